Source: an optimization exercise on an open RTL-to-GDS flow (aim: small area, a short achievable clock period and few clock cycles per item). Production flows keep margins and buffers that such runs may drop. In this exercise RTL edits were held to simulation tests only and were not proved equivalent to the original. Order is by start time. A run may have started before the one above it ended, and the first run may already hold edits. Some runs may be left out. An edit can pass the tests and still lose a function that they never use. No activity file was given, so power comes from the tool's default toggle rates.

$ cat design/flow/run.sh
#!/bin/bash
# synth_recipe.tcl (not shown) runs the flow's synth.tcl, then flattens the netlist and writes it again
# the make line also repeats each setting of config.mk as NAME=value (left out here)
make -C /OpenROAD-flow-scripts/flow DESIGN_CONFIG=/design/flow/config.mk WORK_HOME=/design/flow/orfs CLKGATE_MAP_FILE= SYNTH_SCRIPT=/design/flow/synth_recipe.tcl finish
$ cat design/flow/config.mk
export PLATFORM = sky130hd
export DESIGN_NAME = circular_deque
export DESIGN_NICKNAME = circular_deque
export VERILOG_FILES = /design/flow/design.v
export SDC_FILE = /design/flow/constraint.sdc
export NUM_CORES = 4
export LEC_CHECK = 0
export CAP_MARGIN = 20
export CORE_MARGIN = 2
export CORE_UTILIZATION = 50
export PLACE_DENSITY = 0.6
export SLEW_MARGIN = 20
$ cat design/flow/constraint.sdc
create_clock -name core_clock -period 5.5 [get_ports {clk}]
set_input_delay 1.1000 -clock core_clock [delete_from_list [all_inputs] [get_ports {clk}]]
set_output_delay 1.1000 -clock core_clock [all_outputs]
set_load 0.01 [all_outputs]
$ cat design/flow/design.v
`default_nettype none
package cd_pkg;
  localparam int DEPTH_DEFAULT = 128;
  localparam int DATA_W        = 32;
  localparam logic [1:0] ACT_PUSH_FRONT = 2'd0;
  localparam logic [1:0] ACT_PUSH_REAR  = 2'd1;
  localparam logic [1:0] ACT_POP_FRONT  = 2'd2;
  localparam logic [1:0] ACT_POP_REAR   = 2'd3;
  localparam logic [1:0] ST_DONE       = 2'd0;
  localparam logic [1:0] ST_FULL       = 2'd1;
  localparam logic [1:0] ST_EMPTY      = 2'd2;
  localparam logic [1:0] ST_RESERVED   = 2'd3;
  typedef struct packed {
    logic [1:0]               action;
    logic signed [DATA_W-1:0] push_value;
  } in_item_t;
  typedef struct packed {
    logic signed [DATA_W-1:0] pop_value;
    logic [1:0]               status;
    logic                     now_empty;
    logic                     now_full;
  } out_item_t;
  typedef struct packed {
    logic accept;     
    logic load_out;   
  } cd_cmd_t;
  typedef struct packed {
    logic out_busy;   
  } cd_sts_t;
endpackage
`default_nettype wire
`default_nettype none
module cd_ctrl (
  input  wire logic         clk,
  input  wire logic         rst_n,
  input  wire logic         in_valid,
  output logic              in_stall,
  input  wire cd_pkg::cd_sts_t sts,
  output cd_pkg::cd_cmd_t   cmd
);
  localparam logic STATE_IDLE = 1'b0;
  localparam logic STATE_FIN  = 1'b1;
  logic state_r;
  logic state_nxt;
  always_comb begin
    state_nxt    = state_r;
    cmd.accept   = 1'b0;
    cmd.load_out = 1'b0;
    unique case (state_r)
      STATE_IDLE: begin
        if (in_valid) begin
          cmd.accept = 1'b1;
          state_nxt  = STATE_FIN;
        end
      end
      STATE_FIN: begin
        if (!sts.out_busy) begin
          cmd.load_out = 1'b1;
          state_nxt    = STATE_IDLE;
        end
      end
      default: state_nxt = STATE_IDLE;
    endcase
  end
  assign in_stall = (state_r != STATE_IDLE);
  always_ff @(posedge clk) begin
    if (!rst_n) begin
      state_r <= STATE_IDLE;
    end else begin
      state_r <= state_nxt;
    end
  end
endmodule
`default_nettype wire
`default_nettype none
module cd_dpath #(
  parameter int DEPTH = cd_pkg::DEPTH_DEFAULT
) (
  input  wire logic          clk,
  input  wire logic          rst_n,
  input  wire cd_pkg::in_item_t in_data,
  input  wire cd_pkg::cd_cmd_t  cmd,
  output cd_pkg::cd_sts_t    sts,
  output logic               out_valid,
  input  wire logic          out_stall,
  output cd_pkg::out_item_t  out_data
);
  localparam int IDX_W = $clog2(DEPTH);
  localparam logic [IDX_W-1:0] IDX_LAST = IDX_W'(DEPTH - 1);
  localparam logic [IDX_W-1:0] IDX_ZERO = '0;
  logic signed [cd_pkg::DATA_W-1:0] store_mem [DEPTH];
  logic [IDX_W-1:0] head_r, head_nxt;
  logic [IDX_W-1:0] tail_r, tail_nxt;
  logic             empty_r, empty_nxt;
  logic [1:0]       pend_status_r;
  logic             pend_empty_r;
  logic             pend_full_r;
  logic             pend_pop_r;
  logic signed [cd_pkg::DATA_W-1:0] rd_data_r;
  logic             out_valid_r;
  cd_pkg::out_item_t out_data_r;
  logic             full_now;
  logic             wr_en;
  logic [IDX_W-1:0] wr_addr;
  logic [IDX_W-1:0] rd_addr;
  logic             pop_ok;
  logic [1:0]       status_nxt;
  function automatic logic [IDX_W-1:0] wrap_up(input logic [IDX_W-1:0] idx);
    wrap_up = (idx == IDX_LAST) ? IDX_ZERO : idx + IDX_W'(1);
  endfunction
  function automatic logic [IDX_W-1:0] wrap_down(input logic [IDX_W-1:0] idx);
    wrap_down = (idx == IDX_ZERO) ? IDX_LAST : idx - IDX_W'(1);
  endfunction
  assign full_now = !empty_r && (wrap_up(tail_r) == head_r);
  always_comb begin
    head_nxt   = head_r;
    tail_nxt   = tail_r;
    empty_nxt  = empty_r;
    wr_en      = 1'b0;
    wr_addr    = IDX_ZERO;
    pop_ok     = 1'b0;
    status_nxt = cd_pkg::ST_DONE;
    rd_addr    = (in_data.action == cd_pkg::ACT_POP_FRONT) ? head_r : tail_r;
    unique case (in_data.action)
      cd_pkg::ACT_PUSH_FRONT, cd_pkg::ACT_PUSH_REAR: begin
        if (full_now) begin
          status_nxt = cd_pkg::ST_FULL;
        end else if (empty_r) begin
          head_nxt  = IDX_ZERO;
          tail_nxt  = IDX_ZERO;
          empty_nxt = 1'b0;
          wr_en     = 1'b1;
          wr_addr   = IDX_ZERO;
        end else if (in_data.action == cd_pkg::ACT_PUSH_FRONT) begin
          head_nxt = wrap_down(head_r);
          wr_en    = 1'b1;
          wr_addr  = wrap_down(head_r);
        end else begin
          tail_nxt = wrap_up(tail_r);
          wr_en    = 1'b1;
          wr_addr  = wrap_up(tail_r);
        end
      end
      cd_pkg::ACT_POP_FRONT, cd_pkg::ACT_POP_REAR: begin
        if (empty_r) begin
          status_nxt = cd_pkg::ST_EMPTY;
        end else begin
          pop_ok = 1'b1;
          if (head_r == tail_r) begin
            head_nxt  = IDX_ZERO;
            tail_nxt  = IDX_ZERO;
            empty_nxt = 1'b1;
          end else if (in_data.action == cd_pkg::ACT_POP_FRONT) begin
            head_nxt = wrap_up(head_r);
          end else begin
            tail_nxt = wrap_down(tail_r);
          end
        end
      end
      default: status_nxt = cd_pkg::ST_RESERVED;
    endcase
  end
  always_ff @(posedge clk) begin
    if (cmd.accept && wr_en) begin
      store_mem[wr_addr] <= in_data.push_value;
    end
    if (cmd.accept) begin
      rd_data_r <= store_mem[rd_addr];
    end
  end
  always_ff @(posedge clk) begin
    if (!rst_n) begin
      head_r  <= IDX_ZERO;
      tail_r  <= IDX_ZERO;
      empty_r <= 1'b1;
    end else if (cmd.accept) begin
      head_r  <= head_nxt;
      tail_r  <= tail_nxt;
      empty_r <= empty_nxt;
    end
  end
  always_ff @(posedge clk) begin
    if (cmd.accept) begin
      pend_status_r <= status_nxt;
      pend_empty_r  <= empty_nxt;
      pend_full_r   <= !empty_nxt && (wrap_up(tail_nxt) == head_nxt);
      pend_pop_r    <= pop_ok;
    end
  end
  always_ff @(posedge clk) begin
    if (!rst_n) begin
      out_valid_r <= 1'b0;
    end else if (cmd.load_out) begin
      out_valid_r <= 1'b1;
    end else if (!out_stall) begin
      out_valid_r <= 1'b0;
    end
  end
  always_ff @(posedge clk) begin
    if (cmd.load_out) begin
      out_data_r.pop_value <= pend_pop_r ? rd_data_r : '0;
      out_data_r.status    <= pend_status_r;
      out_data_r.now_empty <= pend_empty_r;
      out_data_r.now_full  <= pend_full_r;
    end
  end
  assign sts.out_busy = out_valid_r && out_stall;
  assign out_valid    = out_valid_r;
  assign out_data     = out_data_r;
endmodule
`default_nettype wire
`default_nettype none
module circular_deque #(
  parameter int DEPTH = cd_pkg::DEPTH_DEFAULT
) (
  input  wire logic          clk,
  input  wire logic          rst_n,
  input  wire logic          in_valid,
  output logic               in_stall,
  input  wire logic [33:0]   in_data,
  output logic               out_valid,
  input  wire logic          out_stall,
  output logic [35:0]        out_data
);
  cd_pkg::in_item_t  in_item;
  cd_pkg::out_item_t out_item;
  assign in_item  = cd_pkg::in_item_t'(in_data);
  assign out_data = out_item;
  cd_pkg::cd_cmd_t cmd;
  cd_pkg::cd_sts_t sts;
  cd_ctrl u_ctrl (
    .clk      (clk),
    .rst_n    (rst_n),
    .in_valid (in_valid),
    .in_stall (in_stall),
    .sts      (sts),
    .cmd      (cmd)
  );
  cd_dpath #(
    .DEPTH (DEPTH)
  ) u_dpath (
    .clk       (clk),
    .rst_n     (rst_n),
    .in_data   (in_item),
    .cmd       (cmd),
    .sts       (sts),
    .out_valid (out_valid),
    .out_stall (out_stall),
    .out_data  (out_item)
  );
endmodule
`default_nettype wire
==> insert_results.sql, run 1 <==
INSERT INTO impl_metrics (metric_group, metric, value, unit) VALUES
('setup_path', 'timing.critical_path.slowest_cell_delay', '0.51', 'ns'),
('setup_path', 'arrival', '6.01', 'ns'),
('floorplanning', 'die_x', '574', 'um'),
('placement', 'buffer_ports.inserted', '75', ''),
('clock_network', 'clkLatencyLatePin', '0.97', 'ns'),
('drt', 'totalWireLength', '457000', 'um'),
('drt', 'drt-initial-drc-count', '12100', ''),
('clock_network', 'buffer_depth_of_the_longest_clock_path', '4', ''),
('clock_network', 'h_tree_levels', '5', ''),
('drt', 'drt_pass1_iterations', '6', ''),
('drt', 'vias_per_cell', '6.39', ''),
('drt', 'drt_drc_violations_left', '0', ''),
('clock_network', 'postCtsSetupBuffers', '0', ''),
('run', 'cap_viol_max_count', '0', ''),
('placement', 'dp_slack', '-0.695', 'ns'),
('sta', 'max-slew-margin-rel', '19.2', '%'),
('setup_path', 'cpMaxStageDelayCell', 'mux4_2', ''),
('power_and_ir_drop', 'p_leak', '61.3', 'nW'),
('sta', 'setup-violations-final', '0', ''),
('clock_network', 'cts.clk_slew.worst_paths', '0.06', 'ns'),
('sta', 'post-route-worst-setup-slack', '0.191', 'ns'),
('final_layout', 'layout_common_cells', 'edfxtp_1 (4169), mux4_2 (1024), buf_4 (640)', ''),
('setup_path', 'critical-path-top-cell-by-count', 'buf_12', ''),
('clock_network', 'clock_sink_count', '4186', ''),
('setup_path', 'critical_path.max_fanout', '31', ''),
('sta', 'min_period_over_period', '96.5', '%'),
('clock_network', 'cts_repair_resize_count', '0', ''),
('setup_path', 'launching_element_of_the_worst_setup_path', 'in_data[32]', ''),
('final_layout', 'most_common_cell_after_layout_fill_and_taps_aside', 'edfxtp_1', ''),
('placement', 'hpwl_after_detailed_placement', '268000', 'um'),
('grt', 'grt_start_max_net_pins', '129', ''),
('setup_path', 'worstSetupEndpointType', 'flip-flop', ''),
('synth', 'synthArstFlopShare', '0', '%'),
('sta', 'worstMarginPinSlew', '1.21', 'ns'),
('final_layout', 'num-fill-cells', '23500', ''),
('synth', 'synthFlopType', 'edfxtp_1', ''),
('sta', 'maxClockFrequency', '188', 'MHz'),
('setup_path', 'path_cells', 'clkdlybuf4s50_1 > nand2b_1 > buf_12 > nor2_1 > a21oi_4 > buf_12 > buf_4 > buf_12 > buf_12 > buf_4 > mux4_2 > and2_1 > a211oi_1 > a31oi_1 > a21oi_1 > a21oi_1 > a21o_1', ''),
('floorplanning', 'placementRows', '209', ''),
('setup_path', 'setup.worst_path.end', 'u_dpath.rd_data_r[26]$_DFFE_PP_', ''),
('final_layout', 'nets', '8634', ''),
('synth', 'yosysWarnings', '2', ''),
('grt', 'grt-ovfl-total', '0', ''),
('final_layout', 'layout-drive-gt1-share', '29.4', '%'),
('setup_path', 'worst_ep_required_time', '6.20', 'ns'),
('floorplanning', 'core-area', '324000', 'um^2'),
('drt', 'detail_route.wl_per_cell', '34.4', 'um'),
('drt', 'dr_total_vias', '84800', ''),
('setup_path', 'reg2reg_depth', '13', ''),
('setup_path', 'r2r_start', 'u_dpath.tail_r[3]$_SDFFE_PN0P_', ''),
('placement', 'globalplace.congestion', '0.832', ''),
('clock_network', 'number_of_cts_inserted_buffers', '420', ''),
('final_layout', 'post-route-cell-area', '190000', 'um^2'),
('clock_network', 'ctsHoldBuffers', '0', ''),
('floorplanning', 'num_io_pins', '76', ''),
('sta', 'finalCriticalPeriod', '5.31', 'ns'),
('synth', 'cell_count_after_synthesis', '7773', ''),
('synth', 'mappedNetlistNets', '7817', ''),
('setup_path', 'critPathLaunchType', 'input pin', ''),
('power_and_ir_drop', 'powerDensity', '357', 'nW/um^2'),
('drt', 'antenna_left', '0', ''),
('floorplanning', 'die_area', '329000', 'um^2'),
('run_status', 'run_status', 'complete, no violations', ''),
('synth', 'ys_seq_elements', '4186', ''),
('grt', 'grtUsageTotal', '27.5', '%'),
('sta', 'final_hold_vios', '0', ''),
('min_path', 'class_of_the_worst_hold_path', 'flip-flop to flip-flop', ''),
('sta', 'fin_skew', '0.0479', 'ns'),
('synth', 'synth_edf_count', '4169', ''),
('floorplanning', 'die_y', '574', 'um'),
('synth', 'syn_area', '162000', 'um^2');
[metal layers]
layer	share of wire, %	global-route usage (%)	wire, um	vias up
met5	0.0063	0	29	-
met4	2.7	7.26	12500	4
met3	10	5.16	45500	580
met2	47	42.5	214000	4384
met1	41	40.8	185000	45700
li1	-	-	-	34200
[stage by stage]
step	util, %	hold slack (ns)	std cells	total power, mW	setup TNS (ns)
global route	58.6	0.427	13300	69.7	0
detailed placement	54.5	0.409	12500	40.4	-7.62
global placement	54.5	0.408	12500	40.3	-7.97
floorplan	-	0.400	7773	37.9	0
finish	58.6	0.424	13300	67.9	0
CTS	58.6	0.426	13300	68.2	0
[Yosys cell counts (3+ instances only)]
| cell type | number | area (um^2) |
|---|---|---|
| and3_1 | 7 | 43.8 |
| buf_6 | 4 | 45.0 |
| o21a_1 | 4 | 30.0 |
| o211ai_1 | 4 | 30.0 |
| xor2_1 | 6 | 52.6 |
| a221oi_1 | 5 | 43.8 |
| inv_1 | 20 | 75.1 |
| a211oi_1 | 361 | 2710 |
| buf_2 | 52 | 260 |
| o21ai_0 | 16 | 80.1 |
| o221ai_1 | 6 | 52.6 |
| a21o_1 | 33 | 248 |
| ha_1 | 6 | 75.1 |
| nor3_1 | 18 | 90.1 |
| or4_1 | 3 | 22.5 |
| dfxtp_1 | 17 | 340 |
| and2_1 | 291 | 1820 |
| mux2i_1 | 4 | 40.0 |
| nand3_1 | 17 | 85.1 |
| or3_1 | 8 | 50.1 |
| nor4_1 | 3 | 18.8 |
| a311oi_1 | 130 | 1140 |
| clkbuf_1 | 297 | 1110 |
| edfxtp_1 | 4169 | 125000 |
| nor2_1 | 185 | 694 |
| mux4_2 | 1024 | 23100 |
| a31oi_1 | 136 | 851 |
| nand2b_1 | 7 | 43.8 |
| xnor2_1 | 14 | 123 |
| nor2b_1 | 3 | 18.8 |
| nand2_1 | 582 | 2180 |
| buf_1 | 144 | 541 |
| a21boi_0 | 4 | 30.0 |
| a21oi_1 | 136 | 681 |
| nand4_1 | 4 | 25.0 |
[sequential cells by signal, indices dropped and copies added, names as in the netlist]
name,count
u_dpath.out_data_r,36
u_dpath.rd_data_r,32
u_dpath.empty_r,1
u_ctrl.state_r,1
u_dpath.store_mem,4096
u_dpath.head_r,7
u_dpath.pend_pop_r,1
u_dpath.pend_empty_r,1
u_dpath.tail_r,7
u_dpath.pend_full_r,1
u_dpath.out_valid_r,1
u_dpath.pend_status_r,2
[power breakdown]
group,leakage [nW],total [mW],switching (mW),internal [mW]
combinational,17.1,4.49,2.96,1.53
sequential,37.6,35.3,0.0802,35.2
clock,6.56,28.1,12.1,16.0
total,61.3,67.9,15.1,52.8
[worst max-delay path: cells and delay by family]
kind            cells  cell delay [ns]
compound gates      6             1.84
buf+inv             7             1.93
mux                 1             0.51
simple gates        3             0.52
[worst min-delay path by stage]
stage                              startpoint                               to  slack [ns]  cells after the start
6_report        u_dpath.pend_full_r$_DFFE_PP_  u_dpath.out_data_r[0]$_DFFE_PP_        0.42                      0
5_1_grt         u_dpath.pend_full_r$_DFFE_PP_  u_dpath.out_data_r[0]$_DFFE_PP_        0.43                      0
4_1_cts         u_dpath.pend_full_r$_DFFE_PP_  u_dpath.out_data_r[0]$_DFFE_PP_        0.43                      0
3_5_place_dp   u_dpath.pend_empty_r$_DFFE_PP_  u_dpath.out_data_r[1]$_DFFE_PP_        0.41                      0
3_3_place_gp   u_dpath.pend_empty_r$_DFFE_PP_  u_dpath.out_data_r[1]$_DFFE_PP_        0.41                      0
2_1_floorplan   u_dpath.pend_full_r$_DFFE_PP_  u_dpath.out_data_r[0]$_DFFE_PP_        0.40                      0
[cell families after synthesis]
group | count (synthesis) | synth area share [%]
xor gates and xnor gates | 21 | 0.122
DFF | 4186 | 77.3
muxes | 1029 | 14.2
buffers and inverters | 518 | 1.26
adders and majority gates | 6 | 0.0462
and+or+nand+nor | 1143 | 3.22
AOI/OAI and AO/OA | 870 | 3.84
[area by class of cell]
type                    count  area [um^2]  share of cell area (%)
diodes                     12         30.0                  0.0158
flip-flops and latches   4186       126000                    66.1
repair buffers            892         9440                    4.97
multi-input cells        3069        35900                    18.9
well taps                4325         5410                    2.85
clock inverters           272         2490                    1.31
inverters                  21         78.8                  0.0415
clock buffers             498        10900                    5.75
Testbench counts, summed over its fixed seeds: cycles 64,560, items 32,000.
==> run 2, diff against run 1 <==
==> design/flow/design.v (replaced) <==
`default_nettype none
package cd_pkg;
  localparam int DEPTH_DEFAULT = 128;
  localparam int DATA_W        = 32;
  localparam logic [1:0] ACT_PUSH_FRONT = 2'd0;
  localparam logic [1:0] ACT_PUSH_REAR  = 2'd1;
  localparam logic [1:0] ACT_POP_FRONT  = 2'd2;
  localparam logic [1:0] ACT_POP_REAR   = 2'd3;
  localparam logic [1:0] ST_DONE       = 2'd0;
  localparam logic [1:0] ST_FULL       = 2'd1;
  localparam logic [1:0] ST_EMPTY      = 2'd2;
  localparam logic [1:0] ST_RESERVED   = 2'd3;
  localparam int RES_W = DATA_W + 4;
endpackage
`default_nettype wire
`default_nettype none
module cd_ctrl (
  input  wire logic                     clk,
  input  wire logic                     rst_n,
  input  wire logic                     in_valid,
  output logic                          in_stall,
  input  wire logic [33:0]              in_data,
  output logic [33:0]                   op,
  output logic                          op_v,
  input  wire logic [cd_pkg::RES_W-1:0] res,
  output logic                          out_valid,
  input  wire logic                     out_stall,
  output logic [cd_pkg::RES_W-1:0]      out_data
);
  logic                     stall_r;
  logic                     opv_r;
  logic [33:0]              op_r;
  logic                     ov_r, s1v_r, s2v_r;
  logic [cd_pkg::RES_W-1:0] o_r, s1_r, s2_r;
  logic acc, o_free;
  logic [1:0] q_nxt;
  logic [2:0] occ_nxt;
  assign acc    = in_valid && !stall_r;
  assign o_free = !ov_r || !out_stall;
  always_comb begin
    q_nxt = 2'(ov_r) + 2'(s1v_r) + 2'(s2v_r) + 2'(opv_r) - 2'(ov_r && !out_stall);
    occ_nxt = 3'(q_nxt) + 3'(acc);
  end
  always_ff @(posedge clk) begin
    op_r <= in_data;
  end
  always_ff @(posedge clk) begin
    if (!rst_n) begin
      stall_r <= 1'b0;
      opv_r   <= 1'b0;
      ov_r    <= 1'b0;
      s1v_r   <= 1'b0;
      s2v_r   <= 1'b0;
    end else begin
      stall_r <= (occ_nxt >= 3'd3);
      opv_r   <= acc;
      if (o_free) begin
        ov_r  <= s1v_r || opv_r;
        s1v_r <= s1v_r && (s2v_r || opv_r);
        s2v_r <= s2v_r && opv_r;
      end else if (!s1v_r) begin
        s1v_r <= opv_r;
      end else if (!s2v_r) begin
        s2v_r <= opv_r;
      end
    end
  end
  always_ff @(posedge clk) begin
    if (o_free) begin
      o_r <= s1v_r ? s1_r : res;
      if (s2v_r) s1_r <= s2_r;
      else if (s1v_r) s1_r <= res;
      if (s2v_r) s2_r <= res;
    end else begin
      if (!s1v_r) s1_r <= res;
      else if (!s2v_r) s2_r <= res;
    end
  end
  assign in_stall  = stall_r;
  assign op        = op_r;
  assign op_v      = opv_r;
  assign out_valid = ov_r;
  assign out_data  = o_r;
endmodule
`default_nettype wire
`default_nettype none
module cd_dpath #(
  parameter int DEPTH = cd_pkg::DEPTH_DEFAULT
) (
  input  wire logic                     clk,
  input  wire logic                     rst_n,
  input  wire logic                     nxt_rear,   
  input  wire logic [33:0]              op,
  input  wire logic                     op_v,
  output logic [cd_pkg::RES_W-1:0]      res
);
  localparam int IDX_W = $clog2(DEPTH);
  localparam int CNT_W = $clog2(DEPTH + 1);
  logic [cd_pkg::DATA_W-1:0] store_mem [DEPTH];
  logic [IDX_W-1:0] head_r, rear_r, head_nxt, rear_nxt;
  logic [IDX_W-1:0] raddr_r, waddr_r;
  logic [CNT_W-1:0] cnt_r, cnt_nxt;
  logic             empty_r, full_r, empty_nxt, full_nxt;
  logic is_pop, at_rear, push_ok, pop_ok;
  logic [1:0] status;
  logic [cd_pkg::DATA_W-1:0] rd_word;
  assign is_pop  = op[33];
  assign at_rear = op[32];
  assign push_ok = op_v && !is_pop && !full_r;
  assign pop_ok  = op_v &&  is_pop && !empty_r;
  always_comb begin
    head_nxt  = head_r;
    rear_nxt  = rear_r;
    cnt_nxt   = cnt_r;
    empty_nxt = empty_r;
    full_nxt  = full_r;
    if (push_ok) begin
      if (at_rear) rear_nxt = rear_r + 1'b1;
      else         head_nxt = head_r - 1'b1;
      cnt_nxt   = cnt_r + 1'b1;
      empty_nxt = 1'b0;
      full_nxt  = (cnt_r == CNT_W'(DEPTH - 1));
    end
    if (pop_ok) begin
      if (at_rear) rear_nxt = rear_r - 1'b1;
      else         head_nxt = head_r + 1'b1;
      cnt_nxt   = cnt_r - 1'b1;
      empty_nxt = (cnt_r == CNT_W'(1));
      full_nxt  = 1'b0;
    end
  end
  always_ff @(posedge clk) begin
    if (!rst_n) begin
      head_r  <= '0;
      rear_r  <= '1;
      cnt_r   <= '0;
      empty_r <= 1'b1;
      full_r  <= 1'b0;
    end else begin
      head_r  <= head_nxt;
      rear_r  <= rear_nxt;
      cnt_r   <= cnt_nxt;
      empty_r <= empty_nxt;
      full_r  <= full_nxt;
    end
  end
  always_ff @(posedge clk) begin
    raddr_r <= nxt_rear ? rear_nxt : head_nxt;
    waddr_r <= nxt_rear ? rear_nxt + 1'b1 : head_nxt - 1'b1;
  end
  always_ff @(posedge clk) begin
    if (push_ok) store_mem[waddr_r] <= op[31:0];
  end
  assign rd_word = store_mem[raddr_r];
  always_comb begin
    status = cd_pkg::ST_DONE;
    if (op_v && !is_pop && full_r) status = cd_pkg::ST_FULL;
    if (op_v &&  is_pop && empty_r) status = cd_pkg::ST_EMPTY;
  end
  assign res = {pop_ok ? rd_word : '0, status, empty_nxt, full_nxt};
endmodule
`default_nettype wire
`default_nettype none
module circular_deque #(
  parameter int DEPTH = cd_pkg::DEPTH_DEFAULT
) (
  input  wire logic          clk,
  input  wire logic          rst_n,
  input  wire logic          in_valid,
  output logic               in_stall,
  input  wire logic [33:0]   in_data,
  output logic               out_valid,
  input  wire logic          out_stall,
  output logic [35:0]        out_data
);
  logic [33:0]              op;
  logic                     op_v;
  logic [cd_pkg::RES_W-1:0] res;
  cd_ctrl u_ctrl (
    .clk       (clk),
    .rst_n     (rst_n),
    .in_valid  (in_valid),
    .in_stall  (in_stall),
    .in_data   (in_data),
    .op        (op),
    .op_v      (op_v),
    .res       (res),
    .out_valid (out_valid),
    .out_stall (out_stall),
    .out_data  (out_data)
  );
  cd_dpath #(
    .DEPTH (DEPTH)
  ) u_dpath (
    .clk      (clk),
    .rst_n    (rst_n),
    .nxt_rear (in_data[32]),
    .op       (op),
    .op_v     (op_v),
    .res      (res)
  );
endmodule
`default_nettype wire
==> insert_results.sql, run 2 <==
INSERT INTO impl_metrics (metric_group, metric, value, unit) VALUES
('run_status', 'run_status', 'complete, no violations', ''),
('placement', 'postPlaceCellArea', '172000', 'um^2'),
('setup_path', 'setup.worst_path.class', 'flip-flop to flip-flop', ''),
('setup_path', 'critical-path-top-cell-by-count', 'buf_12', ''),
('drt', 'drt_pass1_iterations', '6', ''),
('clock_network', 'cts_repair_resize_count', '0', ''),
('synth', 'syn_area', '163000', 'um^2'),
('grt', 'antenna_found_initial', '45', ''),
('drt', 'vias_per_cell', '6.46', ''),
('power_and_ir_drop', 'p_leak', '57.4', 'nW'),
('clock_network', 'number_of_cts_inserted_buffers', '430', ''),
('synth', 'synth_area_leader_cell', 'edfxtp_1', ''),
('clock_network', 'cts.clk_slew.worst_paths', '0.06', 'ns'),
('final_layout', 'layout_common_cells', 'edfxtp_1 (4204), mux4_2 (1206), clkbuf_16 (439)', ''),
('grt', 'wire_length_of_the_first_global_routing_pass', '613000', 'um'),
('clock_network', 'buffer_depth_of_the_longest_clock_path', '4', ''),
('sta', 'rsz0062_at_grt', 'no', ''),
('power_and_ir_drop', 'powerDensity', '383', 'nW/um^2'),
('run', 'cap_viol_max_count', '0', ''),
('synth', 'yosys-top-cells-count', 'edfxtp_1 (4204), mux4_2 (1206), nor2_1 (195)', ''),
('synth', 'synthesis.area_per_instance', '23.8', 'um^2'),
('floorplanning', 'start_util', '50.3', '%'),
('grt', 'grt-ovfl-total', '0', ''),
('setup_path', 'critical_path.max_fanout', '30', ''),
('sta', 'worstMarginPinSlew', '1.18', 'ns'),
('final_layout', 'layout-drive-gt1-share', '30.5', '%'),
('sta', 'max-slew-margin-rel', '21.5', '%'),
('drt', 'totalWireLength', '441000', 'um'),
('clock_network', 'h_tree_levels', '5', ''),
('sta', 'timing.final.max_slew_violations', '0', ''),
('synth', 'ys_seq_elements', '4281', ''),
('floorplanning', 'die_y', '575', 'um'),
('placement', 'globalplace.congestion', '0.865', ''),
('sta', 'maxClockFrequency', '212', 'MHz'),
('sta', 'setup-violations-final', '0', ''),
('synth', 'post_synth_fa_ha_maj_area_fraction', '0.127', '%'),
('min_path', 'class_of_the_worst_hold_path', 'flip-flop to flip-flop', ''),
('synth', 'synth_xor_area_share', '0.150', '%'),
('setup_path', 'worstSetupEndpointType', 'flip-flop', ''),
('synth', 'yosysWarnings', '2', ''),
('synth', 'synthArstFlopShare', '0', '%'),
('drt', 'met2_wirelength_from_detailed_routing', '209000', 'um'),
('setup_path', 'critical_path_buf_inv_count', '4', ''),
('sta', 'fin_skew', '0.0410', 'ns'),
('clock_network', 'clock_sink_count', '4281', ''),
('synth', 'synth_edf_count', '4204', ''),
('final_layout', 'largest_register_ffs', '4096', ''),
('setup_path', 'timing.critical_path.max_delay_family', 'buffers and inverters', ''),
('drt', 'antenna_left', '0', ''),
('floorplanning', 'die_area', '331000', 'um^2'),
('final_layout', 'area_growth', '14.0', '%'),
('setup_path', 'timing.critical_path.slowest_cell_delay', '0.90', 'ns'),
('clock_network', 'clkLatencyLatePin', '0.97', 'ns'),
('final_layout', 'nets', '7410', ''),
('clock_network', 'cts_root_buffer', 'clkbuf_16', ''),
('power_and_ir_drop', 'worst_ir_drop_vdd', '0.000287', 'V'),
('synth', 'cell_count_after_synthesis', '6853', ''),
('setup_path', 'critPathLaunchType', 'flip-flop', ''),
('sta', 'finalCriticalPeriod', '4.73', 'ns'),
('sta', 'min_period_over_period', '85.9', '%'),
('synth', 'synth_simple_gate_area_share', '1.22', '%'),
('setup_path', 'worst_ep_required_time', '6.16', 'ns'),
('drt', 'dr_total_vias', '78000', ''),
('synth', 'mappedNetlistNets', '6907', ''),
('setup_path', 'regToRegSetupSlack', '0.77', 'ns'),
('setup_path', 'worst_r2r_endpoint', 'u_ctrl.o_r[25]$_DFFE_PN_', ''),
('clock_network', 'postCtsSetupBuffers', '0', ''),
('placement', 'buffer_ports.inserted', '75', ''),
('placement', 'hpwl_after_detailed_placement', '249000', 'um'),
('setup_path', 'path_cells', 'buf_12 > buf_12 > buf_12 > mux4_2 > mux4_2 > a22oi_1 > buf_4 > and4_1 > o31ai_1', ''),
('setup_path', 'cpMaxStageDelayCell', 'a22oi_1', ''),
('synth', 'yosys-mux-area-fraction', '17.5', '%'),
('drt', 'detail_route.wl_per_cell', '36.5', 'um'),
('floorplanning', 'placementRows', '209', ''),
('synth', 'synth_comb_area_leader', 'multiplexers', ''),
('setup_path', 'reg2reg_depth', '9', ''),
('setup_path', 'timing.critical_path.depth', '9', ''),
('setup_path', 'setup.worst_path.end', 'u_ctrl.o_r[25]$_DFFE_PN_', ''),
('drt', 'm1WireLength', '178000', 'um'),
('clock_network', 'cts_tree', 'built', ''),
('sta', 'final_hold_vios', '0', ''),
('final_layout', 'num-fill-cells', '23400', ''),
('grt', 'first_global_vias', '77700', ''),
('synth', 'number_of_library_cell_types_mapped_by_synthesis', '63', ''),
('drt', 'route.met3.wl', '40700', 'um'),
('clock_network', 'ctsHoldBuffers', '0', ''),
('drt', 'top_layer_used', 'met5', ''),
('floorplanning', 'core-area', '324000', 'um^2'),
('synth', 'synthMostInstantiatedCell', 'edfxtp_1', ''),
('synth', 'synth.area.top_cells', 'edfxtp_1 (77%), mux4_2 (17%), dfxtp_1 (0.95%)', ''),
('sta', 'final.setup.tns', '0', 'ns'),
('synth', 'synth_compound_area_share', '1.46', '%'),
('final_layout', 'regMostFlops', 'u_dpath.store_mem', ''),
('final_layout', 'most_common_cell_after_layout_fill_and_taps_aside', 'edfxtp_1', ''),
('grt', 'grt_start_max_net_pins', '129', ''),
('final_layout', 'post-route-cell-area', '186000', 'um^2'),
('floorplanning', 'num_io_pins', '76', ''),
('synth', 'synthFlopType', 'edfxtp_1', ''),
('setup_path', 'arrival', '5.39', 'ns'),
('synth', 'synth_seq_area_share', '78.4', '%'),
('floorplanning', 'die_x', '575', 'um'),
('drt', 'drt_drc_violations_left', '0', ''),
('grt', 'grtUsageTotal', '26.6', '%'),
('synth', 'synth_top_area_share', '77.4', '%'),
('drt', 'drt-initial-drc-count', '10900', '');
run 2: changes by cell type after synthesis, sizes merged, moves of 129 or more:
cell and delta:
and2 -285, a311oi -129, mux2i +133, mux4 +182
a22oi +132, nand2 -498, a211oi -363, a31oi -131
run 2: metal layers:
metal / vias up / GRT usage [%]
met1: 42900 / 39.2
met4: 16 / 7.38
met5: - / 0
met2: 3911 / 41.3
met3: 580 / 4.86
li1: 30600 / -
run 2: cell type report:
class                           instances  area, um^2  area share (%)
Inverter                               26         113          0.0606
Clock inverter                        273        2380            1.28
Clock buffer                          524       11300            6.09
Sequential cell                      4281      128000            68.8
Tap cell                             4325        5410            2.91
Timing Repair Buffer                  449        4160            2.24
Multi-Input combinational cell       2168       34500            18.5
Antenna cell                           23        57.6          0.0310
run 2: worst min-delay path by stage:
stage / start / end / slack [ns] / depth (start not counted)
2_1_floorplan: u_dpath.rear_r[6]$_SDFF_PN1_ / u_dpath.rear_r[6]$_SDFF_PN1_ / 0.50 / 2
3_3_place_gp: u_dpath.cnt_r[1]$_SDFFE_PN0P_ / u_dpath.cnt_r[1]$_SDFFE_PN0P_ / 0.52 / 2
3_5_place_dp: u_dpath.rear_r[6]$_SDFF_PN1_ / u_dpath.rear_r[6]$_SDFF_PN1_ / 0.53 / 2
4_1_cts: in_data[27] / u_ctrl.op_r[27]$_DFF_P_ / 0.49 / 1
5_1_grt: in_data[27] / u_ctrl.op_r[27]$_DFF_P_ / 0.53 / 1
6_report: u_dpath.rear_r[6]$_SDFF_PN1_ / u_dpath.rear_r[6]$_SDFF_PN1_ / 0.55 / 2
run 2: cell families (layout without fill, tap and decap cells):
kind of cell,Yosys count,count (layout)
AO/OA/AOI/OAI,360,360
XOR/XNOR,28,28
adder cells (fa/ha/maj),16,16
buffers and inverters,404,1272
flip-flops,4281,4281
multiplexers,1349,1349
other,0,23
AND/OR/NAND/NOR,415,415
run 2: power by group:
group / internal (mW) / switching, mW / total [mW]
combinational: 2.65 / 3.45 / 6.10
sequential: 36.0 / 0.445 / 36.4
clock: 16.4 / 12.3 / 28.7
run 2: stage by stage:
step	setup WS, ns	instances	hold slack [ns]	total power, mW	util (%)
after floorplan	0.407	6853	0.499	40.7	-
after global placement	0.769	11200	0.525	43.1	53.0
after detailed placement	0.763	11200	0.534	43.2	53.0
after CTS	0.749	12000	0.488	71.6	57.3
after global routing	0.714	12100	0.530	73.1	57.3
final	0.774	12100	0.552	71.2	57.3
run 2: worst register-to-register path, cell delays in order (launching register included):
cell     delay, ns
dfxtp_4       0.83
buf_12        0.31
buf_12        0.34
buf_12        0.34
mux4_2        0.57
mux4_2        0.56
a22oi_1       0.90
buf_4         0.26
and4_1        0.26
o31ai_1       0.08
Testbench counts for the RTL of run 2, summed over its fixed seeds: cycles 36,656, items 32,000.
==> run 3, diff against run 2 <==
==> design/flow/design.v (replaced) <==
`default_nettype none
package cd_pkg;
  localparam int DEPTH_DEFAULT = 128;
  localparam int DATA_W        = 32;
  localparam logic [1:0] ACT_PUSH_FRONT = 2'd0;
  localparam logic [1:0] ACT_PUSH_REAR  = 2'd1;
  localparam logic [1:0] ACT_POP_FRONT  = 2'd2;
  localparam logic [1:0] ACT_POP_REAR   = 2'd3;
  localparam logic [1:0] ST_DONE       = 2'd0;
  localparam logic [1:0] ST_FULL       = 2'd1;
  localparam logic [1:0] ST_EMPTY      = 2'd2;
  localparam logic [1:0] ST_RESERVED   = 2'd3;
  localparam int RES_W = DATA_W + 4;
endpackage
`default_nettype wire
`default_nettype none
module cd_ctrl (
  input  wire logic                     clk,
  input  wire logic                     rst_n,
  input  wire logic                     in_valid,
  output logic                          in_stall,
  output logic                          acc,
  input  wire logic [cd_pkg::RES_W-1:0] res,
  output logic                          out_valid,
  input  wire logic                     out_stall,
  output logic [cd_pkg::RES_W-1:0]      out_data
);
  logic                     three_r;    
  logic                     opv_r;
  logic                     ov_r, s1v_r, rv_r;
  logic [cd_pkg::RES_W-1:0] o_r, s1_r, r_r;
  logic o_free;       
  logic r_to_o;       
  logic r_to_s1;      
  logic r_free;       
  logic [1:0] n_held;
  assign in_stall = three_r && out_stall;
  assign acc      = in_valid && !in_stall;
  assign o_free   = !ov_r || !out_stall;
  assign r_to_o   = o_free && !s1v_r && rv_r;
  assign r_to_s1  = rv_r && !r_to_o && (!s1v_r || o_free);
  assign r_free   = !rv_r || r_to_o || r_to_s1;
  always_comb begin
    n_held = 2'(ov_r) + 2'(s1v_r) + 2'(rv_r) + 2'(opv_r) - 2'(ov_r && !out_stall);
  end
  always_ff @(posedge clk) begin
    if (!rst_n) begin
      three_r <= 1'b0;
      opv_r   <= 1'b0;
      ov_r    <= 1'b0;
      s1v_r   <= 1'b0;
      rv_r    <= 1'b0;
    end else begin
      three_r <= (n_held + 2'(acc)) == 2'd3;
      opv_r   <= acc;
      if (o_free) ov_r <= s1v_r || rv_r;
      if (o_free && s1v_r) s1v_r <= r_to_s1;
      else if (r_to_s1) s1v_r <= 1'b1;
      rv_r    <= opv_r || !r_free;
    end
  end
  always_ff @(posedge clk) begin
    if (!rst_n) begin
      o_r <= '0;
    end else if (o_free) begin
      o_r <= s1v_r ? s1_r : r_r;
    end
  end
  always_ff @(posedge clk) begin
    if (r_to_s1) s1_r <= r_r;
    if (opv_r) r_r <= res;
  end
  assign out_valid = ov_r;
  assign out_data  = o_r;
endmodule
`default_nettype wire
`default_nettype none
module cd_dpath #(
  parameter int DEPTH = cd_pkg::DEPTH_DEFAULT
) (
  input  wire logic                     clk,
  input  wire logic                     rst_n,
  input  wire logic                     acc,       
  input  wire logic [33:0]              in_data,   
  output logic [cd_pkg::RES_W-1:0]      res        
);
  localparam int IDX_W = $clog2(DEPTH);
  localparam int CNT_W = $clog2(DEPTH + 1);
  logic [cd_pkg::DATA_W-1:0] store_mem [DEPTH];
  logic [IDX_W-1:0] head_r, rear_r, head_nxt, rear_nxt;
  logic [CNT_W-1:0] cnt_r, cnt_nxt;
  logic             empty_r, full_r, empty_nxt, full_nxt;
  logic [cd_pkg::DATA_W-1:0] wdata_r;
  logic                      rear_r_op;    
  logic                      push_ok_r, pop_ok_r;
  logic [1:0]                status_r;
  logic [7:0]                wlo_r;        
  logic [DEPTH/8-1:0]        whi_r;        
  logic [IDX_W-1:0]          waddr_nxt;
  logic [DEPTH-1:0]          rsel_r;
  logic [IDX_W-1:0]          raddr_nxt;
  logic [cd_pkg::DATA_W-1:0] rd_word;
  logic                      in_pop, in_rear;
  always_comb begin
    head_nxt  = head_r;
    rear_nxt  = rear_r;
    cnt_nxt   = cnt_r;
    empty_nxt = empty_r;
    full_nxt  = full_r;
    if (push_ok_r) begin
      if (rear_r_op) rear_nxt = rear_r + 1'b1;
      else           head_nxt = head_r - 1'b1;
      cnt_nxt   = cnt_r + 1'b1;
      empty_nxt = 1'b0;
      full_nxt  = (cnt_r == CNT_W'(DEPTH - 1));
    end
    if (pop_ok_r) begin
      if (rear_r_op) rear_nxt = rear_r - 1'b1;
      else           head_nxt = head_r + 1'b1;
      cnt_nxt   = cnt_r - 1'b1;
      empty_nxt = (cnt_r == CNT_W'(1));
      full_nxt  = 1'b0;
    end
  end
  always_ff @(posedge clk) begin
    if (!rst_n) begin
      head_r  <= '0;
      rear_r  <= '1;
      cnt_r   <= '0;
      empty_r <= 1'b1;
      full_r  <= 1'b0;
    end else begin
      head_r  <= head_nxt;
      rear_r  <= rear_nxt;
      cnt_r   <= cnt_nxt;
      empty_r <= empty_nxt;
      full_r  <= full_nxt;
    end
  end
  assign in_pop    = in_data[33];
  assign in_rear   = in_data[32];
  assign raddr_nxt = in_rear ? rear_nxt : head_nxt;
  assign waddr_nxt = in_rear ? rear_nxt + 1'b1 : head_nxt - 1'b1;
  always_ff @(posedge clk) begin
    if (!rst_n) begin
      push_ok_r <= 1'b0;
      pop_ok_r  <= 1'b0;
    end else begin
      push_ok_r <= acc && !in_pop && !full_nxt;
      pop_ok_r  <= acc &&  in_pop && !empty_nxt;
    end
  end
  always_ff @(posedge clk) begin
    wdata_r   <= in_data[31:0];
    rear_r_op <= in_rear;
    status_r  <= in_pop ? (empty_nxt ? cd_pkg::ST_EMPTY : cd_pkg::ST_DONE)
                        : (full_nxt  ? cd_pkg::ST_FULL  : cd_pkg::ST_DONE);
    for (int i = 0; i < 8; i++)
      wlo_r[i] <= acc && !in_pop && !full_nxt && (waddr_nxt[2:0] == 3'(i));
    for (int i = 0; i < DEPTH/8; i++)
      whi_r[i] <= (waddr_nxt[IDX_W-1:3] == (IDX_W-3)'(i));
    for (int i = 0; i < DEPTH; i++)
      rsel_r[i] <= acc && in_pop && !empty_nxt && (raddr_nxt == IDX_W'(i));
  end
  always_ff @(posedge clk) begin
    for (int i = 0; i < DEPTH; i++)
      if (wlo_r[i % 8] && whi_r[i / 8]) store_mem[i] <= wdata_r;
  end
  localparam int RD_G = 8;
  localparam int RD_N = DEPTH / RD_G;
  logic [cd_pkg::DATA_W-1:0] rd_part [RD_N];
  for (genvar g = 0; g < RD_N; g++) begin : g_rd
    logic [RD_G*cd_pkg::DATA_W-1:0] grp_words;
    for (genvar k = 0; k < RD_G; k++) begin : g_w
      assign grp_words[k*cd_pkg::DATA_W +: cd_pkg::DATA_W] = store_mem[g*RD_G+k];
    end
    cd_rdgrp #(.N(RD_G), .W(cd_pkg::DATA_W)) u_grp (
      .sel   (rsel_r[g*RD_G +: RD_G]),
      .words (grp_words),
      .y     (rd_part[g])
    );
  end
  always_comb begin
    rd_word = '0;
    for (int g = 0; g < RD_N; g++) rd_word = rd_word | rd_part[g];
  end
  assign res = {rd_word, status_r, empty_nxt, full_nxt};
endmodule
`default_nettype wire
`default_nettype none
module cd_rdgrp #(
  parameter int N = 8,
  parameter int W = 32
) (
  input  wire logic [N-1:0]   sel,
  input  wire logic [N*W-1:0] words,
  output logic [W-1:0]        y
);
  always_comb begin
    y = '0;
    for (int i = 0; i < N; i++) y = y | (words[i*W +: W] & {W{sel[i]}});
  end
endmodule
`default_nettype wire
`default_nettype none
module circular_deque #(
  parameter int DEPTH = cd_pkg::DEPTH_DEFAULT
) (
  input  wire logic          clk,
  input  wire logic          rst_n,
  input  wire logic          in_valid,
  output logic               in_stall,
  input  wire logic [33:0]   in_data,
  output logic               out_valid,
  input  wire logic          out_stall,
  output logic [35:0]        out_data
);
  logic                     acc;
  logic [cd_pkg::RES_W-1:0] res;
  cd_ctrl u_ctrl (
    .clk       (clk),
    .rst_n     (rst_n),
    .in_valid  (in_valid),
    .in_stall  (in_stall),
    .acc       (acc),
    .res       (res),
    .out_valid (out_valid),
    .out_stall (out_stall),
    .out_data  (out_data)
  );
  cd_dpath #(
    .DEPTH (DEPTH)
  ) u_dpath (
    .clk      (clk),
    .rst_n    (rst_n),
    .acc      (acc),
    .in_data  (in_data),
    .res      (res)
  );
endmodule
`default_nettype wire
--- a/design/flow/config.mk
+++ b/design/flow/config.mk
@@ -9,4 +9,8 @@
 export CORE_MARGIN = 2
 export CORE_UTILIZATION = 50
+export CTS_CLUSTER_DIAMETER = 70
+export CTS_CLUSTER_SIZE = 25
 export PLACE_DENSITY = 0.6
+export SETUP_SLACK_MARGIN = 2.8
 export SLEW_MARGIN = 20
+export SYNTH_HIERARCHICAL = 1
==> insert_results.sql, run 3 <==
INSERT INTO impl_metrics (metric_group, metric, value, unit) VALUES
('final_layout', 'num-fill-cells', '23800', ''),
('grt', 'wire_length_of_the_first_global_routing_pass', '642000', 'um'),
('clock_network', 'clock_sink_count', '4422', ''),
('synth', 'synth_edf_count', '4168', ''),
('setup_path', 'arrival', '3.47', 'ns'),
('synth', 'yosys-top-cells-count', 'edfxtp_1 (4168), a22oi_1 (2050), nand4_1 (552)', ''),
('floorplanning', 'core-area', '312000', 'um^2'),
('synth', 'synth.area.top_cells', 'edfxtp_1 (80%), a22oi_1 (9.8%), dfxtp_1 (3.2%)', ''),
('placement', 'globalplace.congestion', '0.909', ''),
('run', 'cap_viol_max_count', '0', ''),
('synth', 'mappedNetlistNets', '8311', ''),
('sta', 'min_period_over_period', '51.1', '%'),
('setup_path', 'critical_path.max_fanout', '32', ''),
('setup_path', 'timing.critical_path.max_delay_family', 'simple AND/OR/NAND/NOR gates', ''),
('final_layout', 'layout-drive-gt1-share', '12.0', '%'),
('synth', 'ys_seq_elements', '4422', ''),
('clock_network', 'h_tree_levels', '4', ''),
('final_layout', 'reg_top3', 'u_dpath.store_mem x4096, u_dpath.rsel_r x128', ''),
('synth', 'synth_area_leader_cell', 'edfxtp_1', ''),
('synth', 'synthFlopType', 'edfxtp_1', ''),
('setup_path', 'critical-path-top-cell-by-count', 'nand4_1', ''),
('power_and_ir_drop', 'worst_ir_drop_vdd', '0.000340', 'V'),
('clock_network', 'cts_root_buffer', 'clkbuf_16', ''),
('grt', 'first_global_vias', '79100', ''),
('floorplanning', 'num_io_pins', '76', ''),
('drt', 'totalWireLength', '473000', 'um'),
('synth', 'synthMostInstantiatedCell', 'edfxtp_1', ''),
('sta', 'post-route-worst-setup-slack', '2.69', 'ns'),
('sta', 'final.setup.tns', '0', 'ns'),
('final_layout', 'largest_register_ffs', '4096', ''),
('final_layout', 'regMostFlops', 'u_dpath.store_mem', ''),
('drt', 'detail_route.wl_per_cell', '37.3', 'um'),
('synth', 'cell_count_after_synthesis', '8261', ''),
('clock_network', 'cts.clk_slew.worst_paths', '0.10', 'ns'),
('setup_path', 'setup.worst_path.class', 'flip-flop to flip-flop', ''),
('drt', 'antenna_left', '0', ''),
('setup_path', 'worstSetupEndpointType', 'flip-flop', ''),
('clock_network', 'clkLatencyLatePin', '0.96', 'ns'),
('final_layout', 'area_growth', '8.97', '%'),
('synth', 'synthesis.area_per_instance', '19.0', 'um^2'),
('synth', 'syn_area', '157000', 'um^2'),
('setup_path', 'critical_path_buf_inv_count', '1', ''),
('synth', 'synth_top_area_share', '79.6', '%'),
('sta', 'timing.final.max_slew_violations', '0', ''),
('drt', 'drt_pass1_iterations', '6', ''),
('sta', 'worstMarginPinSlew', '1.20', 'ns'),
('power_and_ir_drop', 'p_leak', '51.4', 'nW'),
('setup_path', 'critPathLaunchType', 'flip-flop', ''),
('setup_path', 'path_cells', 'buf_4 > a22oi_1 > nand4_1 > nor4_2 > nand4_1', ''),
('power_and_ir_drop', 'power', '57.0', 'mW'),
('drt', 'dr_total_vias', '85800', ''),
('setup_path', 'cpMaxStageDelayCell', 'nor4_2', ''),
('placement', 'dp_slack', '1.26', 'ns'),
('floorplanning', 'start_util', '50.4', '%'),
('final_layout', 'nets', '8436', ''),
('sta', 'max-slew-margin-rel', '19.7', '%'),
('synth', 'synth_seq_area_share', '82.8', '%'),
('final_layout', 'most_common_cell_after_layout_fill_and_taps_aside', 'edfxtp_1', ''),
('synth', 'number_of_library_cell_types_mapped_by_synthesis', '68', ''),
('drt', 'vias_per_cell', '6.78', ''),
('final_layout', 'layout_common_cells', 'edfxtp_1 (4168), a22oi_1 (2045), nand4_1 (552)', ''),
('synth', 'synthArstFlopShare', '0', '%'),
('placement', 'hpwl_after_detailed_placement', '267000', 'um'),
('sta', 'final_hold_vios', '0', ''),
('clock_network', 'number_of_cts_inserted_buffers', '211', ''),
('sta', 'setup-violations-final', '0', ''),
('grt', 'grt_start_max_net_pins', '82', ''),
('setup_path', 'worst_ep_required_time', '6.16', 'ns'),
('grt', 'grt-ovfl-total', '0', ''),
('sta', 'maxClockFrequency', '356', 'MHz'),
('floorplanning', 'die_x', '565', 'um'),
('floorplanning', 'die_area', '319000', 'um^2'),
('floorplanning', 'die_y', '565', 'um'),
('clock_network', 'buffer_depth_of_the_longest_clock_path', '4', ''),
('synth', 'yosysWarnings', '12', ''),
('drt', 'drt-initial-drc-count', '13600', ''),
('sta', 'rsz0062_at_grt', 'yes', ''),
('grt', 'antenna_found_initial', '50', ''),
('run_status', 'run_status', 'complete, no violations', ''),
('drt', 'drt_drc_violations_left', '0', ''),
('min_path', 'class_of_the_worst_hold_path', 'flip-flop to flip-flop', ''),
('sta', 'finalCriticalPeriod', '2.81', 'ns'),
('setup_path', 'timing.critical_path.slowest_cell_delay', '1.04', 'ns'),
('placement', 'buffer_ports.inserted', '75', ''),
('floorplanning', 'placementRows', '205', ''),
('power_and_ir_drop', 'powerDensity', '332', 'nW/um^2'),
('grt', 'grtUsageTotal', '29.0', '%'),
('clock_network', 'cts_tree', 'built', ''),
('sta', 'fin_skew', '0.0670', 'ns');
[run 3: logic make-up after synthesis]
kind of cell             after synthesis  share of synthesized area [%]
XOR/XNOR                              26                          0.154
AO/OA/AOI/OAI                       2142                           10.3
multiplexers                          41                          0.374
buffers and inverters                480                           1.93
AND/OR/NAND/NOR                     1138                           4.38
flip-flops                          4422                           82.8
adder cells (fa/ha/maj)               12                          0.105
[run 3: cell type report]
type	instances	area [um^2]	area share, %
clock buffers	273	5650	3.30
diodes	20	50.0	0.0292
clock inverters	60	782	0.456
repair buffers	367	3410	1.99
flip-flops and latches	4422	130000	76.1
multi-input cells	3369	25900	15.1
well taps	4140	5180	3.02
inverters	15	65.1	0.0380
[run 3: worst paths after layout]
| path | startpoint | endpoint | slack, ns | cells after the start |
|---|---|---|---|---|
| min reg2reg | u_ctrl.r_r[17]$_DFFE_PP_ | u_ctrl.s1_r[17]$_DFFE_PP_ | 0.46 | 0 |
| max | u_dpath.rsel_r[94]$_DFF_P_ | u_ctrl.r_r[15]$_DFFE_PP_ | 2.69 | 5 |
| max reg2reg | u_dpath.rsel_r[94]$_DFF_P_ | u_ctrl.r_r[15]$_DFFE_PP_ | 2.69 | 5 |
| min | u_ctrl.r_r[17]$_DFFE_PP_ | u_ctrl.s1_r[17]$_DFFE_PP_ | 0.46 | 0 |
[run 3: where the power goes]
group	switching, mW	total (mW)	internal (mW)
Sequential	0.453	37.4	37.0
Combinational	0.951	1.28	0.332
Clock	10.4	18.3	7.88
Total	11.8	57.0	45.2
[run 3: metrics by stage]
| stage | hold WS [ns] | utilization, % | cells | area, um^2 |
|---|---|---|---|---|
| 6_report | 0.462 | 54.9 | 12700 | 171000 |
| 5_1_grt | 0.475 | 54.9 | 12600 | 171000 |
| 4_1_cts | 0.460 | 54.6 | 12600 | 171000 |
| 3_5_place_dp | 0.440 | 52.1 | 12200 | 163000 |
| 3_3_place_gp | 0.435 | 52.1 | 12200 | 163000 |
| 2_1_floorplan | 0.386 | - | 8261 | 157000 |
[run 3: timing repair]
| action | CTS | global route |
|---|---|---|
| pin swaps | 21 | 26 |
| hold endpoints to repair | 0 | 0 |
| hold buffers | 0 | 0 |
| endpoints found under the setup margin | 576 | 970 |
| setup buffers | 29 | 16 |
| resized for setup | 294 | 120 |
| cloned | 12 | 2 |
[run 3: per-layer routing]
| layer | GRT usage, % | routed length (um) | vias to the layer above |
|---|---|---|---|
| met3 | 6.33 | 55100 | 640 |
| met5 | 0 | 105 | - |
| met4 | 10.1 | 17600 | 14 |
| li1 | - | - | 35000 |
| met1 | 41.5 | 182000 | 45100 |
| met2 | 44.3 | 218000 | 5026 |
Testbench counts for the RTL of run 3, summed over its fixed seeds: cycles 36,664, items 32,000.
==> run 4, diff against run 3 <==
--- a/design/flow/config.mk
+++ b/design/flow/config.mk
@@ -8,8 +8,8 @@
 export CAP_MARGIN = 20
 export CORE_MARGIN = 2
-export CORE_UTILIZATION = 50
-export CTS_CLUSTER_DIAMETER = 70
-export CTS_CLUSTER_SIZE = 25
-export PLACE_DENSITY = 0.6
+export CORE_UTILIZATION = 55
+export CTS_CLUSTER_DIAMETER = 60
+export CTS_CLUSTER_SIZE = 20
+export PLACE_DENSITY = 0.65
 export SETUP_SLACK_MARGIN = 2.8
 export SLEW_MARGIN = 20
==> insert_results.sql, run 4 <==
INSERT INTO impl_metrics (metric_group, metric, value, unit) VALUES
('power_and_ir_drop', 'powerDensity', '350', 'nW/um^2'),
('grt', 'grt_start_max_net_pins', '88', ''),
('synth', 'mappedNetlistNets', '8311', ''),
('clock_network', 'buffer_depth_of_the_longest_clock_path', '4', ''),
('final_layout', 'layout-drive-gt1-share', '12.7', '%'),
('drt', 'vias_per_cell', '6.94', ''),
('power_and_ir_drop', 'power', '60.4', 'mW'),
('clock_network', 'h_tree_levels', '5', ''),
('sta', 'worstMarginPinSlew', '1.24', 'ns'),
('sta', 'timing.final.max_slew_violations', '0', ''),
('placement', 'buffer_ports.inserted', '75', ''),
('setup_path', 'worst_ep_required_time', '6.11', 'ns'),
('clock_network', 'clock_sink_count', '4422', ''),
('run_status', 'run_status', 'complete, no violations', ''),
('clock_network', 'ctsHoldBuffers', '0', ''),
('final_layout', 'reg_top3', 'u_dpath.store_mem x4096, u_dpath.rsel_r x128', ''),
('clock_network', 'cts_tree', 'built', ''),
('final_layout', 'regMostFlops', 'u_dpath.store_mem', ''),
('floorplanning', 'core-area', '285000', 'um^2'),
('synth', 'synth.area.top_cells', 'edfxtp_1 (80%), a22oi_1 (9.8%), dfxtp_1 (3.2%)', ''),
('synth', 'yosys-top-cells-count', 'edfxtp_1 (4168), a22oi_1 (2050), nand4_1 (552)', ''),
('setup_path', 'arrival', '3.43', 'ns'),
('final_layout', 'largest_register_ffs', '4096', ''),
('sta', 'finalCriticalPeriod', '2.82', 'ns'),
('synth', 'synthArstFlopShare', '0', '%'),
('setup_path', 'reg2reg_depth', '5', ''),
('final_layout', 'nets', '8516', ''),
('synth', 'synth_top_area_share', '79.6', '%'),
('min_path', 'cells_on_worst_hold_path', '0', ''),
('drt', 'totalWireLength', '458000', 'um'),
('grt', 'antenna_found_initial', '27', ''),
('setup_path', 'worstSetupEndpointType', 'flip-flop', ''),
('sta', 'max-slew-margin-rel', '16.8', '%'),
('clock_network', 'clkLatencyLatePin', '0.93', 'ns'),
('final_layout', 'most_common_cell_after_layout_fill_and_taps_aside', 'edfxtp_1', ''),
('synth', 'yosysWarnings', '12', ''),
('synth', 'synthFlopType', 'edfxtp_1', ''),
('clock_network', 'cts.clk_slew.worst_paths', '0.09', 'ns'),
('drt', 'detail_route.wl_per_cell', '37.0', 'um'),
('final_layout', 'post-route-cell-area', '173000', 'um^2'),
('sta', 'final_hold_vios', '0', ''),
('sta', 'maxClockFrequency', '355', 'MHz'),
('power_and_ir_drop', 'p_leak', '52.5', 'nW'),
('synth', 'cell_count_after_synthesis', '8261', ''),
('drt', 'drt-initial-drc-count', '13800', ''),
('synth', 'synth_seq_area_share', '82.8', '%'),
('grt', 'first_global_vias', '80100', ''),
('floorplanning', 'placementRows', '196', ''),
('clock_network', 'number_of_cts_inserted_buffers', '285', ''),
('drt', 'dr_total_vias', '86100', ''),
('sta', 'rsz0062_at_grt', 'yes', ''),
('min_path', 'class_of_the_worst_hold_path', 'flip-flop to flip-flop', ''),
('placement', 'postPlaceCellArea', '162000', 'um^2'),
('drt', 'antenna_left', '0', ''),
('sta', 'min_period_over_period', '51.2', '%'),
('floorplanning', 'start_util', '55.2', '%'),
('synth', 'synth_edf_count', '4168', ''),
('floorplanning', 'die_y', '539', 'um'),
('synth', 'ys_seq_elements', '4422', ''),
('drt', 'drt_pass1_iterations', '6', ''),
('final_layout', 'area_growth', '9.91', '%'),
('final_layout', 'fin_util', '60.7', '%'),
('floorplanning', 'num_io_pins', '76', ''),
('sta', 'fin_skew', '0.0429', 'ns'),
('final_layout', 'layout_common_cells', 'edfxtp_1 (4168), a22oi_1 (2048), nand4_1 (552)', ''),
('floorplanning', 'die_x', '539', 'um'),
('grt', 'wire_length_of_the_first_global_routing_pass', '625000', 'um'),
('synth', 'synthesis.area_per_instance', '19.0', 'um^2'),
('setup_path', 'critPathLaunchType', 'flip-flop', ''),
('synth', 'number_of_library_cell_types_mapped_by_synthesis', '68', ''),
('synth', 'synth_area_leader_cell', 'edfxtp_1', ''),
('grt', 'grt-ovfl-total', '0', ''),
('grt', 'grtUsageTotal', '30.7', '%'),
('power_and_ir_drop', 'worst_ir_drop_vdd', '0.000354', 'V'),
('placement', 'globalplace.congestion', '0.924', ''),
('synth', 'syn_area', '157000', 'um^2'),
('drt', 'drt_drc_violations_left', '0', ''),
('synth', 'synthMostInstantiatedCell', 'edfxtp_1', ''),
('sta', 'final.setup.tns', '0', 'ns'),
('sta', 'setup-violations-final', '0', ''),
('setup_path', 'setup.worst_path.class', 'flip-flop to flip-flop', ''),
('setup_path', 'critical_path.max_fanout', '32', ''),
('run', 'cap_viol_max_count', '0', ''),
('floorplanning', 'die_area', '290000', 'um^2'),
('clock_network', 'cts_root_buffer', 'clkbuf_16', ''),
('placement', 'hpwl_after_detailed_placement', '253000', 'um'),
('sta', 'hold_slack', '0.413', 'ns');
==> run 4: cell types whose count changed in the layout (fill, tap and decap cells not counted), sizes merged, moves of 3 or more <==
cell | previous run | this run
clkdlybuf4s15 | 32 | 15
bufbuf | 4 | 0
clkinv | 27 | 40
clkbuf | 273 | 350
inv | 28 | 49
dlygate4sd2 | 0 | 22
buf | 296 | 299
==> run 4: worst max-delay path, stage by stage (launching register included) <==
cell	delay, ns
dfxtp_1	0.41
buf_4	0.31
a22oi_1	0.23
nand4_1	0.24
nor4_1	1.02
nand4_1	0.26
==> run 4: path summary, 6_finish.rpt <==
kind / start / end / slack (ns)
setup / recovery: u_dpath.rsel_r[39]$_DFF_P_ / u_ctrl.r_r[22]$_DFFE_PP_ / 2.68
hold / removal: u_dpath.status_r[1]$_SDFF_PN0_ / u_ctrl.r_r[3]$_DFFE_PP_ / 0.41
setup reg to reg: u_dpath.rsel_r[39]$_DFF_P_ / u_ctrl.r_r[22]$_DFFE_PP_ / 2.68
hold reg to reg: u_dpath.status_r[1]$_SDFF_PN0_ / u_ctrl.r_r[3]$_DFFE_PP_ / 0.41
==> run 4: cell type report <==
| cell class | count | area, um^2 |
|---|---|---|
| diodes | 19 | 47.5 |
| clock buffers | 349 | 7730 |
| clock inverters | 94 | 1060 |
| fillers | 19800 | 112000 |
| inverters | 15 | 62.6 |
| multi-input cells | 3370 | 25700 |
| flip-flops and latches | 4422 | 130000 |
| well taps | 3762 | 4710 |
| repair buffers | 372 | 3200 |
==> run 4: per-stage QoR <==
step | instances | setup WS, ns
floorplan | 8261 | 2.52
global placement | 11900 | 1.33
detailed placement | 11900 | 1.25
CTS | 12400 | 2.66
global route | 12400 | 2.75
finish | 12400 | 2.68
==> run 4: layer usage <==
metal	share of wire, %	wire, um	global-route usage [%]
met1	36	167000	42.2
met5	0.038	172	0
met4	5.1	23200	13.5
met3	12	56400	7.40
met2	46	211000	47.2
==> run 4: repair_timing <==
| action | in CTS | in global routing |
|---|---|---|
| endpoints found under the setup margin | 662 | 189 |
| gates cloned | 10 | 1 |
| resized for setup | 194 | 103 |
| pin swaps | 14 | 17 |
| setup buffers | 30 | 20 |
==> run 4: report_power, final <==
| group | switching (mW) | internal [mW] | leakage [nW] |
|---|---|---|---|
| logic | 0.934 | 0.318 | 8.63 |
| registers | 0.461 | 37.0 | 39.6 |
| clock network | 11.2 | 10.6 | 4.28 |
| total | 12.6 | 47.9 | 52.5 |
==> run 4: cell families (layout without fill, tap and decap cells) <==
| family | count (synthesis) | after routing | synth area share [%] |
|---|---|---|---|
| xor gates and xnor gates | 26 | 26 | 0.154 |
| muxes | 41 | 41 | 0.374 |
| other | 0 | 19 | 0 |
| DFF | 4422 | 4422 | 82.8 |
| buffers and inverters | 480 | 830 | 1.93 |
| and+or+nand+nor | 1138 | 1144 | 4.38 |
| AOI/OAI and AO/OA | 2142 | 2147 | 10.3 |
| adders and majority gates | 12 | 12 | 0.105 |
==> run 5, diff against run 4 <==
--- a/design/flow/design.v
+++ b/design/flow/design.v
@@ -140,6 +140,18 @@
   assign in_pop    = in_data[33];
   assign in_rear   = in_data[32];
-  assign raddr_nxt = in_rear ? rear_nxt : head_nxt;
-  assign waddr_nxt = in_rear ? rear_nxt + 1'b1 : head_nxt - 1'b1;
+  logic rear_up, rear_dn, head_up, head_dn;    
+  assign rear_up = push_ok_r &&  rear_r_op;
+  assign rear_dn = pop_ok_r  &&  rear_r_op;
+  assign head_dn = push_ok_r && !rear_r_op;
+  assign head_up = pop_ok_r  && !rear_r_op;
+  always_comb begin
+    if (in_rear) begin
+      raddr_nxt = rear_up ? rear_r + 7'd1 : rear_dn ? rear_r - 7'd1 : rear_r;
+      waddr_nxt = rear_up ? rear_r + 7'd2 : rear_dn ? rear_r        : rear_r + 7'd1;
+    end else begin
+      raddr_nxt = head_up ? head_r + 7'd1 : head_dn ? head_r - 7'd1 : head_r;
+      waddr_nxt = head_up ? head_r        : head_dn ? head_r - 7'd2 : head_r - 7'd1;
+    end
+  end
   always_ff @(posedge clk) begin
     if (!rst_n) begin
@@ -161,5 +173,5 @@
       whi_r[i] <= (waddr_nxt[IDX_W-1:3] == (IDX_W-3)'(i));
     for (int i = 0; i < DEPTH; i++)
-      rsel_r[i] <= acc && in_pop && !empty_nxt && (raddr_nxt == IDX_W'(i));
+      rsel_r[i] <= in_pop && !empty_nxt && (raddr_nxt == IDX_W'(i));
   end
   always_ff @(posedge clk) begin
--- a/design/flow/config.mk
+++ b/design/flow/config.mk
@@ -8,8 +8,8 @@
 export CAP_MARGIN = 20
 export CORE_MARGIN = 2
-export CORE_UTILIZATION = 55
-export CTS_CLUSTER_DIAMETER = 60
-export CTS_CLUSTER_SIZE = 20
-export PLACE_DENSITY = 0.65
+export CORE_UTILIZATION = 50
+export CTS_CLUSTER_DIAMETER = 70
+export CTS_CLUSTER_SIZE = 25
+export PLACE_DENSITY = 0.6
 export SETUP_SLACK_MARGIN = 2.8
 export SLEW_MARGIN = 20
==> insert_results.sql, run 5 <==
INSERT INTO impl_metrics (metric_group, metric, value, unit) VALUES
('run_status', 'run_status', 'complete, no violations', ''),
('synth', 'number_of_library_cell_types_mapped_by_synthesis', '69', ''),
('final_layout', 'largest_register_ffs', '4096', ''),
('power_and_ir_drop', 'powerDensity', '331', 'nW/um^2'),
('synth', 'synth_xor_area_share', '0.214', '%'),
('synth', 'post_synth_fa_ha_maj_area_fraction', '0.136', '%'),
('sta', 'hold_slack', '0.406', 'ns'),
('clock_network', 'h_tree_levels', '4', ''),
('clock_network', 'cts.clk_slew.worst_paths', '0.10', 'ns'),
('setup_path', 'regToRegSetupSlack', '2.70', 'ns'),
('sta', 'rsz0062_at_grt', 'no', ''),
('synth', 'synthArstFlopShare', '0', '%'),
('final_layout', 'post-route-cell-area', '171000', 'um^2'),
('sta', 'fin_skew', '0.0617', 'ns'),
('setup_path', 'critical_path.max_fanout', '32', ''),
('placement', 'buffer_ports.inserted', '75', ''),
('floorplanning', 'die_y', '566', 'um'),
('synth', 'yosys-mux-area-fraction', '0.401', '%'),
('final_layout', 'area_growth', '8.28', '%'),
('sta', 'final.setup.tns', '0', 'ns'),
('placement', 'dpl.cell_count', '12300', ''),
('synth', 'synth_top_area_share', '79.4', '%'),
('floorplanning', 'num_io_pins', '76', ''),
('placement', 'dp_slack', '1.09', 'ns'),
('drt', 'drt-initial-drc-count', '13300', ''),
('synth', 'syn_area', '158000', 'um^2'),
('drt', 'drt_drc_violations_left', '0', ''),
('sta', 'worstMarginPinSlew', '1.22', 'ns'),
('synth', 'synth_comb_area_leader', 'compound AO/OA/AOI/OAI gates', ''),
('sta', 'finalCriticalPeriod', '2.80', 'ns'),
('floorplanning', 'start_util', '50.2', '%'),
('drt', 'vias_per_cell', '6.75', ''),
('synth', 'synthesis.area_per_instance', '19.0', 'um^2'),
('clock_network', 'buffer_depth_of_the_longest_clock_path', '4', ''),
('grt', 'grt-ovfl-total', '0', ''),
('drt', 'dr_total_vias', '85800', ''),
('min_path', 'class_of_the_worst_hold_path', 'flip-flop to flip-flop', ''),
('synth', 'synth_seq_area_share', '82.6', '%'),
('drt', 'drt_pass1_iterations', '6', ''),
('power_and_ir_drop', 'worst_ir_drop_vdd', '0.000281', 'V'),
('final_layout', 'regMostFlops', 'u_dpath.store_mem', ''),
('sta', 'max-slew-margin-rel', '18.2', '%'),
('clock_network', 'ctsHoldBuffers', '0', ''),
('setup_path', 'worstSetupEndpointType', 'flip-flop', ''),
('sta', 'post-route-worst-setup-slack', '2.70', 'ns'),
('floorplanning', 'die_area', '320000', 'um^2'),
('run', 'cap_viol_max_count', '0', ''),
('clock_network', 'number_of_cts_inserted_buffers', '211', ''),
('drt', 'totalWireLength', '469000', 'um'),
('grt', 'grt_start_max_net_pins', '75', ''),
('floorplanning', 'die_x', '566', 'um'),
('synth', 'mappedNetlistNets', '8352', ''),
('synth', 'cell_count_after_synthesis', '8298', ''),
('sta', 'min_period_over_period', '50.9', '%'),
('floorplanning', 'core-area', '314000', 'um^2'),
('setup_path', 'critPathLaunchType', 'flip-flop', ''),
('sta', 'timing.final.max_slew_violations', '0', ''),
('clock_network', 'cts_tree', 'built', ''),
('sta', 'setup-violations-final', '0', ''),
('floorplanning', 'placementRows', '206', ''),
('setup_path', 'worst_ep_required_time', '6.07', 'ns'),
('synth', 'synth_area_leader_cell', 'edfxtp_1', ''),
('clock_network', 'cts_root_buffer', 'clkbuf_16', ''),
('synth', 'synth.area.top_cells', 'edfxtp_1 (79%), a22oi_1 (9.8%), dfxtp_1 (3.2%)', ''),
('placement', 'hpwl_after_detailed_placement', '264000', 'um'),
('grt', 'first_global_vias', '79000', ''),
('final_layout', 'layout_common_cells', 'edfxtp_1 (4168), a22oi_1 (2047), nand4_1 (549)', ''),
('power_and_ir_drop', 'p_leak', '51.3', 'nW'),
('setup_path', 'setup.worst_path.class', 'flip-flop to flip-flop', ''),
('sta', 'final_hold_vios', '0', ''),
('grt', 'antenna_found_initial', '50', ''),
('synth', 'synthMostInstantiatedCell', 'edfxtp_1', ''),
('grt', 'grtUsageTotal', '28.6', '%'),
('clock_network', 'clock_sink_count', '4422', ''),
('synth', 'synth_edf_count', '4168', ''),
('synth', 'synth_simple_gate_area_share', '4.39', '%'),
('grt', 'wire_length_of_the_first_global_routing_pass', '636000', 'um'),
('final_layout', 'layout-drive-gt1-share', '11.4', '%'),
('synth', 'yosysWarnings', '12', ''),
('synth', 'ys_seq_elements', '4422', ''),
('placement', 'postPlaceCellArea', '163000', 'um^2'),
('synth', 'synth_compound_area_share', '10.3', '%'),
('final_layout', 'nets', '8466', ''),
('drt', 'detail_route.wl_per_cell', '36.9', 'um'),
('final_layout', 'most_common_cell_after_layout_fill_and_taps_aside', 'edfxtp_1', ''),
('setup_path', 'arrival', '3.37', 'ns'),
('clock_network', 'clkLatencyLatePin', '0.95', 'ns'),
('placement', 'globalplace.congestion', '0.900', ''),
('final_layout', 'post_layout_nonfiller_instances', '12700', ''),
('sta', 'maxClockFrequency', '357', 'MHz'),
('synth', 'synthFlopType', 'edfxtp_1', ''),
('drt', 'antenna_left', '0', ''),
('synth', 'yosys-top-cells-count', 'edfxtp_1 (4168), a22oi_1 (2054), nand4_1 (549)', ''),
('final_layout', 'reg_top3', 'u_dpath.store_mem x4096, u_dpath.rsel_r x128', '');
-- run 5: changes by cell type after synthesis, sizes merged, moves of 6 or more --
cell    previous run  this run
nor3             150       141
clkbuf            52        46
xor2              10        16
buf              413       426
nand2             25        47
nand3             14         4
and3              15         9
-- run 5: what timing repair did --
| action | in CTS | in global routing |
|---|---|---|
| gates cloned | 6 | 2 |
| gates resized for setup | 244 | 93 |
| setup buffers | 16 | 8 |
| pin swaps | 6 | 11 |
| endpoints found under the setup margin | 806 | 272 |
-- run 5: final timing paths --
path	start	to	depth (start not counted)
worst max-delay path	u_dpath.wlo_r[2]$_DFF_P_	u_dpath.store_mem[82][27]$_DFFE_PP_	2
worst max register to register	u_dpath.wlo_r[2]$_DFF_P_	u_dpath.store_mem[82][27]$_DFFE_PP_	2
worst min-delay path	u_dpath.status_r[0]$_SDFF_PP0_	u_ctrl.r_r[2]$_DFFE_PP_	0
worst min register to register	u_dpath.status_r[0]$_SDFF_PP0_	u_ctrl.r_r[2]$_DFFE_PP_	0
-- run 5: report_power, final --
part / switching, mW / leakage [nW] / internal [mW] / total, mW
registers: 0.456 / 39.6 / 36.9 / 37.4
logic: 0.947 / 8.65 / 0.296 / 1.24
clock network: 10.4 / 3.04 / 7.54 / 17.9
-- run 5: critical path, cell delays in order (launching register included) --
cell,delay (ns)
dfxtp_1,0.95
buf_4,0.52
and2_2,0.91
-- run 5: logic make-up after synthesis --
| group | Yosys count |
|---|---|
| mux | 45 |
| simple gates | 1131 |
| fa+ha+maj | 16 |
| buf+inv | 492 |
| flops | 4422 |
| xor+xnor | 37 |
| compound gates | 2155 |
-- run 5: stage by stage --
step | total power [mW] | utilization, %
global placement | 39.3 | 51.9
floorplan | 38.5 | -
detailed placement | 39.3 | 51.9
global route | 57.9 | 54.3
finish | 56.6 | 54.3
CTS | 56.6 | 54.1
-- run 5: final cells by class --
| class | count | area [um^2] |
|---|---|---|
| fill | 24100 | 144000 |
| timing repair buffer | 368 | 3290 |
| multi-input combinational | 3388 | 25400 |
| clock inverter | 56 | 548 |
| timing repair inverter | 1 | 7.51 |
| inverter | 20 | 78.8 |
| tap | 4160 | 5200 |
| sequential | 4422 | 130000 |
| clock buffer | 271 | 5730 |
| antenna | 28 | 70.1 |
-- run 5: per-layer routing --
metal	global-route usage, %	vias up	wire length, um	share of wire [%]
met4	10.6	20	19600	4.2
met1	40.5	45100	181000	39
met2	44.8	4920	218000	46
met3	5.00	688	50400	11
met5	0	-	135	0.029
li1	-	35100	-	-
Testbench counts for the RTL of run 5, summed over its fixed seeds: cycles 36,664, items 32,000.
==> run 6, diff against run 5 <==
--- a/design/flow/config.mk
+++ b/design/flow/config.mk
@@ -9,8 +9,8 @@
 export CORE_MARGIN = 2
 export CORE_UTILIZATION = 50
-export CTS_CLUSTER_DIAMETER = 70
+export CTS_CLUSTER_DIAMETER = 80
 export CTS_CLUSTER_SIZE = 25
 export PLACE_DENSITY = 0.6
-export SETUP_SLACK_MARGIN = 2.8
+export SETUP_SLACK_MARGIN = 2.7
 export SLEW_MARGIN = 20
 export SYNTH_HIERARCHICAL = 1
==> insert_results.sql, run 6 <==
INSERT INTO impl_metrics (metric_group, metric, value, unit) VALUES
('synth', 'yosys-mux-area-fraction', '0.401', '%'),
('sta', 'setup-violations-final', '0', ''),
('power_and_ir_drop', 'combPwrFrac', '2.2', '%'),
('power_and_ir_drop', 'power.share.clock', '30.9', '%'),
('drt', 'drt_pass1_iterations', '9', ''),
('power_and_ir_drop', 'total_net_switching_power', '11.5', 'mW'),
('synth', 'syn_area', '158000', 'um^2'),
('setup_path', 'regToRegSetupSlack', '2.62', 'ns'),
('final_layout', 'multi_input_area', '25200', 'um^2'),
('power_and_ir_drop', 'powerDensity', '329', 'nW/um^2'),
('floorplanning', 'start_util', '50.2', '%'),
('final_layout', 'reg_top3', 'u_dpath.store_mem x4096, u_dpath.rsel_r x128', ''),
('power_and_ir_drop', 'power', '55.9', 'mW'),
('synth', 'synth_comb_area_leader', 'compound AO/OA/AOI/OAI gates', ''),
('setup_path', 'reg2reg_depth', '2', ''),
('power_and_ir_drop', 'power_internal', '44.3', 'mW'),
('synth', 'synthesis.area_per_instance', '19.0', 'um^2'),
('grt', 'grtUsageTotal', '28.6', '%'),
('power_and_ir_drop', 'p_leak', '50.9', 'nW'),
('floorplanning', 'placementRows', '206', ''),
('setup_path', 'launching_element_of_the_worst_setup_path', 'u_dpath.wlo_r[6]$_DFF_P_', ''),
('clock_network', 'clock_sink_count', '4422', ''),
('placement', 'buffer_ports.inserted', '75', ''),
('setup_path', 'worst_ep_required_time', '6.04', 'ns'),
('sta', 'min_period_over_period', '52.3', '%'),
('sta', 'final.setup.tns', '0', 'ns'),
('setup_path', 'setup.worst_path.end', 'u_dpath.store_mem[38][28]$_DFFE_PP_', ''),
('placement', 'globalplace.congestion', '0.900', ''),
('floorplanning', 'die_area', '320000', 'um^2'),
('grt', 'grt_start_max_net_pins', '75', ''),
('synth', 'synth_simple_gate_area_share', '4.39', '%'),
('sta', 'post-route-worst-setup-slack', '2.62', 'ns'),
('final_layout', 'layout_common_cells', 'edfxtp_1 (4168), a22oi_1 (2054), nand4_1 (549)', ''),
('grt', 'wire_length_of_the_first_global_routing_pass', '635000', 'um'),
('final_layout', 'post_layout_nonfiller_instances', '12700', ''),
('synth', 'yosysWarnings', '12', ''),
('sta', 'rsz0062_at_grt', 'yes', ''),
('synth', 'number_of_library_cell_types_mapped_by_synthesis', '69', ''),
('floorplanning', 'die_x', '566', 'um'),
('sta', 'fin_skew', '0.0510', 'ns'),
('setup_path', 'critical_path.max_fanout', '32', ''),
('power_and_ir_drop', 'swShare', '20.6', '%'),
('clock_network', 'cts_root_buffer', 'clkbuf_16', ''),
('final_layout', 'layout-drive-gt1-share', '10.3', '%'),
('sta', 'maxClockFrequency', '348', 'MHz'),
('grt', 'grt-ovfl-total', '0', ''),
('synth', 'synthMostInstantiatedCell', 'edfxtp_1', ''),
('final_layout', 'register_area', '130000', 'um^2'),
('clock_network', 'cts_tree', 'built', ''),
('power_and_ir_drop', 'worst_ir_drop_vdd', '0.000279', 'V'),
('final_layout', 'largest_register_ffs', '4096', ''),
('clock_network', 'cts.clk_slew.worst_paths', '0.10', 'ns'),
('sta', 'timing.final.max_slew_violations', '0', ''),
('floorplanning', 'die_y', '566', 'um'),
('drt', 'drt-initial-drc-count', '13400', ''),
('setup_path', 'worstSetupEndpointType', 'flip-flop', ''),
('synth', 'yosys-top-cells-count', 'edfxtp_1 (4168), a22oi_1 (2054), nand4_1 (549)', ''),
('synth', 'synth_area_leader_cell', 'edfxtp_1', ''),
('clock_network', 'h_tree_levels', '4', ''),
('synth', 'synth_xor_area_share', '0.214', '%'),
('sta', 'final_hold_vios', '0', ''),
('run', 'cap_viol_max_count', '0', ''),
('drt', 'drt_drc_violations_left', '0', ''),
('synth', 'synth_compound_area_share', '10.3', '%'),
('synth', 'mappedNetlistNets', '8352', ''),
('placement', 'dp_slack', '1.09', 'ns'),
('final_layout', 'nets', '8445', ''),
('synth', 'synth_top_area_share', '79.4', '%'),
('sta', 'worstMarginPinSlew', '1.28', 'ns'),
('synth', 'post_synth_fa_ha_maj_area_fraction', '0.136', '%'),
('synth', 'cell_count_after_synthesis', '8298', ''),
('clock_network', 'buffer_depth_of_the_longest_clock_path', '4', ''),
('synth', 'synthFlopType', 'edfxtp_1', ''),
('clock_network', 'clkLatencyLatePin', '0.95', 'ns'),
('final_layout', 'area_growth', '7.65', '%'),
('setup_path', 'r2r_start', 'u_dpath.wlo_r[6]$_DFF_P_', ''),
('sta', 'finalCriticalPeriod', '2.88', 'ns'),
('sta', 'hold_slack', '0.402', 'ns'),
('setup_path', 'worst_r2r_endpoint', 'u_dpath.store_mem[38][28]$_DFFE_PP_', ''),
('drt', 'dr_total_vias', '85600', ''),
('run_status', 'run_status', 'complete, no violations', ''),
('floorplanning', 'core-area', '314000', 'um^2'),
('synth', 'synthArstFlopShare', '0', '%'),
('floorplanning', 'num_io_pins', '76', ''),
('drt', 'antenna_left', '0', ''),
('synth', 'ys_seq_elements', '4422', ''),
('sta', 'max-slew-margin-rel', '14.1', '%'),
('drt', 'detail_route.wl_per_cell', '36.9', 'um'),
('clock_network', 'number_of_cts_inserted_buffers', '203', ''),
('grt', 'first_global_vias', '79000', ''),
('synth', 'synth.area.top_cells', 'edfxtp_1 (79%), a22oi_1 (9.8%), dfxtp_1 (3.2%)', ''),
('synth', 'synth_edf_count', '4168', ''),
('setup_path', 'arrival', '3.42', 'ns'),
('final_layout', 'num-fill-cells', '24200', ''),
('final_layout', 'most_common_cell_after_layout_fill_and_taps_aside', 'edfxtp_1', ''),
('placement', 'dpl.cell_count', '12300', ''),
('final_layout', 'regMostFlops', 'u_dpath.store_mem', ''),
('placement', 'hpwl_after_detailed_placement', '264000', 'um'),
('drt', 'totalWireLength', '469000', 'um'),
('min_path', 'class_of_the_worst_hold_path', 'flip-flop to flip-flop', ''),
('grt', 'antenna_found_initial', '57', ''),
('power_and_ir_drop', 'sequential_power_share', '66.9', '%'),
('synth', 'synth_seq_area_share', '82.6', '%'),
('drt', 'vias_per_cell', '6.74', ''),
('setup_path', 'critPathLaunchType', 'flip-flop', ''),
('setup_path', 'setup.worst_path.class', 'flip-flop to flip-flop', '');
-- run 6: changes by cell type in the layout (fill, tap and decap cells not counted), moves of 8 or more --
cell / change
buf_6: -19
and2_4: -17
clkbuf_1: +31
and2_2: +16
dlygate4sd2_1: +23
clkinvlp_4: -8
buf_12: -9
buf_4: +9
diode_2: +12
clkbuf_16: -13
-- run 6: layout make-up --
type	count	share of cell area [%]
Clock buffer	286	3.23
Clock inverter	28	0.164
Timing Repair inverter	1	0.00295
Multi-Input combinational cell	3387	14.8
Inverter	20	0.0464
Sequential cell	4422	76.8
Antenna cell	40	0.0590
Timing Repair Buffer	356	1.77
Tap cell	4160	3.07
-- run 6: per-layer routing --
metal,global-route usage [%],wire (um)
met5,0,168
met4,10.7,19800
met3,4.95,50300
met2,44.9,218000
met1,40.3,180000
-- run 6: per-stage QoR --
stage | util, % | instance area [um^2]
global route | 54.0 | 170000
floorplan | - | 158000
detailed placement | 51.9 | 163000
CTS | 53.9 | 169000
finish | 54.0 | 170000
global placement | 51.9 | 163000
-- run 6: what timing repair did --
action                     in CTS  in global routing
setup endpoints to repair     338                123
setup buffers                   8                  4
hold buffers                    0                  0
gates resized for setup       153                 12
pin swaps                       5                  3
gates cloned                    4                  2
-- run 6: worst max-delay path, stage by stage (launching register included) --
cell	delay (ns)
dfxtp_1	1.05
buf_4	0.50
and2_2	0.87
-- run 6: power groups by stage --
stage | registers [mW] | logic (mW) | clock network [mW]
floorplan | 38.0 | 0.403 | 0
global placement | 38.2 | 1.11 | 0
detailed placement | 38.2 | 1.16 | 0
CTS | 37.4 | 1.18 | 17.4
global route | 37.4 | 1.26 | 18.5
finish | 37.4 | 1.23 | 17.2
-- run 6: worst min-delay path by stage --
stage | from | endpoint | slack (ns) | cells past startpoint
global route | u_dpath.status_r[0]$_SDFF_PP0_ | u_ctrl.r_r[2]$_DFFE_PP_ | 0.43 | 0
floorplan | u_dpath.status_r[0]$_SDFF_PP0_ | u_ctrl.r_r[2]$_DFFE_PP_ | 0.39 | 0
finish | u_dpath.status_r[0]$_SDFF_PP0_ | u_ctrl.r_r[2]$_DFFE_PP_ | 0.40 | 0
CTS | u_dpath.status_r[0]$_SDFF_PP0_ | u_ctrl.r_r[2]$_DFFE_PP_ | 0.42 | 0
detailed placement | u_dpath.status_r[0]$_SDFF_PP0_ | u_ctrl.r_r[2]$_DFFE_PP_ | 0.39 | 0
global placement | u_dpath.status_r[0]$_SDFF_PP0_ | u_ctrl.r_r[2]$_DFFE_PP_ | 0.39 | 0
-- run 6: logic make-up after synthesis --
logic type | after synthesis
mux | 45
buf+inv | 492
flops | 4422
xor+xnor | 37
fa+ha+maj | 16
simple gates | 1131
compound gates | 2155
==> run 7, diff against run 6 <==
==> design/flow/flow/run.sh (new file) <==
#!/bin/bash
set -euo pipefail
export CTS_ARGS="-sink_clustering_enable -repair_clock_nets -sink_clustering_size 25 -sink_clustering_max_diameter 70 -dont_use_dummy_load"
bash standard.sh > standard.log 2>&1
==> design/flow/standard.sh (new file) <==
#!/bin/bash
# synth_recipe.tcl (not shown) runs the flow's synth.tcl, then flattens the netlist and writes it again
# the make line also repeats each setting of config.mk as NAME=value (left out here)
make -C /OpenROAD-flow-scripts/flow DESIGN_CONFIG=/design/flow/config.mk WORK_HOME=/design/flow/orfs CLKGATE_MAP_FILE= SYNTH_SCRIPT=/design/flow/synth_recipe.tcl "${@:-finish}"
--- a/design/flow/config.mk
+++ b/design/flow/config.mk
@@ -9,8 +9,8 @@
 export CORE_MARGIN = 2
 export CORE_UTILIZATION = 50
-export CTS_CLUSTER_DIAMETER = 80
+export CTS_CLUSTER_DIAMETER = 70
 export CTS_CLUSTER_SIZE = 25
 export PLACE_DENSITY = 0.6
-export SETUP_SLACK_MARGIN = 2.7
+export SETUP_SLACK_MARGIN = 2.8
 export SLEW_MARGIN = 20
 export SYNTH_HIERARCHICAL = 1
removed: design/flow/run.sh
==> insert_results.sql, run 7 <==
INSERT INTO impl_metrics (metric_group, metric, value, unit) VALUES
('drt', 'detail_route.wl_per_cell', '37.2', 'um'),
('sta', 'hold_slack', '0.403', 'ns'),
('grt', 'grt_start_max_net_pins', '75', ''),
('floorplanning', 'die_y', '566', 'um'),
('final_layout', 'most_common_cell_after_layout_fill_and_taps_aside', 'edfxtp_1', ''),
('synth', 'synthArstFlopShare', '0', '%'),
('grt', 'grt-ovfl-total', '0', ''),
('floorplanning', 'die_x', '566', 'um'),
('synth', 'ys_seq_elements', '4422', ''),
('floorplanning', 'num_io_pins', '76', ''),
('synth', 'yosys-top-cells-count', 'edfxtp_1 (4168), a22oi_1 (2054), nand4_1 (549)', ''),
('sta', 'final.setup.tns', '0', 'ns'),
('grt', 'antenna_found_initial', '48', ''),
('setup_path', 'arrival', '3.38', 'ns'),
('placement', 'postPlaceCellArea', '163000', 'um^2'),
('drt', 'drt-initial-drc-count', '13200', ''),
('final_layout', 'largest_register_ffs', '4096', ''),
('run', 'cap_viol_max_count', '0', ''),
('power_and_ir_drop', 'worst_ir_drop_vdd', '0.000282', 'V'),
('sta', 'maxClockFrequency', '352', 'MHz'),
('placement', 'buffer_ports.inserted', '75', ''),
('grt', 'grtUsageTotal', '28.6', '%'),
('synth', 'yosysWarnings', '12', ''),
('synth', 'cell_count_after_synthesis', '8298', ''),
('synth', 'synthMostInstantiatedCell', 'edfxtp_1', ''),
('clock_network', 'buffer_depth_of_the_longest_clock_path', '4', ''),
('setup_path', 'worstSetupEndpointType', 'flip-flop', ''),
('setup_path', 'critical_path.max_fanout', '32', ''),
('placement', 'dp_slack', '1.09', 'ns'),
('drt', 'route.met3.wl', '50600', 'um'),
('power_and_ir_drop', 'p_leak', '50.9', 'nW'),
('synth', 'mappedNetlistNets', '8352', ''),
('drt', 'met2_wirelength_from_detailed_routing', '218000', 'um'),
('placement', 'globalplace.congestion', '0.900', ''),
('setup_path', 'worst_ep_required_time', '6.04', 'ns'),
('clock_network', 'number_of_cts_inserted_buffers', '211', ''),
('drt', 'vias_per_cell', '6.78', ''),
('drt', 'top_layer_used', 'met5', ''),
('clock_network', 'cts_root_buffer', 'clkbuf_16', ''),
('final_layout', 'layout_common_cells', 'edfxtp_1 (4168), a22oi_1 (2047), nand4_1 (549)', ''),
('synth', 'synthFlopType', 'edfxtp_1', ''),
('final_layout', 'layout-drive-gt1-share', '10.9', '%'),
('sta', 'rsz0062_at_grt', 'yes', ''),
('synth', 'synth_edf_count', '4168', ''),
('final_layout', 'nets', '8473', ''),
('sta', 'timing.final.max_slew_violations', '0', ''),
('synth', 'synth_top_area_share', '79.4', '%'),
('sta', 'finalCriticalPeriod', '2.84', 'ns'),
('sta', 'fin_skew', '0.123', 'ns'),
('sta', 'final_hold_vios', '0', ''),
('synth', 'synth.area.top_cells', 'edfxtp_1 (79%), a22oi_1 (9.8%), dfxtp_1 (3.2%)', ''),
('synth', 'synthesis.area_per_instance', '19.0', 'um^2'),
('final_layout', 'num-fill-cells', '24100', ''),
('synth', 'number_of_library_cell_types_mapped_by_synthesis', '69', ''),
('final_layout', 'post-route-cell-area', '170000', 'um^2'),
('synth', 'synth_area_leader_cell', 'edfxtp_1', ''),
('synth', 'syn_area', '158000', 'um^2'),
('drt', 'dr_total_vias', '85500', ''),
('floorplanning', 'placementRows', '206', ''),
('floorplanning', 'core-area', '314000', 'um^2'),
('clock_network', 'clkLatencyLatePin', '0.95', 'ns'),
('sta', 'setup-violations-final', '0', ''),
('drt', 'antenna_left', '1', ''),
('synth', 'synth_seq_area_share', '82.6', '%'),
('grt', 'first_global_vias', '78900', ''),
('clock_network', 'h_tree_levels', '4', ''),
('placement', 'hpwl_after_detailed_placement', '264000', 'um'),
('final_layout', 'reg_top3', 'u_dpath.store_mem x4096, u_dpath.rsel_r x128', ''),
('floorplanning', 'start_util', '50.2', '%'),
('final_layout', 'regMostFlops', 'u_dpath.store_mem', ''),
('setup_path', 'critPathLaunchType', 'flip-flop', ''),
('power_and_ir_drop', 'powerDensity', '326', 'nW/um^2'),
('sta', 'post-route-worst-setup-slack', '2.66', 'ns'),
('setup_path', 'regToRegSetupSlack', '2.66', 'ns'),
('final_layout', 'area_growth', '7.67', '%'),
('drt', 'drt_drc_violations_left', '0', ''),
('drt', 'totalWireLength', '469000', 'um'),
('floorplanning', 'die_area', '320000', 'um^2'),
('run_status', 'failed_checks', 'antenna rules', ''),
('run_status', 'run_status', 'complete, but fails checks', ''),
('clock_network', 'cts.clk_slew.worst_paths', '0.10', 'ns'),
('clock_network', 'clock_sink_count', '4422', ''),
('drt', 'm1WireLength', '180000', 'um'),
('min_path', 'class_of_the_worst_hold_path', 'flip-flop to flip-flop', ''),
('drt', 'drt_pass1_iterations', '8', ''),
('setup_path', 'setup.worst_path.class', 'flip-flop to flip-flop', ''),
('sta', 'worstMarginPinSlew', '1.16', 'ns'),
('sta', 'max-slew-margin-rel', '21.6', '%'),
('sta', 'min_period_over_period', '51.7', '%'),
('clock_network', 'cts_tree', 'built', ''),
('grt', 'wire_length_of_the_first_global_routing_pass', '635000', 'um');
[run 7: cell counts after synthesis]
Identical to the previous run, type by type.
[run 7: timing repair]
action                     4_1_cts  5_1_grt
gates cloned                     6        5
resized for setup              238       90
setup endpoints to repair      824      190
hold buffers                     0        0
pin swaps                        7        6
setup buffers                   12       15
[run 7: kinds of logic (layout without fill, tap and decap cells)]
| group | after synthesis | after routing | synth area share (%) |
|---|---|---|---|
| flip-flops | 4422 | 4422 | 82.6 |
| AO/OA/AOI/OAI | 2155 | 2159 | 10.3 |
| AND/OR/NAND/NOR | 1131 | 1131 | 4.39 |
| buffers and inverters | 492 | 607 | 1.96 |
| multiplexers | 45 | 45 | 0.401 |
| XOR/XNOR | 37 | 37 | 0.214 |
| adder cells (fa/ha/maj) | 16 | 16 | 0.136 |
| other | 0 | 32 | 0 |
[run 7: per-layer routing]
layer | vias up | global-route usage, %
li1 | 35000 | -
met1 | 44900 | 40.3
met2 | 4975 | 44.8
met3 | 688 | 5.16
met4 | 12 | 10.5
met5 | - | 0
[run 7: worst paths after layout]
path                                                      from                                   to  cells after the start
worst max register to register        u_dpath.wlo_r[2]$_DFF_P_  u_dpath.store_mem[98][11]$_DFFE_PP_                      2
worst min register to register  u_dpath.status_r[0]$_SDFF_PP0_              u_ctrl.r_r[2]$_DFFE_PP_                      0
worst min-delay path            u_dpath.status_r[0]$_SDFF_PP0_              u_ctrl.r_r[2]$_DFFE_PP_                      0
worst max-delay path                  u_dpath.wlo_r[2]$_DFF_P_  u_dpath.store_mem[98][11]$_DFFE_PP_                      2
[run 7: stage by stage]
step	instances	power (mW)	utilization [%]
2_1_floorplan	8298	38.5	-
3_3_place_gp	12300	39.3	51.9
3_5_place_dp	12300	39.3	51.9
4_1_cts	12600	55.3	53.8
5_1_grt	12600	56.6	54.0
6_report	12600	55.3	54.0
[run 7: layout make-up]
class	count	area, um^2	share of cell area (%)
Sequential cell	4422	130000	76.8
Tap cell	4160	5200	3.07
Timing Repair Buffer	375	3320	1.96
Inverter	20	78.8	0.0464
Multi-Input combinational cell	3388	25400	14.9
Timing Repair inverter	1	7.51	0.00442
Antenna cell	32	80.1	0.0472
Clock buffer	211	5280	3.11
[run 7: critical path: stages (launching register included)]
cell	delay [ns]
dfxtp_1	0.97
buf_4	0.52
and2_2	0.91
[run 7: where the power goes]
group / leakage [nW] / internal, mW / total [mW] / switching, mW
clock network: 2.60 / 6.84 / 16.7 / 9.84
logic: 8.70 / 0.294 / 1.25 / 0.951
registers: 39.6 / 36.9 / 37.4 / 0.452
==> run 8, diff against run 7 <==
==> design/flow/run.sh (new file) <==
#!/bin/bash
# synth_recipe.tcl (not shown) runs the flow's synth.tcl, then flattens the netlist and writes it again
# the make line also repeats each setting of config.mk as NAME=value (left out here)
make -C /OpenROAD-flow-scripts/flow DESIGN_CONFIG=/design/flow/config.mk WORK_HOME=/design/flow/orfs CLKGATE_MAP_FILE= SYNTH_SCRIPT=/design/flow/synth_recipe.tcl finish
--- a/design/flow/config.mk
+++ b/design/flow/config.mk
@@ -12,5 +12,5 @@
 export CTS_CLUSTER_SIZE = 25
 export PLACE_DENSITY = 0.6
-export SETUP_SLACK_MARGIN = 2.8
+export SETUP_SLACK_MARGIN = 2.9
 export SLEW_MARGIN = 20
 export SYNTH_HIERARCHICAL = 1
removed: design/flow/flow/run.sh
removed: design/flow/standard.sh
==> insert_results.sql, run 8 <==
INSERT INTO impl_metrics (metric_group, metric, value, unit) VALUES
('synth', 'synth.area.top_cells', 'edfxtp_1 (79%), a22oi_1 (9.8%), dfxtp_1 (3.2%)', ''),
('sta', 'timing.final.max_slew_violations', '0', ''),
('power_and_ir_drop', 'power', '56.9', 'mW'),
('clock_network', 'clkLatencyLatePin', '0.95', 'ns'),
('drt', 'm1WireLength', '181000', 'um'),
('setup_path', 'critical_path_buf_inv_count', '1', ''),
('grt', 'grtUsageTotal', '28.5', '%'),
('placement', 'postPlaceCellArea', '163000', 'um^2'),
('placement', 'buffer_ports.inserted', '75', ''),
('floorplanning', 'start_util', '50.2', '%'),
('sta', 'hold_slack', '0.414', 'ns'),
('synth', 'synth_edf_count', '4168', ''),
('min_path', 'class_of_the_worst_hold_path', 'flip-flop to flip-flop', ''),
('synth', 'synth_top_area_share', '79.4', '%'),
('clock_network', 'cts_root_buffer', 'clkbuf_16', ''),
('drt', 'top_layer_used', 'met5', ''),
('power_and_ir_drop', 'p_leak', '51.4', 'nW'),
('sta', 'worstMarginPinSlew', '1.21', 'ns'),
('synth', 'synthFlopType', 'edfxtp_1', ''),
('synth', 'yosysWarnings', '12', ''),
('setup_path', 'path_cells', 'buf_4 > a22oi_1 > nand4_1 > nor4_1 > nand4_1', ''),
('synth', 'synthesis.area_per_instance', '19.0', 'um^2'),
('placement', 'hpwl_after_detailed_placement', '267000', 'um'),
('sta', 'max-slew-margin-rel', '18.8', '%'),
('drt', 'vias_per_cell', '6.70', ''),
('final_layout', 'fin_util', '54.4', '%'),
('grt', 'first_global_vias', '78900', ''),
('floorplanning', 'die_y', '566', 'um'),
('setup_path', 'setup.worst_path.class', 'flip-flop to flip-flop', ''),
('grt', 'grt-ovfl-total', '0', ''),
('placement', 'dpl.cell_count', '12300', ''),
('sta', 'final.setup.tns', '0', 'ns'),
('final_layout', 'post-route-cell-area', '171000', 'um^2'),
('sta', 'post-route-worst-setup-slack', '2.76', 'ns'),
('setup_path', 'timing.critical_path.slowest_cell_delay', '0.85', 'ns'),
('final_layout', 'layout_common_cells', 'edfxtp_1 (4168), a22oi_1 (2031), nand4_1 (549)', ''),
('synth', 'synthMostInstantiatedCell', 'edfxtp_1', ''),
('drt', 'antenna_left', '0', ''),
('synth', 'yosys-top-cells-count', 'edfxtp_1 (4168), a22oi_1 (2054), nand4_1 (549)', ''),
('synth', 'synth_area_leader_cell', 'edfxtp_1', ''),
('floorplanning', 'num_io_pins', '76', ''),
('run', 'cap_viol_max_count', '0', ''),
('synth', 'syn_area', '158000', 'um^2'),
('floorplanning', 'die_area', '320000', 'um^2'),
('setup_path', 'cpMaxStageDelayCell', 'nor4_1', ''),
('drt', 'drt_pass1_iterations', '8', ''),
('grt', 'grt_start_max_net_pins', '87', ''),
('final_layout', 'reg_top3', 'u_dpath.store_mem x4096, u_dpath.rsel_r x128', ''),
('drt', 'drt_drc_violations_left', '0', ''),
('run_status', 'run_status', 'complete, no violations', ''),
('clock_network', 'h_tree_levels', '4', ''),
('sta', 'min_period_over_period', '49.7', '%'),
('final_layout', 'area_growth', '8.55', '%'),
('synth', 'cell_count_after_synthesis', '8298', ''),
('final_layout', 'most_common_cell_after_layout_fill_and_taps_aside', 'edfxtp_1', ''),
('setup_path', 'worstSetupEndpointType', 'flip-flop', ''),
('clock_network', 'number_of_cts_inserted_buffers', '213', ''),
('floorplanning', 'placementRows', '206', ''),
('drt', 'drt-initial-drc-count', '12800', ''),
('final_layout', 'regMostFlops', 'u_dpath.store_mem', ''),
('sta', 'final_hold_vios', '0', ''),
('synth', 'synth_seq_area_share', '82.6', '%'),
('clock_network', 'buffer_depth_of_the_longest_clock_path', '4', ''),
('grt', 'wire_length_of_the_first_global_routing_pass', '633000', 'um'),
('final_layout', 'layout-drive-gt1-share', '12.1', '%'),
('setup_path', 'critPathLaunchType', 'flip-flop', ''),
('placement', 'dp_slack', '1.23', 'ns'),
('sta', 'rsz0062_at_grt', 'yes', ''),
('sta', 'fin_skew', '0.0517', 'ns'),
('sta', 'setup-violations-final', '0', ''),
('drt', 'detail_route.wl_per_cell', '36.7', 'um'),
('floorplanning', 'core-area', '314000', 'um^2'),
('synth', 'ys_seq_elements', '4422', ''),
('clock_network', 'cts.clk_slew.worst_paths', '0.10', 'ns'),
('floorplanning', 'die_x', '566', 'um'),
('setup_path', 'critical_path.max_fanout', '32', ''),
('power_and_ir_drop', 'worst_ir_drop_vdd', '0.000352', 'V'),
('synth', 'number_of_library_cell_types_mapped_by_synthesis', '69', ''),
('sta', 'maxClockFrequency', '366', 'MHz'),
('synth', 'mappedNetlistNets', '8352', ''),
('final_layout', 'post_layout_nonfiller_instances', '12700', ''),
('sta', 'finalCriticalPeriod', '2.74', 'ns'),
('synth', 'synthArstFlopShare', '0', '%'),
('setup_path', 'arrival', '3.36', 'ns'),
('placement', 'globalplace.congestion', '0.880', ''),
('drt', 'met2_wirelength_from_detailed_routing', '215000', 'um'),
('clock_network', 'cts_tree', 'built', ''),
('drt', 'totalWireLength', '467000', 'um'),
('drt', 'route.met3.wl', '49200', 'um'),
('clock_network', 'clock_sink_count', '4422', ''),
('final_layout', 'nets', '8461', ''),
('grt', 'antenna_found_initial', '29', ''),
('setup_path', 'critical-path-top-cell-by-count', 'nand4_1', ''),
('setup_path', 'timing.critical_path.max_delay_family', 'simple AND/OR/NAND/NOR gates', ''),
('drt', 'dr_total_vias', '85200', ''),
('setup_path', 'worst_ep_required_time', '6.12', 'ns'),
('power_and_ir_drop', 'powerDensity', '332', 'nW/um^2'),
('final_layout', 'largest_register_ffs', '4096', '');
==> run 8: changes by cell type in the layout (fill, tap and decap cells not counted), moves of 12 or more <==
cell and change:
and2_2 -45, a22oi_2 +16, and2_4 +45, a22oi_1 -16, nor4_1 -12, dfxtp_1 -16, buf_4 -37, clkbuf_1 +75
dfxtp_2 +24, buf_6 +35, clkinv_2 +16, diode_2 -18
==> run 8: cells by family (layout without fill, tap and decap cells) <==
kind of cell               Yosys count  in the layout  share of synthesized area, %
muxes                               45             45                         0.401
xor gates and xnor gates            37             37                         0.214
buffers and inverters              492            740                          1.96
and+or+nand+nor                   1131           1131                          4.39
adders and majority gates           16             16                         0.136
DFF                               4422           4422                          82.6
other                                0             14                             0
AOI/OAI and AO/OA                 2155           2160                          10.3
==> run 8: layout make-up <==
class | instances | area, um^2
fillers | 24200 | 143000
flip-flops and latches | 4422 | 130000
multi-input cells | 3389 | 25700
clock buffers | 295 | 5750
well taps | 4160 | 5200
repair buffers | 360 | 3210
clock inverters | 64 | 696
inverters | 20 | 78.8
diodes | 14 | 35.0
repair inverters | 1 | 7.51
==> run 8: metal layers <==
layer | up-vias | global-route usage [%]
met2 | 4603 | 43.8
met1 | 44900 | 40.5
met3 | 641 | 5.41
li1 | 35100 | -
met4 | 14 | 11.0
met5 | - | 0
==> run 8: final timing paths <==
check | slack [ns] | from | depth (start not counted) | endpoint
max reg2reg | 2.76 | u_dpath.rsel_r[62]$_DFF_P_ | 5 | u_ctrl.r_r[21]$_DFFE_PP_
max | 2.76 | u_dpath.rsel_r[62]$_DFF_P_ | 5 | u_ctrl.r_r[21]$_DFFE_PP_
min reg2reg | 0.41 | u_dpath.status_r[1]$_SDFF_PN0_ | 0 | u_ctrl.r_r[3]$_DFFE_PP_
min | 0.41 | u_dpath.status_r[1]$_SDFF_PN0_ | 0 | u_ctrl.r_r[3]$_DFFE_PP_
==> run 8: where the power goes <==
part | total (mW) | internal, mW | switching [mW]
clock | 18.2 | 7.74 | 10.5
combinational | 1.25 | 0.301 | 0.948
sequential | 37.4 | 36.9 | 0.446
total | 56.9 | 45.0 | 11.9
==> run 8: what timing repair did <==
item | 4_1_cts | 5_1_grt
setup buffers | 11 | 16
endpoints found under the setup margin | 2038 | 348
resized for setup | 368 | 134
cloned | 5 | 2
pin swaps | 17 | 41
hold buffers | 0 | 0
==> run 9, diff against run 8 <==
--- a/design/flow/design.v
+++ b/design/flow/design.v
@@ -95,6 +95,5 @@
   logic                      push_ok_r, pop_ok_r;
   logic [1:0]                status_r;
-  logic [7:0]                wlo_r;        
-  logic [DEPTH/8-1:0]        whi_r;        
+  logic [DEPTH-1:0]          wsel_r;       
   logic [IDX_W-1:0]          waddr_nxt;
   logic [DEPTH-1:0]          rsel_r;
@@ -168,8 +167,6 @@
     status_r  <= in_pop ? (empty_nxt ? cd_pkg::ST_EMPTY : cd_pkg::ST_DONE)
                         : (full_nxt  ? cd_pkg::ST_FULL  : cd_pkg::ST_DONE);
-    for (int i = 0; i < 8; i++)
-      wlo_r[i] <= acc && !in_pop && !full_nxt && (waddr_nxt[2:0] == 3'(i));
-    for (int i = 0; i < DEPTH/8; i++)
-      whi_r[i] <= (waddr_nxt[IDX_W-1:3] == (IDX_W-3)'(i));
+    for (int i = 0; i < DEPTH; i++)
+      wsel_r[i] <= acc && !in_pop && !full_nxt && (waddr_nxt == IDX_W'(i));
     for (int i = 0; i < DEPTH; i++)
       rsel_r[i] <= in_pop && !empty_nxt && (raddr_nxt == IDX_W'(i));
@@ -177,5 +174,5 @@
   always_ff @(posedge clk) begin
     for (int i = 0; i < DEPTH; i++)
-      if (wlo_r[i % 8] && whi_r[i / 8]) store_mem[i] <= wdata_r;
+      if (wsel_r[i]) store_mem[i] <= wdata_r;
   end
   localparam int RD_G = 8;
--- a/design/flow/config.mk
+++ b/design/flow/config.mk
@@ -12,5 +12,5 @@
 export CTS_CLUSTER_SIZE = 25
 export PLACE_DENSITY = 0.6
-export SETUP_SLACK_MARGIN = 2.9
+export SETUP_SLACK_MARGIN = 2.8
 export SLEW_MARGIN = 20
 export SYNTH_HIERARCHICAL = 1
==> insert_results.sql, run 9 <==
INSERT INTO impl_metrics (metric_group, metric, value, unit) VALUES
('run', 'cap_viol_max_count', '0', ''),
('final_layout', 'layout-drive-gt1-share', '12.9', '%'),
('grt', 'antenna_found_initial', '57', ''),
('clock_network', 'clock_sink_count', '4526', ''),
('clock_network', 'cts_tree', 'built', ''),
('drt', 'dr_total_vias', '89700', ''),
('drt', 'detail_route.wl_per_cell', '38.6', 'um'),
('sta', 'finalCriticalPeriod', '2.83', 'ns'),
('floorplanning', 'die_y', '569', 'um'),
('synth', 'ys_seq_elements', '4526', ''),
('sta', 'post-route-worst-setup-slack', '2.67', 'ns'),
('drt', 'antenna_left', '0', ''),
('final_layout', 'area_growth', '9.32', '%'),
('floorplanning', 'die_x', '569', 'um'),
('sta', 'rsz0062_at_grt', 'no', ''),
('setup_path', 'path_cells', 'buf_12 > a22oi_2 > nand4_1 > nor4_4 > nand4_1', ''),
('setup_path', 'worstSetupEndpointType', 'flip-flop', ''),
('synth', 'yosys-top-cells-count', 'edfxtp_1 (4168), a22oi_1 (2051), nand4_1 (562)', ''),
('grt', 'wire_length_of_the_first_global_routing_pass', '683000', 'um'),
('synth', 'cell_count_after_synthesis', '8446', ''),
('setup_path', 'timing.critical_path.slowest_cell_delay', '1.10', 'ns'),
('grt', 'global_route.usage.met2', '46.3', '%'),
('power_and_ir_drop', 'worst_ir_drop_vdd', '0.000261', 'V'),
('final_layout', 'post-route-cell-area', '175000', 'um^2'),
('drt', 'totalWireLength', '503000', 'um'),
('final_layout', 'nets', '8754', ''),
('setup_path', 'worst_ep_required_time', '6.16', 'ns'),
('clock_network', 'buffer_depth_of_the_longest_clock_path', '4', ''),
('grt', 'grt-busiest-layer', 'met2', ''),
('setup_path', 'timing.critical_path.max_delay_family', 'simple AND/OR/NAND/NOR gates', ''),
('setup_path', 'setup.worst_path.class', 'flip-flop to flip-flop', ''),
('synth', 'syn_area', '160000', 'um^2'),
('setup_path', 'critical_path.max_fanout', '16', ''),
('clock_network', 'cts_root_buffer', 'clkbuf_16', ''),
('synth', 'synth_seq_area_share', '82.8', '%'),
('drt', 'drt-initial-drc-count', '15600', ''),
('setup_path', 'critical-path-top-cell-by-count', 'nand4_1', ''),
('power_and_ir_drop', 'powerDensity', '332', 'nW/um^2'),
('grt', 'grt_start_max_net_pins', '86', ''),
('sta', 'final.setup.tns', '0', 'ns'),
('grt', 'grtUsageTotal', '30.4', '%'),
('floorplanning', 'core-area', '318000', 'um^2'),
('synth', 'synth_area_leader_cell', 'edfxtp_1', ''),
('drt', 'drt_pass1_iterations', '8', ''),
('final_layout', 'reg_top3', 'u_dpath.store_mem x4096, u_dpath.rsel_r x128, u_dpath.wsel_r x128', ''),
('placement', 'globalplace.congestion', '0.918', ''),
('synth', 'yosysWarnings', '12', ''),
('grt', 'grt_use_met3', '5.80', '%'),
('floorplanning', 'die_area', '324000', 'um^2'),
('synth', 'synthFlopType', 'edfxtp_1', ''),
('floorplanning', 'placementRows', '207', ''),
('synth', 'synthArstFlopShare', '0', '%'),
('placement', 'hpwl_after_detailed_placement', '277000', 'um'),
('clock_network', 'clkLatencyLatePin', '0.96', 'ns'),
('sta', 'maxClockFrequency', '353', 'MHz'),
('synth', 'mappedNetlistNets', '8500', ''),
('power_and_ir_drop', 'p_leak', '52.9', 'nW'),
('clock_network', 'h_tree_levels', '4', ''),
('grt', 'grt.met1_usage', '43.0', '%'),
('min_path', 'class_of_the_worst_hold_path', 'flip-flop to flip-flop', ''),
('grt', 'first_global_vias', '83600', ''),
('synth', 'number_of_library_cell_types_mapped_by_synthesis', '89', ''),
('sta', 'worstMarginPinSlew', '1.20', 'ns'),
('run_status', 'run_status', 'complete, no violations', ''),
('setup_path', 'critPathLaunchType', 'flip-flop', ''),
('synth', 'synth_top_area_share', '78.3', '%'),
('clock_network', 'number_of_cts_inserted_buffers', '217', ''),
('sta', 'setup-violations-final', '0', ''),
('sta', 'fin_skew', '0.0679', 'ns'),
('sta', 'min_period_over_period', '51.5', '%'),
('synth', 'synth_edf_count', '4168', ''),
('synth', 'synthesis.area_per_instance', '18.9', 'um^2'),
('grt', 'grt-ovfl-total', '0', ''),
('final_layout', 'num-fill-cells', '24200', ''),
('final_layout', 'regMostFlops', 'u_dpath.store_mem', ''),
('final_layout', 'most_common_cell_after_layout_fill_and_taps_aside', 'edfxtp_1', ''),
('final_layout', 'largest_register_ffs', '4096', ''),
('placement', 'postPlaceCellArea', '166000', 'um^2'),
('floorplanning', 'num_io_pins', '76', ''),
('setup_path', 'cpMaxStageDelayCell', 'nor4_4', ''),
('synth', 'synthMostInstantiatedCell', 'edfxtp_1', ''),
('setup_path', 'critical_path_buf_inv_count', '1', ''),
('setup_path', 'arrival', '3.50', 'ns'),
('drt', 'vias_per_cell', '6.88', ''),
('placement', 'buffer_ports.inserted', '75', ''),
('sta', 'max-slew-margin-rel', '19.7', '%'),
('clock_network', 'cts.clk_slew.worst_paths', '0.10', 'ns'),
('final_layout', 'layout_common_cells', 'edfxtp_1 (4168), a22oi_1 (2039), nand4_1 (562)', ''),
('floorplanning', 'start_util', '50.3', '%'),
('sta', 'final_hold_vios', '0', ''),
('synth', 'synth.area.top_cells', 'edfxtp_1 (78%), a22oi_1 (9.6%), dfxtp_1 (4.5%)', ''),
('drt', 'drt_drc_violations_left', '0', ''),
('placement', 'dp_slack', '1.42', 'ns'),
('sta', 'timing.final.max_slew_violations', '0', '');
-- run 9: cell types whose count changed after synthesis, moves of 6 or more --
cell / previous run / this run
or2_2: 1 / 7
nor3_2: 30 / 3
nand2_1: 47 / 36
a32oi_2: 0 / 8
buf_2: 309 / 326
nand4_2: 0 / 8
nand4_1: 549 / 562
dfxtp_1: 254 / 358
nor2_1: 42 / 217
clkbuf_1: 46 / 27
nor3_1: 111 / 77
and2_1: 136 / 12
-- run 9: per-stage QoR --
| stage | hold WS [ns] | power [mW] | std cells | util [%] |
|---|---|---|---|---|
| 2_1_floorplan | 0.386 | 39.2 | 8446 | - |
| 3_3_place_gp | 0.401 | 40.0 | 12600 | 52.2 |
| 3_5_place_dp | 0.401 | 40.0 | 12600 | 52.2 |
| 4_1_cts | 0.423 | 58.1 | 13000 | 54.8 |
| 5_1_grt | 0.439 | 59.4 | 13000 | 54.9 |
| 6_report | 0.425 | 58.1 | 13000 | 54.9 |
-- run 9: cell families (layout without fill, tap and decap cells) --
group	after synthesis	after routing	synth area share (%)
DFF	4526	4526	82.8
AOI/OAI and AO/OA	2184	2184	10.4
and+or+nand+nor	1150	1150	4.15
buffers and inverters	488	873	1.94
muxes	44	44	0.391
xor gates and xnor gates	38	38	0.221
adders and majority gates	16	16	0.135
other	0	21	0
-- run 9: what timing repair did --
item | CTS | global route
setup buffers | 42 | 17
pin swaps | 30 | 18
gates cloned | 9 | 0
hold buffers | 0 | 0
resized for setup | 304 | 62
setup endpoints to repair | 311 | 268
-- run 9: routing by layer --
layer,wire length [um],vias to the layer above
li1,-,35900
met4,23900,26
met2,230000,5808
met3,57200,824
met5,184,-
met1,192000,47200
-- run 9: path summary, 6_finish.rpt --
path,to,start,slack [ns],cells past startpoint
setup / recovery,u_ctrl.r_r[15]$_DFFE_PP_,u_dpath.rsel_r[14]$_DFF_P_,2.67,5
hold / removal,u_ctrl.r_r[3]$_DFFE_PP_,u_dpath.status_r[1]$_SDFF_PN0_,0.42,0
setup reg to reg,u_ctrl.r_r[15]$_DFFE_PP_,u_dpath.rsel_r[14]$_DFF_P_,2.67,5
hold reg to reg,u_ctrl.r_r[3]$_DFFE_PP_,u_dpath.status_r[1]$_SDFF_PN0_,0.42,0
-- run 9: where the power goes --
group	internal [mW]	switching [mW]	total, mW	leakage [nW]
Combinational	0.321	0.960	1.28	9.21
Clock	8.07	10.6	18.7	3.23
Sequential	37.7	0.417	38.1	40.5
Total	46.1	12.0	58.1	52.9
-- run 9: cell type report --
cell class	instances	area [um^2]	share of cell area [%]
Clock inverter	61	739	0.423
Timing Repair Buffer	504	4570	2.61
Inverter	19	71.3	0.0408
Clock buffer	289	5900	3.38
Multi-Input combinational cell	3432	25500	14.6
Sequential cell	4526	133000	76.0
Tap cell	4180	5230	2.99
Antenna cell	21	52.6	0.0301
Testbench counts for the RTL of run 9, summed over its fixed seeds: cycles 36,664, items 32,000.
==> run 10, diff against run 9 <==
--- a/design/flow/config.mk
+++ b/design/flow/config.mk
@@ -12,5 +12,5 @@
 export CTS_CLUSTER_SIZE = 25
 export PLACE_DENSITY = 0.6
-export SETUP_SLACK_MARGIN = 2.8
+export SETUP_SLACK_MARGIN = 2.9
 export SLEW_MARGIN = 20
 export SYNTH_HIERARCHICAL = 1
==> insert_results.sql, run 10 <==
INSERT INTO impl_metrics (metric_group, metric, value, unit) VALUES
('sta', 'final.setup.tns', '0', 'ns'),
('clock_network', 'ctsHoldBuffers', '0', ''),
('final_layout', 'layout-drive-gt1-share', '13.9', '%'),
('final_layout', 'regMostFlops', 'u_dpath.store_mem', ''),
('synth', 'synthesis.area_per_instance', '18.9', 'um^2'),
('setup_path', 'timing.critical_path.depth', '5', ''),
('synth', 'synth_seq_area_share', '82.8', '%'),
('placement', 'dpl.cell_count', '12600', ''),
('synth', 'yosysWarnings', '12', ''),
('floorplanning', 'num_io_pins', '76', ''),
('sta', 'final_hold_vios', '0', ''),
('drt', 'drt_pass1_iterations', '8', ''),
('floorplanning', 'start_util', '50.3', '%'),
('clock_network', 'clock_sink_count', '4526', ''),
('final_layout', 'fin_util', '55.2', '%'),
('grt', 'grtUsageTotal', '30.1', '%'),
('run_status', 'run_status', 'complete, no violations', ''),
('setup_path', 'critical_path.max_fanout', '32', ''),
('floorplanning', 'die_x', '569', 'um'),
('final_layout', 'largest_register_ffs', '4096', ''),
('final_layout', 'layout_common_cells', 'edfxtp_1 (4168), a22oi_1 (2023), nand4_1 (562)', ''),
('setup_path', 'reg2reg_depth', '5', ''),
('floorplanning', 'placementRows', '207', ''),
('placement', 'buffer_ports.inserted', '75', ''),
('synth', 'yosys-top-cells-count', 'edfxtp_1 (4168), a22oi_1 (2051), nand4_1 (562)', ''),
('synth', 'number_of_library_cell_types_mapped_by_synthesis', '89', ''),
('clock_network', 'cts.clk_slew.worst_paths', '0.10', 'ns'),
('setup_path', 'critical-path-top-cell-by-count', 'nand4_1', ''),
('grt', 'grt_start_max_net_pins', '89', ''),
('setup_path', 'arrival', '3.42', 'ns'),
('grt', 'wire_length_of_the_first_global_routing_pass', '676000', 'um'),
('synth', 'synthArstFlopShare', '0', '%'),
('setup_path', 'timing.critical_path.max_delay_family', 'simple AND/OR/NAND/NOR gates', ''),
('final_layout', 'most_common_cell_after_layout_fill_and_taps_aside', 'edfxtp_1', ''),
('synth', 'syn_area', '160000', 'um^2'),
('power_and_ir_drop', 'p_leak', '53.3', 'nW'),
('run', 'cap_viol_max_count', '0', ''),
('synth', 'ys_seq_elements', '4526', ''),
('placement', 'hpwl_after_detailed_placement', '280000', 'um'),
('setup_path', 'cpMaxStageDelayCell', 'nor4_4', ''),
('clock_network', 'cts_root_buffer', 'clkbuf_16', ''),
('final_layout', 'reg_top3', 'u_dpath.store_mem x4096, u_dpath.rsel_r x128, u_dpath.wsel_r x128', ''),
('setup_path', 'timing.critical_path.slowest_cell_delay', '0.98', 'ns'),
('sta', 'min_period_over_period', '49.7', '%'),
('synth', 'synth_edf_count', '4168', ''),
('power_and_ir_drop', 'powerDensity', '332', 'nW/um^2'),
('sta', 'timing.final.max_slew_violations', '0', ''),
('sta', 'worstMarginPinSlew', '1.23', 'ns'),
('setup_path', 'path_cells', 'buf_6 > a22oi_1 > nand4_1 > nor4_4 > nand4_1', ''),
('drt', 'vias_per_cell', '6.84', ''),
('setup_path', 'critPathLaunchType', 'flip-flop', ''),
('floorplanning', 'die_y', '569', 'um'),
('min_path', 'class_of_the_worst_hold_path', 'flip-flop to flip-flop', ''),
('floorplanning', 'core-area', '318000', 'um^2'),
('synth', 'cell_count_after_synthesis', '8446', ''),
('clock_network', 'clkLatencyLatePin', '0.97', 'ns'),
('setup_path', 'worst_r2r_endpoint', 'u_ctrl.r_r[26]$_DFFE_PP_', ''),
('setup_path', 'critical_path_buf_inv_count', '1', ''),
('sta', 'maxClockFrequency', '366', 'MHz'),
('setup_path', 'worst_ep_required_time', '6.18', 'ns'),
('drt', 'drt-initial-drc-count', '15000', ''),
('grt', 'antenna_found_initial', '34', ''),
('drt', 'detail_route.wl_per_cell', '38.6', 'um'),
('final_layout', 'area_growth', '9.79', '%'),
('sta', 'finalCriticalPeriod', '2.73', 'ns'),
('sta', 'fin_skew', '0.0639', 'ns'),
('min_path', 'cells_on_worst_hold_path', '0', ''),
('drt', 'antenna_left', '0', ''),
('final_layout', 'nets', '8767', ''),
('floorplanning', 'die_area', '324000', 'um^2'),
('setup_path', 'r2r_start', 'u_dpath.rsel_r[39]$_DFF_P_', ''),
('synth', 'synthFlopType', 'edfxtp_1', ''),
('synth', 'synth_top_area_share', '78.3', '%'),
('sta', 'rsz0062_at_grt', 'yes', ''),
('synth', 'synth_area_leader_cell', 'edfxtp_1', ''),
('sta', 'hold_slack', '0.426', 'ns'),
('synth', 'mappedNetlistNets', '8500', ''),
('min_path', 'hold_path_end', 'u_ctrl.r_r[2]$_DFFE_PP_', ''),
('setup_path', 'setup.worst_path.class', 'flip-flop to flip-flop', ''),
('clock_network', 'h_tree_levels', '4', ''),
('drt', 'dr_total_vias', '89200', ''),
('grt', 'first_global_vias', '82600', ''),
('sta', 'setup-violations-final', '0', ''),
('sta', 'max-slew-margin-rel', '17.9', '%'),
('clock_network', 'buffer_depth_of_the_longest_clock_path', '4', ''),
('drt', 'drt_drc_violations_left', '0', ''),
('final_layout', 'post_layout_nonfiller_instances', '13000', ''),
('synth', 'synthMostInstantiatedCell', 'edfxtp_1', ''),
('placement', 'globalplace.congestion', '0.916', ''),
('final_layout', 'num-fill-cells', '24100', ''),
('drt', 'totalWireLength', '504000', 'um'),
('synth', 'synth.area.top_cells', 'edfxtp_1 (78%), a22oi_1 (9.6%), dfxtp_1 (4.5%)', ''),
('power_and_ir_drop', 'power', '58.3', 'mW'),
('clock_network', 'cts_tree', 'built', ''),
('setup_path', 'worstSetupEndpointType', 'flip-flop', ''),
('power_and_ir_drop', 'worst_ir_drop_vdd', '0.000369', 'V'),
('grt', 'grt-ovfl-total', '0', ''),
('setup_path', 'regToRegSetupSlack', '2.77', 'ns'),
('clock_network', 'number_of_cts_inserted_buffers', '219', ''),
('min_path', 'min-delay-start', 'u_dpath.status_r[0]$_SDFF_PP0_', '');
[run 10: cell counts after synthesis]
Identical to the previous run, type by type.
[run 10: cell type report]
cell class,count,area [um^2],area share (%)
multi-input combinational,3433,25700,14.7
timing repair buffer,514,4850,2.76
clock buffer,283,5860,3.34
tap,4180,5230,2.98
sequential,4526,133000,75.7
antenna,23,57.6,0.0328
clock inverter,71,927,0.528
inverter,19,75.1,0.0428
[run 10: cells by family after synthesis]
family | after synthesis | synth area share, %
multiplexers | 44 | 0.391
AO/OA/AOI/OAI | 2184 | 10.4
XOR/XNOR | 38 | 0.221
adder cells (fa/ha/maj) | 16 | 0.135
flip-flops | 4526 | 82.8
AND/OR/NAND/NOR | 1150 | 4.15
buffers and inverters | 488 | 1.94
[run 10: metrics by stage]
step | worst slack [ns] | instance area, um^2
floorplan | 2.52 | 160000
global placement | 0.943 | 166000
detailed placement | 0.852 | 166000
CTS | 2.79 | 174000
global route | 2.79 | 175000
finish | 2.77 | 176000
[run 10: layer usage]
layer | vias to the layer above | global-route usage, % | routed length (um)
li1 | 35900 | - | -
met1 | 46800 | 42.1 | 191000
met2 | 5751 | 46.5 | 231000
met3 | 804 | 6.01 | 57900
met4 | 18 | 12.1 | 23900
met5 | - | 0 | 121
[run 10: power by group]
part / switching [mW] / internal, mW / leakage (nW)
registers: 0.403 / 37.7 / 40.5
logic: 0.982 / 0.328 / 9.46
clock network: 10.7 / 8.28 / 3.30
[run 10: worst max path at each step]
stage,startpoint,to,slack (ns)
global placement,in_valid,u_dpath.wsel_r[46]$_DFF_P_,0.94
global route,u_dpath.head_r[2]$_SDFF_PN0_,u_dpath.rsel_r[93]$_DFF_P_,2.79
finish,u_dpath.rsel_r[39]$_DFF_P_,u_ctrl.r_r[26]$_DFFE_PP_,2.77
CTS,u_ctrl.o_r[33]$_SDFFE_PN0P_,out_data[33],2.79
floorplan,out_stall,u_ctrl.three_r$_SDFF_PN0_,2.52
detailed placement,in_valid,u_dpath.wsel_r[78]$_DFF_P_,0.85
[run 10: timing repair]
item                                    in CTS  in global routing
endpoints found under the setup margin     360                292
setup buffers                               38                 34
gates cloned                                 5                 13
pin swaps                                   37                 36
resized for setup                          396                144

afterwards: timing with drivers on the ports:
Ports are ideal in the flow. The routed layouts listed here were re-timed in OpenROAD. Step 1: set_driving_cell puts a clkbuf_16 on clk and a buf_2 on each other input, an assumption about the parent block. Step 2 also shifts input and output timing later by t, the mid clock arrival at the registers, as if the neighbouring blocks saw the same clock. Slacks: no drivers / after step 1 / after step 2; pairs: no drivers / after step 1.
run	shift t [ns]	setup WS [ns]	worst setup path after step 2	worst data-port slew with drivers (ns)	pins driven straight from the clock port
run 1	1.048	0.191 / 0.265 / -0.783	input to register	0.11	1
run 2	1.049	0.774 / 0.774 / 0.774	register to register	0.14	1
run 3	1.036	2.689 / 2.689 / 1.761	input to register	0.22	1
run 4	1.013	2.682 / 2.682 / 1.702	input to register	0.23	1
run 5	1.030	2.702 / 2.702 / 1.822	input to register	0.07	1
run 6	1.026	2.624 / 2.624 / 1.719	input to register	0.06	1
run 7	0.997	2.659 / 2.659 / 1.806	input to register	0.06	1
run 8	1.029	2.765 / 2.761 / 2.029	input to register	0.27	1
run 9	1.032	2.667 / 2.667 / 1.749	input to register	0.20	1
run 10	1.044	2.766 / 2.713 / 1.850	input to register	0.16	1
With both steps, setup timing fails in run 1, where it was met with ideal ports. The setup slack of run 4, which loses most, moves by 0.000 ns with the drivers and by -0.980 ns with both steps.
